Background: an optimization exercise with open tools, aiming at small area. Do not read the settings as production practice.
In this exercise RTL edits were held to simulation tests only and were not proved equivalent to the original.
The runs stand in the order in which they began. Some may have run side by side, so a run need not build on the results above it, and the first need not be the original design.
The series may have gaps, and a smaller design here may also do less where the tests do not look.
Power and IR drop assume default switching activity.

==> flow/design.v <==
package sdu_pkg;
    typedef enum logic [2:0] {
        IDLE, IDX, COLON, DATA, CR, LF, NEXT, FIN
    } state_t;
    localparam logic [7:0] ASC_COLON = 8'h3A;
    localparam logic [7:0] ASC_CR    = 8'h0D;
    localparam logic [7:0] ASC_LF    = 8'h0A;
    localparam logic [7:0] ASC_BANG  = 8'h21;
    function automatic logic [7:0] hex2asc(input logic [3:0] nib);
        hex2asc = (nib < 4'd10) ? (8'h30 + {4'h0, nib}) : (8'h37 + {4'h0, nib});
    endfunction
    function automatic int imax(input int a, input int b);
        imax = (a > b) ? a : b;
    endfunction
endpackage
module sdu_hex_ser
#(
    parameter int SW = 32,
    parameter int CW = 4
) (
    input  logic          clk,
    input  logic          rst,
    input  logic          load,
    input  logic [SW-1:0] word,
    input  logic [CW-1:0] ndig,
    input  logic          ready,
    output logic [7:0]    data,
    output logic          valid,
    output logic          last
);
    logic [SW-1:0] sh;
    logic [CW-1:0] cnt;
    always_ff @(posedge clk or posedge rst) begin
        if (rst) begin
            sh  <= '0;
            cnt <= '0;
        end else if (load) begin
            sh  <= word;
            cnt <= ndig;
        end else if (valid && ready) begin
            sh  <= sh << 4;
            cnt <= cnt - 1'b1;
        end
    end
    assign valid = (cnt != '0);
    assign last  = (cnt == CW'(1));
    assign data  = sdu_pkg::hex2asc(sh[SW-1 -: 4]);
endmodule
module sdu_probe_dump
#(
    parameter int NCH  = 16,
    parameter int DW   = 32,
    parameter int SELW = $clog2(NCH),
    parameter int IDXD = (SELW + 3) / 4
) (
    input  logic                clk,
    input  logic                rst,
    input  logic                start,
    input  logic                mode,
    input  logic [SELW-1:0]     ch_sel,
    input  logic [NCH*DW-1:0]   probe,
    output logic [7:0]          tx_data,
    output logic                tx_valid,
    input  logic                tx_ready,
    output logic                busy,
    output logic                done,
    output logic                err
);
    localparam int SW   = sdu_pkg::imax(DW, 4 * IDXD);
    localparam int MAXD = sdu_pkg::imax(IDXD, DW / 4);
    localparam int CW   = $clog2(MAXD + 1);
    localparam logic [SELW:0] NCH_W   = (SELW + 1)'(NCH);
    localparam logic [SELW:0] LAST_CH = (SELW + 1)'(NCH - 1);
    sdu_pkg::state_t              state, state_n;
    logic [SELW:0]       c, c_n;
    logic                mode_r, bad_r;
    logic [NCH*DW-1:0]   snap;
    logic [DW-1:0]       snap_word;
    logic                accept, bad_in;
    logic                ser_ld, ser_ready, ser_valid, ser_last;
    logic [SW-1:0]       ld_word;
    logic [CW-1:0]       ld_ndig;
    logic [7:0]          ser_data;
    function automatic logic [SW-1:0] idx_word(input logic [SELW:0] v);
        logic [4*IDXD-1:0] f;
        f = (4 * IDXD)'(v);
        idx_word = SW'(f) << (SW - 4 * IDXD);
    endfunction
    assign accept    = (state == sdu_pkg::IDLE) && start;
    assign bad_in    = !mode && ({1'b0, ch_sel} >= NCH_W);
    assign snap_word = snap[c[SELW-1:0]*DW +: DW];
    assign ser_ready = tx_ready && ((state == sdu_pkg::IDX) || (state == sdu_pkg::DATA));
    assign busy      = (state != sdu_pkg::IDLE) && (state != sdu_pkg::FIN);
    assign done      = (state == sdu_pkg::FIN);
    sdu_hex_ser #(.SW(SW), .CW(CW)) u_ser (
        .clk   (clk),
        .rst   (rst),
        .load  (ser_ld),
        .word  (ld_word),
        .ndig  (ld_ndig),
        .ready (ser_ready),
        .data  (ser_data),
        .valid (ser_valid),
        .last  (ser_last)
    );
    always_ff @(posedge clk or posedge rst) begin
        if (rst) begin
            state  <= sdu_pkg::IDLE;
            c      <= '0;
            mode_r <= 1'b0;
            bad_r  <= 1'b0;
            snap   <= '0;
            err    <= 1'b0;
        end else begin
            state <= state_n;
            c     <= c_n;
            if (accept) begin
                snap   <= probe;
                mode_r <= mode;
                bad_r  <= bad_in;
                err    <= 1'b0;
            end else if ((state == sdu_pkg::COLON) && bad_r && tx_ready) begin
                err <= 1'b1;
            end
        end
    end
    always_comb begin
        state_n  = state;
        c_n      = c;
        ser_ld   = 1'b0;
        ld_word  = '0;
        ld_ndig  = '0;
        tx_valid = 1'b0;
        tx_data  = 8'h00;
        case (state)
            sdu_pkg::IDLE: begin
                if (start) begin
                    if (bad_in) begin
                        state_n = sdu_pkg::COLON;
                        c_n     = '0;
                    end else begin
                        state_n = sdu_pkg::IDX;
                        c_n     = mode ? '0 : {1'b0, ch_sel};
                        ser_ld  = 1'b1;
                        ld_word = idx_word(c_n);
                        ld_ndig = CW'(IDXD);
                    end
                end
            end
            sdu_pkg::IDX: begin
                tx_valid = ser_valid;
                tx_data  = ser_data;
                if (tx_ready && ser_valid && ser_last) state_n = sdu_pkg::COLON;
            end
            sdu_pkg::COLON: begin
                tx_valid = 1'b1;
                tx_data  = bad_r ? sdu_pkg::ASC_BANG : sdu_pkg::ASC_COLON;
                if (tx_ready) begin
                    if (bad_r) begin
                        state_n = sdu_pkg::CR;
                    end else begin
                        state_n = sdu_pkg::DATA;
                        ser_ld  = 1'b1;
                        ld_word = SW'(snap_word) << (SW - DW);
                        ld_ndig = CW'(DW / 4);
                    end
                end
            end
            sdu_pkg::DATA: begin
                tx_valid = ser_valid;
                tx_data  = ser_data;
                if (tx_ready && ser_valid && ser_last) state_n = sdu_pkg::CR;
            end
            sdu_pkg::CR: begin
                tx_valid = 1'b1;
                tx_data  = sdu_pkg::ASC_CR;
                if (tx_ready) state_n = sdu_pkg::LF;
            end
            sdu_pkg::LF: begin
                tx_valid = 1'b1;
                tx_data  = sdu_pkg::ASC_LF;
                if (tx_ready) begin
                    if (mode_r && !bad_r && (c < LAST_CH)) begin
                        state_n = sdu_pkg::IDX;
                        c_n     = c + 1'b1;
                        ser_ld  = 1'b1;
                        ld_word = idx_word(c_n);
                        ld_ndig = CW'(IDXD);
                    end else begin
                        state_n = sdu_pkg::FIN;
                    end
                end
            end
            sdu_pkg::FIN: begin
                state_n = sdu_pkg::IDLE;
            end
            default: begin
                state_n = sdu_pkg::IDLE;
            end
        endcase
    end
endmodule
module sdu_probe_dump_top (
    input  logic          clk,
    input  logic          rst,
    input  logic          start,
    input  logic          mode,
    input  logic [4:0]    ch_sel,
    input  logic [767:0]  probe,
    output logic [7:0]    tx_data,
    output logic          tx_valid,
    input  logic          tx_ready,
    output logic          busy,
    output logic          done,
    output logic          err
);
    sdu_probe_dump #(.NCH(24), .DW(32)) u_dump (
        .clk      (clk),
        .rst      (rst),
        .start    (start),
        .mode     (mode),
        .ch_sel   (ch_sel),
        .probe    (probe),
        .tx_data  (tx_data),
        .tx_valid (tx_valid),
        .tx_ready (tx_ready),
        .busy     (busy),
        .done     (done),
        .err      (err)
    );
endmodule
==> flow/run.sh <==
#!/bin/bash
# synth_recipe.tcl (not shown) runs the flow's synth.tcl, then flattens the netlist and writes it again
# the make line also repeats each setting of config.mk as NAME=value (left out here)
make -C /OpenROAD-flow-scripts/flow DESIGN_CONFIG=/design/flow/config.mk WORK_HOME=/design/flow/orfs CLKGATE_MAP_FILE= SYNTH_SCRIPT=/design/flow/synth_recipe.tcl finish
==> flow/config.mk <==
export PLATFORM = sky130hd
export DESIGN_NAME = sdu_probe_dump_top
export DESIGN_NICKNAME = sdu_probe_dump_top
export VERILOG_FILES = /design/flow/design.v
export SDC_FILE = /design/flow/constraint.sdc
export NUM_CORES = 4
export LEC_CHECK = 0
export CAP_MARGIN = 20
export CORE_MARGIN = 2
export CORE_UTILIZATION = 40
export SLEW_MARGIN = 20
==> flow/constraint.sdc <==
create_clock -name core_clock -period 4.0 [get_ports {clk}]
set_input_delay 0.8000 -clock core_clock [delete_from_list [all_inputs] [get_ports {clk}]]
set_output_delay 0.8000 -clock core_clock [all_outputs]
set_load 0.01 [all_outputs]
==> run summary, run 1 <==
maximum vdd drop=0.000414 V; final instance area=50,100 um^2; CTS tree=built; largest area contributor in the netlist=dfrtp_1; first drt pass iteration count=6; Mapped Cells=4,022; total track usage=28.3%; vias=31,000; adder-cell share of the synthesized area=0.168%; H-tree levels=3; # Max-Cap Violations=0; Worst Tran Pin Value=1.09 ns; crit share post-route=88.0%; CTS max path bufs=3; status=complete, no violations; Critical Path End Type=primary output; num rows=112; Hold Path Class=reg2reg; Setup TNS Final=0 ns; total CTS buffers=94; max-slew violations=0; grt ovf=0; CP cell instances=inv_1 -> nand2_1 -> nor2_1 -> a31oi_1 -> o21ai_0 -> clkdlybuf4s50_1; WP data arrival=2.72 ns; Final Setup Violations=0; Sink Count=816; Area after DPL=46,600 um^2; simple-gate share of the synthesized area=25.0%; most frequent cells after synthesis=2,333 x nand2_1, 816 x dfrtp_1, 187 x clkbuf_1; post-synthesis compound-gate area fraction=3.13%; CP max-delay cell=clkdlybuf4s50_1; Iter 0 DRT Violations=2,809; post-route ant nets=0; initial antenna violation count=57; DPL Wire Length=101,000 um; routability cong.=0.883; die area=95,800 um^2; final WL=137,000 um; Slew headroom=26.7%; quantity of gates resized following cts=0; Clk Latency, worst-skew pair=0.66 ns; number of synthesized flops with an enable pin=0; count of warnings emitted by yosys=2; post-synth top area share=54.7%; CP Max Fanout=17; post-synthesis async set-or-reset flop share=100%; min Tclk post-route=3.52 ns; highest clock rate=284 MHz; Die X=310 um; mux contribution to synthesized area=13.8%; RSZ-0062 raised after global routing=false; largest net degree at the start of global routing=173; vias in the first global route=30,800; max incr delay on CP=0.59 ns; count leader, synth=nand2_1; clk root buf=clkbuf_16; Pwr Total=39.9 mW; CTS clock-pin slew for the worst setup and hold paths=0.06 ns; CP required=3.20 ns; Pwr Density=797 nW/um^2; Top FF cell, synth=dfrtp_1; dpl ws=0.851 ns; sequential share of the synthesized area=54.7%; first-pass GRT wire length=198,000 um; XOR/XNOR Fraction of Synth Area=0.141%; largest family of logic cells by synthesized area=simple AND/OR/NAND/NOR gates; # DRC=0; nets=5,514; layout overhead on the synthesized area=34.1%; DR vias/cell=5.08; Setup Buffers After CTS=0; mapped cell area=37,300 um^2; crit path launch type=register; syn_nets=4,805; Setup CP Type=reg2out; setup ws final=0.482 ns; placed insts=5,889; final core occ=53.9%; die height=310 um; IO Port Bufs=788; Fin Clk Skew=0.0226 ns; Core Area=92,900 um^2; leak pwr=24.1 nW; Routed WL per cell=22.5 um; Initial Util=40.2%; Hold WS=0.467 ns; share of layout cells above drive strength 1=8.82%; I/O pin count=790; final hold viol count=0; synth unique cells=64; register bit total from synthesis=816; hold buffer count at CTS=0; main area contributors after synthesis=dfrtp_1 55%, nand2_1 23%, mux4_2 10%, mux2i_1 2.9%, clkbuf_1 1.9%; final std cells w/o fill=6,107; syn_area_per_cell=9.29 um^2
==> placed cells by master (no fill, tap or decap), types with 12 or more instances in the layout <==
| cell | instances |
|---|---|
| diode_2 | 45 |
| nand2_1 | 2333 |
| clkbuf_16 | 95 |
| mux4_2 | 172 |
| o21ai_0 | 40 |
| o21ai_1 | 21 |
| dfrtp_1 | 813 |
| clkbuf_1 | 23 |
| o22ai_1 | 24 |
| a21oi_1 | 29 |
| clkbuf_8 | 27 |
| clkdlybuf4s50_1 | 788 |
| buf_12 | 24 |
| buf_4 | 58 |
| mux2i_1 | 107 |
| nor2_1 | 72 |
| a31oi_1 | 12 |
==> area by class of cell <==
| class | count | area [um^2] |
|---|---|---|
| fillers | 8635 | 42800 |
| flip-flops and latches | 816 | 20400 |
| multi-input cells | 2938 | 15800 |
| repair buffers | 870 | 8800 |
| clock buffers | 145 | 2840 |
| well taps | 1254 | 1570 |
| clock inverters | 28 | 485 |
| diodes | 45 | 113 |
| inverters | 11 | 45.0 |
==> worst max-delay path: cells and delay by family, from the launching register on <==
family | cells | cell delay, ns
AND/OR/NAND/NOR | 2 | 0.34
flip-flops | 1 | 0.58
buffers and inverters | 2 | 0.84
AO/OA/AOI/OAI | 2 | 0.31
==> sequential cells by signal (all words and copies together), names as in the netlist <==
name,count
u_dump.err,1
u_dump.u_ser.sh,32
u_dump.u_ser.cnt,4
u_dump.mode_r,1
u_dump.bad_r,1
u_dump.state,3
u_dump.c,6
u_dump.snap,768
==> final timing paths <==
path / end / slack, ns / depth (start not counted) / start
hold / removal: u_dump.snap[175]$_DFFE_PP0P_ / 0.47 / 2 / u_dump.snap[175]$_DFFE_PP0P_
hold reg to reg: u_dump.snap[175]$_DFFE_PP0P_ / 0.47 / 2 / u_dump.snap[175]$_DFFE_PP0P_
min in group asynchronous: u_dump.snap[366]$_DFFE_PP0P_ / 0.87 / 3 / rst
setup / recovery: tx_data[3] / 0.48 / 6 / u_dump.state[0]$_DFFE_PP0P_
setup reg to reg: u_dump.u_ser.sh[16]$_DFFE_PP0P_ / 0.96 / 6 / u_dump.c[0]$_DFFE_PP0P_
max in group asynchronous: u_dump.snap[747]$_DFFE_PP0P_ / 2.29 / 3 / rst
==> where the power goes <==
part / internal (mW) / switching (mW) / leakage [nW] / total (mW)
registers: 12.1 / 2.44 / 10.2 / 14.6
clock network: 5.59 / 3.63 / 1.63 / 9.22
logic: 6.76 / 9.36 / 12.3 / 16.1
total: 24.5 / 15.4 / 24.1 / 39.9
==> per-layer routing <==
| layer | GRT usage [%] | routed length, um |
|---|---|---|
| met1 | 37.5 | 56900 |
| met2 | 45.8 | 66900 |
| met3 | 5.31 | 8430 |
| met4 | 11.8 | 4940 |
| met5 | 0 | 166 |
==> kinds of logic (layout without fill, tap and decap cells) <==
| logic type | Yosys count | count (layout) |
|---|---|---|
| AND/OR/NAND/NOR | 2453 | 2453 |
| flip-flops | 816 | 816 |
| multiplexers | 292 | 292 |
| buffers and inverters | 268 | 1054 |
| AO/OA/AOI/OAI | 181 | 181 |
| XOR/XNOR | 6 | 6 |
| adder cells (fa/ha/maj) | 5 | 5 |
| other | 1 | 46 |
==> inputs of run 2 (changes only) <==
==> flow/design.v (replaced) <==
package sdu_pkg;
    typedef enum logic [2:0] {
        IDLE, IDX, COLON, DATA, CR, LF, NEXT, FIN
    } state_t;
    localparam logic [7:0] ASC_COLON = 8'h3A;
    localparam logic [7:0] ASC_CR    = 8'h0D;
    localparam logic [7:0] ASC_LF    = 8'h0A;
    localparam logic [7:0] ASC_BANG  = 8'h21;
    function automatic logic [7:0] hex2asc(input logic [3:0] nib);
        hex2asc = (nib < 4'd10) ? (8'h30 + {4'h0, nib}) : (8'h37 + {4'h0, nib});
    endfunction
    function automatic int imax(input int a, input int b);
        imax = (a > b) ? a : b;
    endfunction
endpackage
module sdu_hex_ser
#(
    parameter int SW = 32,
    parameter int CW = 4
) (
    input  logic          clk,
    input  logic          rst,
    input  logic          load,
    input  logic [SW-1:0] word,
    input  logic [CW-1:0] ndig,
    input  logic          ready,
    output logic [7:0]    data,
    output logic          valid,
    output logic          last
);
    logic [SW-1:0] sh;
    logic [CW-1:0] cnt;
    always_ff @(posedge clk or posedge rst) begin
        if (rst) begin
            sh  <= '0;
            cnt <= '0;
        end else if (load) begin
            sh  <= word;
            cnt <= ndig;
        end else if (valid && ready) begin
            sh  <= sh << 4;
            cnt <= cnt - 1'b1;
        end
    end
    assign valid = (cnt != '0);
    assign last  = (cnt == CW'(1));
    assign data  = sdu_pkg::hex2asc(sh[SW-1 -: 4]);
endmodule
module sdu_probe_dump
#(
    parameter int NCH  = 24,
    parameter int DW   = 32
) (
    input  logic                clk,
    input  logic                rst,
    input  logic                start,
    input  logic                mode,
    input  logic [4:0]          ch_sel,
    input  logic [NCH*DW-1:0]   probe,
    output logic [7:0]          tx_data,
    output logic                tx_valid,
    input  logic                tx_ready,
    output logic                busy,
    output logic                done,
    output logic                err
);
    localparam logic [2:0] S_IDLE  = 3'd0;
    localparam logic [2:0] S_IDX   = 3'd1;
    localparam logic [2:0] S_COLON = 3'd2;
    localparam logic [2:0] S_DATA  = 3'd3;
    localparam logic [2:0] S_CR    = 3'd4;
    localparam logic [2:0] S_LF    = 3'd5;
    localparam logic [2:0] S_FIN   = 3'd6;
    logic [2:0]        state;
    logic [4:0]        c;        
    logic [2:0]        k;        
    logic              mode_r, bad_r;
    logic              ph;       
    logic [NCH*DW-1:0] snap;
    logic       idle, idle_n, bad_in, accept;
    logic [3:0] nib, dnib;
    logic [3:0] hexv;
    assign idle     = (state == S_IDLE);
    assign accept   = idle && start;
    assign idle_n   = (state == S_FIN) || (idle && !start);
    assign bad_in   = !mode && (ch_sel >= 5'd24);
    assign busy     = (state != S_IDLE) && (state != S_FIN);
    assign done     = (state == S_FIN);
    assign tx_valid = busy;
    logic ld, ld_n;
    always_ff @(posedge clk or posedge rst) begin
        if (rst) begin
            ld   <= 1'b1;
            ld_n <= 1'b0;
        end else begin
            ld   <= idle_n;
            ld_n <= ~idle_n;
        end
    end
    always_ff @(posedge clk) begin
        snap <= ~((snap | {(NCH*DW){ld}}) & (probe | {(NCH*DW){ld_n}}));
        ph   <= ld | ~ph;
    end
    logic [7:0]      ksel;
    logic [NCH-1:0]  csel;
    logic [3:0]      m1 [NCH];
    always_comb begin
        for (int n = 0; n < 8; n++) ksel[n] = (~k == 3'(n));
        for (int ch = 0; ch < NCH; ch++) csel[ch] = (c == 5'(ch));
        for (int ch = 0; ch < NCH; ch++) begin
            m1[ch] = '0;
            for (int n = 0; n < 8; n++)
                m1[ch] = m1[ch] | (snap[ch*DW + n*4 +: 4] & {4{ksel[n]}});
        end
        nib = '0;
        for (int ch = 0; ch < NCH; ch++) nib = nib | (m1[ch] & {4{csel[ch]}});
    end
    assign dnib = nib ^ {4{ph}};
    always_comb begin
        case (state)
            S_IDX:   hexv = k[0] ? c[3:0] : {3'b000, c[4]};
            default: hexv = dnib;
        endcase
    end
    always_comb begin
        case (state)
            S_COLON: tx_data = bad_r ? 8'h21 : 8'h3A;
            S_CR:    tx_data = 8'h0D;
            S_LF:    tx_data = 8'h0A;
            default: tx_data = (hexv < 4'd10) ? (8'h30 + {4'h0, hexv}) : (8'h37 + {4'h0, hexv});
        endcase
    end
    always_ff @(posedge clk or posedge rst) begin
        if (rst) begin
            state  <= S_IDLE;
            c      <= '0;
            k      <= '0;
            mode_r <= 1'b0;
            bad_r  <= 1'b0;
            err    <= 1'b0;
        end else begin
            case (state)
                S_IDLE: begin
                    k <= '0;
                    if (start) begin
                        mode_r <= mode;
                        bad_r  <= bad_in;
                        err    <= 1'b0;
                        c      <= mode ? 5'd0 : ch_sel;
                        state  <= bad_in ? S_COLON : S_IDX;
                    end
                end
                S_IDX: if (tx_ready) begin
                    k <= k[0] ? 3'd0 : 3'd1;
                    if (k[0]) state <= S_COLON;
                end
                S_COLON: if (tx_ready) begin
                    if (bad_r) begin
                        err   <= 1'b1;
                        state <= S_CR;
                    end else begin
                        state <= S_DATA;
                    end
                end
                S_DATA: if (tx_ready) begin
                    k <= k + 3'd1;
                    if (k == 3'd7) state <= S_CR;
                end
                S_CR: if (tx_ready) state <= S_LF;
                S_LF: if (tx_ready) begin
                    if (mode_r && (c != 5'd23)) begin
                        c     <= c + 5'd1;
                        state <= S_IDX;
                    end else begin
                        state <= S_FIN;
                    end
                end
                default: state <= S_IDLE;
            endcase
        end
    end
endmodule
module sdu_probe_dump_top (
    input  logic          clk,
    input  logic          rst,
    input  logic          start,
    input  logic          mode,
    input  logic [4:0]    ch_sel,
    input  logic [767:0]  probe,
    output logic [7:0]    tx_data,
    output logic          tx_valid,
    input  logic          tx_ready,
    output logic          busy,
    output logic          done,
    output logic          err
);
    sdu_probe_dump #(.NCH(24), .DW(32)) u_dump (
        .clk      (clk),
        .rst      (rst),
        .start    (start),
        .mode     (mode),
        .ch_sel   (ch_sel),
        .probe    (probe),
        .tx_data  (tx_data),
        .tx_valid (tx_valid),
        .tx_ready (tx_ready),
        .busy     (busy),
        .done     (done),
        .err      (err)
    );
endmodule
--- a/flow/config.mk
+++ b/flow/config.mk
@@ -5,7 +5,9 @@
 export SDC_FILE = /design/flow/constraint.sdc
 export NUM_CORES = 4
 export LEC_CHECK = 0
+export ABC_AREA = 1
 export CAP_MARGIN = 20
 export CORE_MARGIN = 2
-export CORE_UTILIZATION = 40
+export CORE_UTILIZATION = 65
+export PLACE_DENSITY = 0.75
 export SLEW_MARGIN = 20
==> run 2 against run 1 <==
  * The run now fails in 3_2_place_iop
  * Synthesized cell count fell by 8.6%
  * Area after synthesis decreased by 21%
==> run summary, run 2 <==
status=aborted with a tool error (was complete, no violations); Failed at=3_2_place_iop; Stop Error=[ERROR PPL-0024] Number of IO pins (790) exceeds maximum number of available positions (778). Increase the die perimeter from 866.42um to 1074.40um.; count leader, synth=nand2_1 (unchanged); main area contributors after synthesis=dfxtp_1 52%, o22ai_1 16%, nand2_1 13%, nand3_1 4.8%, nor2_1 3.9% (was dfrtp_1 55%, nand2_1 23%, mux4_2 10%, mux2i_1 2.9%, clkbuf_1 1.9%); post-synthesis async set-or-reset flop share=2.04% (was 100%); Mapped Cells=3,675 (was 4,022); register bit total from synthesis=785 (was 816); sequential share of the synthesized area=53.8% (was 54.7%); die height=217 um (was 310 um); count of warnings emitted by yosys=2 (unchanged); synth unique cells=35 (was 64); Initial Util=66.2% (was 40.2%); post-synth top area share=52.4% (was 54.7%); mapped cell area=29,400 um^2 (was 37,300 um^2); Die X=217 um (was 310 um); syn_area_per_cell=7.99 um^2 (was 9.29 um^2); syn_nets=4,465 (was 4,805); largest area contributor in the netlist=dfxtp_1 (was dfrtp_1); num rows=77 (was 112); number of synthesized flops with an enable pin=0 (unchanged); most frequent cells after synthesis=990 x nand2_1, 770 x o22ai_1, 769 x dfxtp_1 (was 2,333 x nand2_1, 816 x dfrtp_1, 187 x clkbuf_1); Top FF cell, synth=dfxtp_1 (was dfrtp_1)
## run 2: logic make-up after synthesis
logic type                 after synthesis  synth area share [%]
and+or+nand+nor                       1623                  22.3
adders and majority gates               12                 0.511
DFF                                    785                  53.8
other                                    1                0.0128
AOI/OAI and AO/OA                      834                  17.6
buffers and inverters                  420                  5.86
==> inputs of run 3 (changes only) <==
--- a/flow/design.v
+++ b/flow/design.v
@@ -104,16 +104,21 @@
     logic [7:0]      ksel;
     logic [NCH-1:0]  csel;
     logic [3:0]      m1 [NCH];
+    logic [3:0]      pr [NCH][4];
+    logic [3:0]      q2 [NCH/2];
     always_comb begin
         for (int n = 0; n < 8; n++) ksel[n] = (~k == 3'(n));
         for (int ch = 0; ch < NCH; ch++) csel[ch] = (c == 5'(ch));
         for (int ch = 0; ch < NCH; ch++) begin
-            m1[ch] = '0;
-            for (int n = 0; n < 8; n++)
-                m1[ch] = m1[ch] | (snap[ch*DW + n*4 +: 4] & {4{ksel[n]}});
-        end
+            for (int j = 0; j < 4; j++)
+                pr[ch][j] = ~((snap[ch*DW + (2*j)*4 +: 4] & {4{ksel[2*j]}}) |
+                              (snap[ch*DW + (2*j+1)*4 +: 4] & {4{ksel[2*j+1]}}));
+            m1[ch] = ~(pr[ch][0] & pr[ch][1] & pr[ch][2] & pr[ch][3]);
+        end
+        for (int j = 0; j < NCH/2; j++)
+            q2[j] = ~((m1[2*j] & {4{csel[2*j]}}) | (m1[2*j+1] & {4{csel[2*j+1]}}));
         nib = '0;
-        for (int ch = 0; ch < NCH; ch++) nib = nib | (m1[ch] & {4{csel[ch]}});
+        for (int j = 0; j < NCH/2; j++) nib = nib | ~q2[j];
     end
     assign dnib = nib ^ {4{ph}};
     always_comb begin
--- a/flow/config.mk
+++ b/flow/config.mk
@@ -7,7 +7,7 @@
 export LEC_CHECK = 0
 export ABC_AREA = 1
 export CAP_MARGIN = 20
-export CORE_MARGIN = 2
-export CORE_UTILIZATION = 65
-export PLACE_DENSITY = 0.75
+export CORE_AREA = 2 2 298 258
+export DIE_AREA = 0 0 300 260
+export PLACE_DENSITY = 0.6
 export SLEW_MARGIN = 20
==> run 3 against run 2 <==
  * Now fails the layout checks on negative setup slack
  * Synthesized cell count decreased by 0.87%
  * Area after synthesis decreased by 0.34%
==> run summary, run 3 <==
max incr delay on CP=0.47 ns; crit path launch type=register; Failed Checks=negative setup slack; Clock Power Share=21.9%; # Max-Cap Violations=0; commonest non-fill, non-tap cell in the layout=nand2_1; first-pass GRT wire length=189,000 um; Setup CP Type=reg2out; most frequent cells after synthesis=1,038 x nand2_1, 769 x dfxtp_1, 769 x o22ai_1 (was 990 x nand2_1, 770 x o22ai_1, 769 x dfxtp_1); first drt pass iteration count=6; initial antenna violation count=38; DR vias/cell=5.44; Sink Count=785; Critical Path End Type=primary output; Mapped Cells=3,643 (was 3,675); CP max-delay cell=dfrtp_2; final hold viol count=0; Slew headroom=36.5%; total CTS buffers=82; grt ovf=0; Reg with most FFs=u_dump.snap; Final Setup Violations=7; layout overhead on the synthesized area=49.6%; crit share post-route=115%; Pwr Total=36.7 mW; syn_area_per_cell=8.04 um^2 (was 7.99 um^2); Die X=300 um (was 217 um); WP data arrival=3.79 ns; Top FF cell, synth=dfxtp_1 (unchanged); Iter 0 DRT Violations=2,626; I/O pin count=790; H-tree levels=3; dpl ws=-0.759 ns; sw frac=37.0%; nets=5,297; die area=78,000 um^2; commonest cells after routing, fill and taps aside=964 x nand2_1, 781 x clkdlybuf4s50_1, 769 x o22ai_1, 769 x dfxtp_1, 222 x nor2_1; post-route ant nets=0; Fin Clk Skew=0.0262 ns; IO Port Bufs=788; main area contributors after synthesis=dfxtp_1 53%, o22ai_1 16%, nand2_1 13%, nand3_1 4.1%, nor2_1 3.4% (was dfxtp_1 52%, o22ai_1 16%, nand2_1 13%, nand3_1 4.8%, nor2_1 3.9%); count leader, synth=nand2_1 (unchanged); leak pwr=18.6 nW; sequential share of the synthesized area=54.0% (was 53.8%); Pwr Density=837 nW/um^2; Core Area=74,700 um^2; highest clock rate=218 MHz; post-synthesis async set-or-reset flop share=2.04% (unchanged); die height=260 um (was 217 um); final WL=135,000 um; status=finished with violations (was aborted with a tool error); syn_nets=4,433 (was 4,465); total track usage=32.6%; largest area contributor in the netlist=dfxtp_1 (unchanged); vias in the first global route=29,100; num rows=93 (was 77); share of layout cells above drive strength 1=12.7%; CTS clock-pin slew for the worst setup and hold paths=0.06 ns; synth unique cells=36 (was 35); setup ws final=-0.589 ns; P_int=23.1 mW; CP required=3.20 ns; area occupied by multi-input gates=12,400 um^2; routability cong.=0.906; Routed WL per cell=24.1 um; Hold Path Class=reg2reg; number of synthesized flops with an enable pin=0 (unchanged); register bit total from synthesis=785 (unchanged); RSZ-0062 raised after global routing=true; DPL Wire Length=98,000 um; CTS tree=built; power share of the combinational group=36.9%; biggest registers after layout=u_dump.snap (768), u_dump.c (5); CP cell instances=buf_6 -> ha_4 -> inv_2 -> nor2_4 -> buf_12 -> buf_12 -> buf_4 -> nand2_1 -> nand2_1 -> inv_1 -> nand3_1 -> nand2_1 -> nand4_1 -> nor2_4 -> nand2_2 -> nand2_2 -> nand3_2 -> nand2_1 -> nand2_2 -> nand2_4 -> nand2_2 -> o21ai_2 -> buf_6; Flop pwr share=41.3%; max reg flops=768; final std cells w/o fill=5,602; count of warnings emitted by yosys=4 (was 2); placed insts=5,372; largest net degree at the start of global routing=190; sequential standard cell area=15,800 um^2; Initial Util=39.2% (was 66.2%); Worst Tran Pin Value=0.952 ns; min Tclk post-route=4.59 ns; Clk Latency, worst-skew pair=0.66 ns; clk root buf=clkbuf_16; max-slew violations=0; CP Max Fanout=5; mapped cell area=29,300 um^2 (was 29,400 um^2); post-synth top area share=52.6% (was 52.4%); net switching power=13.5 mW; Hold WS=0.442 ns; # DRC=0; # fillers=6,824; CTS max path bufs=3; vias=30,500; maximum vdd drop=0.000381 V
[run 3: metrics by stage]
stage               util [%]  TNS [ns]  cell area (um^2)
finish                  58.6     -3.75             43800
global placement        52.9     -4.06             39500
CTS                     57.1     -3.76             42700
floorplan                  -         0             29300
detailed placement      52.9     -4.32             39500
global route            58.6     -4.82             43800
[run 3: cell families after synthesis]
family	Yosys count	share of synthesized area [%]
and+or+nand+nor	1589	21.8
AOI/OAI and AO/OA	837	17.7
DFF	785	54.0
buffers and inverters	418	6.04
adders and majority gates	12	0.513
xor gates and xnor gates	1	0.0299
other	1	0.0128
[run 3: path summary, 6_finish.rpt]
| path | from | end | slack, ns | cells after the start |
|---|---|---|---|---|
| max in group asynchronous | rst | u_dump.k[2]$_DFFE_PP0P_ | 2.93 | 2 |
| worst min-delay path | u_dump.snap[650]$_DFF_P_ | u_dump.snap[650]$_DFF_P_ | 0.44 | 1 |
| worst max-delay path | u_dump.k[0]$_DFFE_PP0P_ | tx_data[3] | -0.59 | 23 |
| worst max register to register | u_dump.c[0]$_DFFE_PP0P_ | u_dump.c[2]$_DFFE_PP0P_ | 1.82 | 12 |
| min in group asynchronous | rst | u_dump.err$_DFFE_PP0P_ | 0.57 | 2 |
| worst min register to register | u_dump.snap[650]$_DFF_P_ | u_dump.snap[650]$_DFF_P_ | 0.44 | 1 |
[run 3: layout make-up]
| class | count | area share, % |
|---|---|---|
| Sequential cell | 785 | 36.1 |
| Multi-Input combinational cell | 2440 | 28.3 |
| Timing Repair Buffer | 1047 | 24.8 |
| Clock buffer | 122 | 5.51 |
| Tap cell | 997 | 2.85 |
| Inverter | 151 | 1.34 |
| Clock inverter | 26 | 0.911 |
| Antenna cell | 34 | 0.194 |
[run 3: routing by layer]
layer	share of wire [%]	track usage, %	up-vias
li1	-	-	14400
met2	47	53.7	1282
met4	3.3	12.2	14
met5	0.068	0	-
met1	42	42.6	14500
met3	7.4	5.84	237
[run 3: what timing repair did]
action / in CTS / in global routing
setup endpoints to repair: 7 / 7
setup buffers: 5 / 32
cloned: 2 / 11
hold buffers: 0 / 0
resized for setup: 128 / 133
pin swaps: 39 / 96
[run 3: power by group through the flow]
| stage | clock (mW) | sequential (mW) | combinational (mW) |
|---|---|---|---|
| after detailed placement | 0 | 15.1 | 12.4 |
| final | 8.02 | 15.1 | 13.5 |
| after global routing | 8.40 | 15.5 | 14.7 |
| after global placement | 0 | 15.1 | 12.3 |
| after floorplan | 0 | 14.0 | 7.92 |
| after CTS | 8.08 | 15.0 | 12.7 |
[run 3: worst max-delay path, delay by kind of cell (launching register included)]
kind | cells | cell delay (ns)
buf+inv | 7 | 0.84
fa+ha+maj | 1 | 0.17
simple gates | 14 | 1.48
flops | 1 | 0.47
compound gates | 1 | 0.16
==> inputs of run 4 (changes only) <==
--- a/flow/design.v
+++ b/flow/design.v
@@ -65,117 +65,127 @@
     output logic                err
 );
     localparam logic [2:0] S_IDLE  = 3'd0;
-    localparam logic [2:0] S_IDX   = 3'd1;
-    localparam logic [2:0] S_COLON = 3'd2;
-    localparam logic [2:0] S_DATA  = 3'd3;
-    localparam logic [2:0] S_CR    = 3'd4;
-    localparam logic [2:0] S_LF    = 3'd5;
-    localparam logic [2:0] S_FIN   = 3'd6;
+    localparam logic [2:0] S_IDXH  = 3'd1;    
+    localparam logic [2:0] S_IDXL  = 3'd2;    
+    localparam logic [2:0] S_COLON = 3'd3;    
+    localparam logic [2:0] S_DATA  = 3'd4;
+    localparam logic [2:0] S_CR    = 3'd5;
+    localparam logic [2:0] S_LF    = 3'd6;
+    localparam logic [2:0] S_FIN   = 3'd7;
     logic [2:0]        state;
     logic [4:0]        c;        
-    logic [2:0]        k;        
+    logic [2:0]        rp;       
+    logic [3:0]        nq;       
     logic              mode_r, bad_r;
-    logic              ph;       
+    logic              ld, ld_n;
+    logic              ph;
     logic [NCH*DW-1:0] snap;
-    logic       idle, idle_n, bad_in, accept;
-    logic [3:0] nib, dnib;
-    logic [3:0] hexv;
+    logic [7:0]        txd;
+    logic       idle, bad_in, take;
+    logic [3:0] nib;
+    logic [7:0] first_b, next_b;
     assign idle     = (state == S_IDLE);
-    assign accept   = idle && start;
-    assign idle_n   = (state == S_FIN) || (idle && !start);
     assign bad_in   = !mode && (ch_sel >= 5'd24);
     assign busy     = (state != S_IDLE) && (state != S_FIN);
     assign done     = (state == S_FIN);
     assign tx_valid = busy;
-    logic ld, ld_n;
+    assign tx_data  = txd;
+    assign take     = tx_ready && busy;
+    function automatic logic [7:0] hex(input logic [3:0] v);
+        hex = (v < 4'd10) ? (8'h30 + {4'h0, v}) : (8'h37 + {4'h0, v});
+    endfunction
     always_ff @(posedge clk or posedge rst) begin
         if (rst) begin
             ld   <= 1'b1;
             ld_n <= 1'b0;
         end else begin
-            ld   <= idle_n;
-            ld_n <= ~idle_n;
+            ld   <= (state == S_FIN) || (idle && !start);
+            ld_n <= !((state == S_FIN) || (idle && !start));
         end
     end
     always_ff @(posedge clk) begin
         snap <= ~((snap | {(NCH*DW){ld}}) & (probe | {(NCH*DW){ld_n}}));
         ph   <= ld | ~ph;
     end
-    logic [7:0]      ksel;
+    logic [7:0]      nsel;
     logic [NCH-1:0]  csel;
     logic [3:0]      m1 [NCH];
-    logic [3:0]      pr [NCH][4];
-    logic [3:0]      q2 [NCH/2];
     always_comb begin
-        for (int n = 0; n < 8; n++) ksel[n] = (~k == 3'(n));
+        for (int n = 0; n < 8; n++) nsel[n] = (rp == 3'(n));
         for (int ch = 0; ch < NCH; ch++) csel[ch] = (c == 5'(ch));
         for (int ch = 0; ch < NCH; ch++) begin
-            for (int j = 0; j < 4; j++)
-                pr[ch][j] = ~((snap[ch*DW + (2*j)*4 +: 4] & {4{ksel[2*j]}}) |
-                              (snap[ch*DW + (2*j+1)*4 +: 4] & {4{ksel[2*j+1]}}));
-            m1[ch] = ~(pr[ch][0] & pr[ch][1] & pr[ch][2] & pr[ch][3]);
-        end
-        for (int j = 0; j < NCH/2; j++)
-            q2[j] = ~((m1[2*j] & {4{csel[2*j]}}) | (m1[2*j+1] & {4{csel[2*j+1]}}));
+            m1[ch] = '0;
+            for (int n = 0; n < 8; n++)
+                m1[ch] = m1[ch] | (snap[ch*DW + n*4 +: 4] & {4{nsel[n]}});
+        end
         nib = '0;
-        for (int j = 0; j < NCH/2; j++) nib = nib | ~q2[j];
-    end
-    assign dnib = nib ^ {4{ph}};
+        for (int ch = 0; ch < NCH; ch++) nib = nib | (m1[ch] & {4{csel[ch]}});
+        nib = nib ^ {4{ph}};
+    end
+    assign first_b = bad_in ? 8'h21 : (!mode && ch_sel[4]) ? 8'h31 : 8'h30;
     always_comb begin
         case (state)
-            S_IDX:   hexv = k[0] ? c[3:0] : {3'b000, c[4]};
-            default: hexv = dnib;
+            S_IDXH:  next_b = hex(c[3:0]);
+            S_IDXL:  next_b = 8'h3A;
+            S_COLON: next_b = bad_r ? 8'h0D : hex(nq);
+            S_DATA:  next_b = (rp == 3'd6) ? 8'h0D : hex(nq);
+            S_CR:    next_b = 8'h0A;
+            default: next_b = (c >= 5'd15) ? 8'h31 : 8'h30;    
         endcase
     end
-    always_comb begin
-        case (state)
-            S_COLON: tx_data = bad_r ? 8'h21 : 8'h3A;
-            S_CR:    tx_data = 8'h0D;
-            S_LF:    tx_data = 8'h0A;
-            default: tx_data = (hexv < 4'd10) ? (8'h30 + {4'h0, hexv}) : (8'h37 + {4'h0, hexv});
-        endcase
+    always_ff @(posedge clk) begin
+        if (idle)      txd <= first_b;
+        else if (take) txd <= next_b;
+    end
+    always_ff @(posedge clk) begin
+        if (take || !((state == S_COLON) || (state == S_DATA))) nq <= nib;
     end
     always_ff @(posedge clk or posedge rst) begin
         if (rst) begin
             state  <= S_IDLE;
             c      <= '0;
-            k      <= '0;
+            rp     <= 3'd7;
             mode_r <= 1'b0;
             bad_r  <= 1'b0;
             err    <= 1'b0;
         end else begin
             case (state)
                 S_IDLE: begin
-                    k <= '0;
+                    rp <= 3'd7;
                     if (start) begin
                         mode_r <= mode;
                         bad_r  <= bad_in;
                         err    <= 1'b0;
                         c      <= mode ? 5'd0 : ch_sel;
-                        state  <= bad_in ? S_COLON : S_IDX;
+                        state  <= bad_in ? S_COLON : S_IDXH;
                     end
                 end
-                S_IDX: if (tx_ready) begin
-                    k <= k[0] ? 3'd0 : 3'd1;
-                    if (k[0]) state <= S_COLON;
+                S_IDXH:  if (tx_ready) state <= S_IDXL;
+                S_IDXL:  if (tx_ready) begin
+                    rp    <= 3'd6;
+                    state <= S_COLON;
                 end
                 S_COLON: if (tx_ready) begin
                     if (bad_r) begin
                         err   <= 1'b1;
                         state <= S_CR;
                     end else begin
+                        rp    <= 3'd5;
                         state <= S_DATA;
                     end
                 end
                 S_DATA: if (tx_ready) begin
-                    k <= k + 3'd1;
-                    if (k == 3'd7) state <= S_CR;
-                end
-                S_CR: if (tx_ready) state <= S_LF;
+                    rp <= rp - 3'd1;
+                    if (rp == 3'd6) state <= S_CR;
+                end
+                S_CR: begin
+                    rp <= 3'd7;
+                    if (tx_ready) state <= S_LF;
+                end
                 S_LF: if (tx_ready) begin
                     if (mode_r && (c != 5'd23)) begin
                         c     <= c + 5'd1;
-                        state <= S_IDX;
+                        state <= S_IDXH;
                     end else begin
                         state <= S_FIN;
                     end
==> flow/flow/run.sh (new file) <==
#!/bin/bash
# Own layout flow: the standard ORFS flow (standard.sh) with two changes.
#  1. Synthesis is synth_recipe.tcl unchanged, except that the final ABC
#     technology mapping of the combinational logic uses the area-oriented
#     script flow/abc_area.script. Registers are mapped before ABC runs, so
#     they come out exactly as in the standard synthesis.
#  2. Port buffers are sky130_fd_sc_hd__buf_1 (buffer_ports -buffer_cell).
#  3. Clock tree synthesis without dummy loads, from smaller clock buffers.
# Each step's full output goes to a log file in this folder.
set -euo pipefail
W=$PWD

cat > "$W/own_synth.tcl" <<TCL
# Same as synth_recipe.tcl, with ABC's script replaced.
proc abc {args} {
  set i [lsearch -exact \$args -script]
  if {\$i >= 0} { lset args [expr {\$i + 1}] {$W/flow/abc_area.script} }
  yosys abc {*}\$args
}
source {$W/synth_recipe.tcl}
TCL

bash standard.sh SYNTH_SCRIPT="$W/own_synth.tcl" synth > "$W/log_synth.txt" 2>&1
export CTS_ARGS="-sink_clustering_enable -repair_clock_nets -dont_use_dummy_load -buf_list {sky130_fd_sc_hd__clkbuf_4 sky130_fd_sc_hd__clkbuf_8}"
BUFFER_PORTS_ARGS="-buffer_cell sky130_fd_sc_hd__buf_1" \
  bash standard.sh SYNTH_SCRIPT="$W/own_synth.tcl" finish > "$W/log_layout.txt" 2>&1
test -s "$W/out/final.def"
==> flow/flow/abc_area.script (new file) <==
strash
balance
dch
amap
topo
dnsize -c
==> flow/standard.sh (new file) <==
#!/bin/bash
# synth_recipe.tcl (not shown) runs the flow's synth.tcl, then flattens the netlist and writes it again
# the make line also repeats each setting of config.mk as NAME=value (left out here)
make -C /OpenROAD-flow-scripts/flow DESIGN_CONFIG=/design/flow/config.mk WORK_HOME=/design/flow/orfs CLKGATE_MAP_FILE= SYNTH_SCRIPT=/design/flow/synth_recipe.tcl "${@:-finish}"
--- a/flow/config.mk
+++ b/flow/config.mk
@@ -10,4 +10,5 @@
 export CORE_AREA = 2 2 298 258
 export DIE_AREA = 0 0 300 260
 export PLACE_DENSITY = 0.6
+export SETUP_SLACK_MARGIN = 0.1
 export SLEW_MARGIN = 20
removed: flow/run.sh
==> run 4 against run 3 <==
  * Sequential power up 3%
  * Largest cell class unchanged
  * Die area unchanged
  * Clock-buffer cell count up 11
  * Design area down 24%
  * Via count down 15%
  * Now clean on timing, DRC and antenna
  * Wire length down 17%
  * Area after synthesis down 10%
  * Final cell count down 23%
  * Clock skew up 0.040 ns
==> run summary, run 4 <==
IO Port Bufs=788 (unchanged); setup ws final=0.313 ns (was -0.589 ns); layout overhead on the synthesized area=26.4% (was 49.6%); crit path launch type=register (unchanged); most frequent cells after synthesis=809 x o22ai_1, 769 x dfxtp_1, 201 x a22o_1 (was 1,038 x nand2_1, 769 x dfxtp_1, 769 x o22ai_1); max-slew violations=0 (unchanged); count leader, synth=o22ai_1 (was nand2_1); routability cong.=0.928 (was 0.906); Pwr Total=32.5 mW (was 36.7 mW); # DRC=0 (unchanged); Iter 0 DRT Violations=2,297 (was 2,626); min Tclk post-route=3.69 ns (was 4.59 ns); worst hold endpoint=u_dump.snap[541]$_DFF_P_ (was u_dump.snap[650]$_DFF_P_); nets=4,107 (was 5,297); clk root buf=clkbuf_8 (was clkbuf_16); first-pass GRT wire length=160,000 um (was 189,000 um); Reg with most FFs=u_dump.snap (unchanged); final hold viol count=0 (unchanged); DPL Wire Length=81,400 um (was 98,000 um); met2 WL=53,700 um (was 63,900 um); Pwr Density=976 nW/um^2 (was 837 nW/um^2); Top FF cell, synth=dfxtp_1 (unchanged); net switching power=12.2 mW (was 13.5 mW); commonest non-fill, non-tap cell in the layout=o22ai_1 (was nand2_1); leak pwr=11.8 nW (was 18.6 nW); RR Startpoint=u_dump.rp[0]$_DFFE_PP1P_ (was u_dump.c[0]$_DFFE_PP0P_); Initial Util=35.2% (was 39.2%); syn_nets=3,109 (was 4,433); initial antenna violation count=19 (was 38); Flop pwr share=47.7% (was 41.3%); grt ovf=0 (unchanged); Fin Clk Skew=0.0662 ns (was 0.0262 ns); Clock Power Share=18.1% (was 21.9%); first drt pass iteration count=6 (unchanged); Clk Latency, worst-skew pair=0.77 ns (was 0.66 ns); final instance area=33,300 um^2 (was 43,800 um^2); I/O pin count=790 (unchanged); synth unique cells=41 (was 36); crit share post-route=92.2% (was 115%); sw frac=37.7% (was 37.0%); Worst Tran Pin Value=0.906 ns (was 0.952 ns); dpl ws=0.0246 ns (was -0.759 ns); Die X=300 um (unchanged); Setup Buffers After CTS=0 (was 5); commonest cells after routing, fill and taps aside=809 x o22ai_1, 788 x buf_1, 769 x dfxtp_1 (was 964 x nand2_1, 781 x clkdlybuf4s50_1, 769 x o22ai_1, 769 x dfxtp_1, 222 x nor2_1); Setup CP Type=reg2reg (was reg2out); vias in the first global route=25,000 (was 29,100); main area contributors after synthesis=dfxtp_1 58%, o22ai_1 19%, a22o_1 6.7%, a22oi_1 3.4%, edfxtp_1 1.3% (was dfxtp_1 53%, o22ai_1 16%, nand2_1 13%, nand3_1 4.1%, nor2_1 3.4%); met1 wire length=47,100 um (was 56,800 um); WP data arrival=4.12 ns (was 3.79 ns); sequential share of the synthesized area=61.3% (was 54.0%); H-tree levels=4 (was 3); share of layout cells above drive strength 1=6.82% (was 12.7%); Sink Count=796 (was 785); cells on worst reg2reg path=11 (was 12); Core Area=74,700 um^2 (unchanged); highest clock rate=271 MHz (was 218 MHz); register bit total from synthesis=796 (was 785); total track usage=27.5% (was 32.6%); CTS max path bufs=3 (unchanged); Critical Path End Type=register (was primary output); largest area contributor in the netlist=dfxtp_1 (unchanged); CTS tree=built (unchanged); syn_area_per_cell=11.4 um^2 (was 8.04 um^2); min-delay src=probe[541] (was u_dump.snap[650]$_DFF_P_); status=complete, no violations (was finished with violations); post-synth top area share=58.5% (was 52.6%); mapped cell area=26,300 um^2 (was 29,300 um^2); biggest registers after layout=u_dump.snap (768), u_dump.txd (7), u_dump.c (5) (was u_dump.snap (768), u_dump.c (5)); # Max-Cap Violations=0 (unchanged); Mapped Cells=2,319 (was 3,643); total CTS buffers=133 (was 82); max reg flops=768 (unchanged); Routed WL per cell=26.0 um (was 24.1 um); RSZ-0062 raised after global routing=false (was true); number of synthesized flops with an enable pin=11 (was 0); CP Max Fanout=32 (was 5); count of warnings emitted by yosys=2 (was 4); Slew headroom=39.6% (was 36.5%); DR vias/cell=5.97 (was 5.44); post-synthesis async set-or-reset flop share=2.01% (was 2.04%); Final Setup Violations=0 (was 7); Hold Path Class=in2reg (was reg2reg); P_int=20.2 mW (was 23.1 mW); Worst R2R End=u_dump.nq[2]$_DFFE_PP_ (was u_dump.c[2]$_DFFE_PP0P_); final WL=112,000 um (was 135,000 um); CTS clock-pin slew for the worst setup and hold paths=0.06 ns (about the same); metal3 WL=8390 um (was 10,000 um); largest net degree at the start of global routing=145 (was 190); minimum setup slack among reg-to-reg paths=0.31 ns (was 1.82 ns); CP required=4.44 ns (was 3.20 ns); num rows=93 (unchanged); post-route ant nets=0 (unchanged); die area=78,000 um^2 (unchanged); Max Used Layer=met5 (unchanged); Area after DPL=31,400 um^2 (was 39,500 um^2); hold depth=2 (was 1); vias=25,800 (was 30,500); maximum vdd drop=0.000434 V (was 0.000381 V); die height=260 um (unchanged); power share of the combinational group=34.2% (was 36.9%); Hold WS=0.202 ns (was 0.442 ns)
## run 4: logic make-up after synthesis
family          count (synthesis)  share of synthesized area [%]
compound gates               1244                           32.8
fa+ha+maj                      12                          0.570
buf+inv                        40                          0.599
flops                         796                           61.3
other cells                     1                         0.0142
simple gates                  226                           4.75
## run 4: per-layer routing
metal / GRT usage [%] / up-vias
met3: 5.63 / 194
met5: 0 / -
li1: - / 11900
met2: 45.0 / 1241
met1: 35.8 / 12500
met4: 10.2 / 14
## run 4: metrics by stage
step	utilization [%]	TNS [ns]	std cells
2_1_floorplan	-	-426.99	2319
3_3_place_gp	42.0	-0.0287	4178
3_5_place_dp	42.0	0	4178
4_1_cts	44.5	0	4312
5_1_grt	44.5	0	4322
6_report	44.5	0	4322
## run 4: power by group through the flow
stage                     sequential (mW)  clock, mW  combinational, mW
after global placement               15.6          0               10.8
after global routing                 15.9       6.33               12.2
after detailed placement             15.5          0               11.0
final                                15.5       5.86               11.1
after floorplan                      15.6          0               6.49
after CTS                            15.4       5.98               11.1
## run 4: repair_timing
item / CTS / global route
hold buffers: 1 / 0
pin swaps: 0 / 0
endpoints found under the hold margin: 3 / 0
setup endpoints to repair: 2 / 3
resized for setup: 2 / 4
## run 4: area by class of cell
cell class,count,area [um^2]
multi-input combinational,1483,10100
fill,7318,41400
tap,997,1250
timing repair buffer,865,3780
sequential,796,16100
inverter,38,148
clock buffer,133,1830
antenna,10,25.0
## run 4: how the worst max path moves through the flow
stage	cells past startpoint	startpoint	endpoint	slack, ns
floorplan	1	u_dump.ld_n$_DFF_PP0_	u_dump.snap[0]$_DFF_P_	-0.55
global placement	12	u_dump.rp[0]$_DFFE_PP1P_	u_dump.nq[3]$_DFFE_PP_	-0.03
detailed placement	12	u_dump.rp[0]$_DFFE_PP1P_	u_dump.nq[3]$_DFFE_PP_	0.02
CTS	12	u_dump.rp[0]$_DFFE_PP1P_	u_dump.nq[3]$_DFFE_PP_	0.20
global route	12	u_dump.rp[0]$_DFFE_PP1P_	u_dump.nq[1]$_DFFE_PP_	0.17
finish	11	u_dump.rp[0]$_DFFE_PP1P_	u_dump.nq[2]$_DFFE_PP_	0.31
## run 4: worst max-delay path, cell delays in order (launching register included)
cell and delay (ns):
dfstp_2 0.55, clkinv_1 0.13, ha_1 0.24, nor2b_4 0.26, buf_4 0.34, a22o_1 0.26
nor4_1 0.41, o22ai_1 0.26, nor4_1 0.52, nand4_1 0.18, nand2_1 0.10, o21ai_0 0.11
==> inputs of run 5 (changes only) <==
--- a/flow/design.v
+++ b/flow/design.v
@@ -109,18 +109,37 @@
     end
     logic [7:0]      nsel;
     logic [NCH-1:0]  csel;
-    logic [3:0]      m1 [NCH];
+    logic [1:0]      hp [8][4];      
+    logic [5:0]      g2;
+    logic [3:0]      raw;
     always_comb begin
         for (int n = 0; n < 8; n++) nsel[n] = (rp == 3'(n));
         for (int ch = 0; ch < NCH; ch++) csel[ch] = (c == 5'(ch));
-        for (int ch = 0; ch < NCH; ch++) begin
-            m1[ch] = '0;
-            for (int n = 0; n < 8; n++)
-                m1[ch] = m1[ch] | (snap[ch*DW + n*4 +: 4] & {4{nsel[n]}});
-        end
-        nib = '0;
-        for (int ch = 0; ch < NCH; ch++) nib = nib | (m1[ch] & {4{csel[ch]}});
-        nib = nib ^ {4{ph}};
+        for (int n = 0; n < 8; n++)
+            for (int b = 0; b < 4; b++)
+                for (int h = 0; h < 2; h++) begin
+                    logic [3:0] g;
+                    for (int j = 0; j < 4; j++) begin
+                        int ch;
+                        ch = 12*h + 3*j;
+                        g[j] = ~((snap[ch*DW + n*4 + b]     & csel[ch]) |
+                                 (snap[(ch+1)*DW + n*4 + b] & csel[ch+1]) |
+                                 (snap[(ch+2)*DW + n*4 + b] & csel[ch+2]));
+                    end
+                    hp[n][b][h] = ~(&g);
+                end
+        for (int b = 0; b < 4; b++) begin
+            for (int k = 0; k < 5; k++) begin
+                int i0, i1, i2;
+                i0 = 3*k; i1 = 3*k + 1; i2 = 3*k + 2;
+                g2[k] = ~((hp[i0/2][b][i0%2] & nsel[i0/2]) |
+                          (hp[i1/2][b][i1%2] & nsel[i1/2]) |
+                          (hp[i2/2][b][i2%2] & nsel[i2/2]));
+            end
+            g2[5] = ~(hp[7][b][1] & nsel[7]);
+            raw[b] = ~(&g2);
+        end
+        nib = raw ^ {4{ph}};
     end
     assign first_b = bad_in ? 8'h21 : (!mode && ch_sel[4]) ? 8'h31 : 8'h30;
     always_comb begin
--- a/flow/flow/run.sh
+++ b/flow/flow/run.sh
@@ -21,7 +21,7 @@
 TCL
 
 bash standard.sh SYNTH_SCRIPT="$W/own_synth.tcl" synth > "$W/log_synth.txt" 2>&1
-export CTS_ARGS="-sink_clustering_enable -repair_clock_nets -dont_use_dummy_load -buf_list {sky130_fd_sc_hd__clkbuf_4 sky130_fd_sc_hd__clkbuf_8}"
+export CTS_ARGS="-sink_clustering_enable -repair_clock_nets -dont_use_dummy_load -sink_clustering_size 30 -sink_clustering_max_diameter 80 -buf_list {sky130_fd_sc_hd__clkbuf_8 sky130_fd_sc_hd__clkbuf_16}"
 BUFFER_PORTS_ARGS="-buffer_cell sky130_fd_sc_hd__buf_1" \
   bash standard.sh SYNTH_SCRIPT="$W/own_synth.tcl" finish > "$W/log_layout.txt" 2>&1
 test -s "$W/out/final.def"
==> flow/flow/abc_area.script (replaced) <==
&get -n
&st
&nf -R 1000
&put
topo
dnsize -c
==> run 5 against run 4 <==
  * Largest power group unchanged
  * Global-route usage decreased by 0.10 points
  * Via count decreased by 2.9%
  * Combinational power decreased by 14%
  * Design area decreased by 5.2%
==> run summary, run 5 <==
Flop pwr share=53.5% (was 47.7%); Mapped Cells=2,137 (was 2,319); count of warnings emitted by yosys=2 (unchanged); H-tree levels=2 (was 4); Top FF cell, synth=dfxtp_1 (unchanged); max reg flops=768 (unchanged); clk root buf=clkbuf_16 (was clkbuf_8); CTS tree=built (unchanged); Iter 0 DRT Violations=4,269 (was 2,297); Initial Util=34.2% (was 35.2%); routability cong.=0.893 (was 0.928); layout overhead on the synthesized area=23.5% (was 26.4%); nets=3,808 (was 4,107); Routed WL per cell=28.1 um (was 26.0 um); final core occ=42.2% (was 44.5%); area occupied by multi-input gates=9510 um^2 (was 10,100 um^2); final instance area=31,500 um^2 (was 33,300 um^2); commonest non-fill, non-tap cell in the layout=buf_1 (was o22ai_1); syn_nets=2,927 (was 3,109); register bit total from synthesis=796 (unchanged); Clock Power Share=14.2% (was 18.1%); maximum vdd drop=0.000496 V (was 0.000434 V); largest net degree at the start of global routing=132 (was 145); Core Area=74,700 um^2 (unchanged); synth unique cells=46 (was 41); Worst R2R End=u_dump.nq[3]$_DFFE_PP_ (was u_dump.nq[2]$_DFFE_PP_); P_int=18.4 mW (was 20.2 mW); sequential standard cell area=16,100 um^2 (about the same); status=complete, no violations (unchanged); met1 Use GR=35.3% (was 35.8%); Clk Latency, worst-skew pair=0.60 ns (was 0.77 ns); placed insts=3,975 (was 4,178); RR Startpoint=u_dump.c[1]$_DFFE_PP0P_ (was u_dump.rp[0]$_DFFE_PP1P_); vias in the first global route=23,700 (was 25,000); sw frac=37.9% (was 37.7%); hold buffer count at CTS=0 (was 1); leak pwr=10.6 nW (was 11.8 nW); DPL Wire Length=83,400 um (was 81,400 um); grt met3 use=7.13% (was 5.63%); initial antenna violation count=37 (was 19); post-synthesis async set-or-reset flop share=2.01% (unchanged); number of synthesized flops with an enable pin=11 (unchanged); main area contributors after synthesis=dfxtp_1 60%, o22ai_1 19%, a222oi_1 10%, edfxtp_1 1.3%, nand4_1 1.2% (was dfxtp_1 58%, o22ai_1 19%, a22o_1 6.7%, a22oi_1 3.4%, edfxtp_1 1.3%); Sink Count=796 (unchanged); largest area contributor in the netlist=dfxtp_1 (unchanged); max-slew violations=0 (unchanged); commonest cells after routing, fill and taps aside=788 x buf_1, 769 x o22ai_1, 769 x dfxtp_1 (was 809 x o22ai_1, 788 x buf_1, 769 x dfxtp_1); minimum setup slack among reg-to-reg paths=0.27 ns (was 0.31 ns); # DRC=0 (unchanged); CTS max path bufs=3 (unchanged); final WL=114,000 um (was 112,000 um); sequential share of the synthesized area=63.2% (was 61.3%); I/O pin count=790 (unchanged); cells on worst reg2reg path=11 (unchanged); min Tclk post-route=3.73 ns (was 3.69 ns); Setup CP Type=reg2reg (unchanged); total track usage=27.4% (was 27.5%); share of layout cells above drive strength 1=4.38% (was 6.82%); DR vias/cell=6.20 (was 5.97); total CTS buffers=38 (was 133); met2 usage in global routing=43.4% (was 45.0%); Worst Tran Pin Value=1.07 ns (was 0.906 ns); final hold viol count=0 (unchanged); CP required=4.27 ns (was 4.44 ns); # fillers=7,387 (was 7,318); die area=78,000 um^2 (unchanged); CP Max Fanout=31 (was 32); mapped cell area=25,500 um^2 (was 26,300 um^2); first drt pass iteration count=14 (was 6); # Max-Cap Violations=0 (unchanged); Slew headroom=28.8% (was 39.6%); biggest registers after layout=u_dump.snap (768), u_dump.txd (7), u_dump.c (5) (unchanged); power share of the combinational group=32.4% (was 34.2%); crit share post-route=93.3% (was 92.2%); IO Port Bufs=788 (unchanged); Reg with most FFs=u_dump.snap (unchanged); Critical Path End Type=register (unchanged); crit path launch=u_dump.c[1]$_DFFE_PP0P_ (was u_dump.rp[0]$_DFFE_PP1P_); final std cells w/o fill=4,040 (was 4,322); most frequent cells after synthesis=769 x dfxtp_1, 769 x o22ai_1, 256 x a222oi_1 (was 809 x o22ai_1, 769 x dfxtp_1, 201 x a22o_1); vias=25,000 (was 25,800); syn_area_per_cell=12.0 um^2 (was 11.4 um^2); highest clock rate=268 MHz (was 271 MHz); Pwr Density=939 nW/um^2 (was 976 nW/um^2); Die X=300 um (unchanged); gr busiest metal=met2 (unchanged); num rows=93 (unchanged); WP data arrival=4.01 ns (was 4.12 ns); net switching power=11.2 mW (was 12.2 mW); die height=260 um (unchanged); Area after DPL=30,400 um^2 (was 31,400 um^2); Fin Clk Skew=0.0859 ns (was 0.0662 ns); Hold Path Class=in2async (was in2reg); post-synth top area share=60.3% (was 58.5%); CTS clock-pin slew for the worst setup and hold paths=0.06 ns (about the same); grt ovf=0 (unchanged); post-route ant nets=0 (unchanged); first-pass GRT wire length=159,000 um (was 160,000 um); crit path launch type=register (unchanged); Final Setup Violations=0 (unchanged); RSZ-0062 raised after global routing=false (unchanged); Critical Path End=u_dump.nq[3]$_DFFE_PP_ (was u_dump.nq[2]$_DFFE_PP_)
==> run 5: metal layers <==
metal / up-vias / wire, um / share of wire, %
met5: - / 100 / 0.088
met2: 1446 / 51900 / 46
li1: 11300 / - / -
met4: 14 / 4760 / 4.2
met1: 12100 / 45500 / 40
met3: 211 / 11300 / 10
==> run 5: cell families after synthesis <==
group	count (synthesis)	synth area share (%)
mux	8	0.343
simple gates	175	3.88
flops	796	63.2
xor+xnor	11	0.377
other cells	1	0.0147
fa+ha+maj	12	0.588
compound gates	1122	31.4
buf+inv	12	0.206
==> run 5: per-stage QoR <==
stage	setup WS [ns]	hold slack, ns	setup TNS [ns]	power, mW
floorplan	-0.380	0.421	-292.00	21.2
global placement	-0.154	0.430	-0.154	25.1
detailed placement	-0.303	0.436	-0.303	25.3
CTS	0.0790	0.204	0	29.4
global route	0.104	0.248	0	31.1
finish	0.269	0.224	0	29.6
==> run 5: final cells by class <==
cell class | count | area share [%]
Inverter | 10 | 0.119
Clock buffer | 38 | 3.01
Antenna cell | 27 | 0.214
Timing Repair Buffer | 843 | 11.4
Multi-Input combinational cell | 1329 | 30.2
Tap cell | 997 | 3.96
Sequential cell | 796 | 51.2
==> run 5: worst max-delay path, stage by stage, from the launching register on <==
cell and delay, ns:
dfrtp_2 0.44, clkinv_1 0.18, ha_2 0.27, and3_2 0.20, buf_4 0.26, a222oi_1 0.38, nand4_1 0.38, a2111oi_4 0.42
buf_4 0.16, nand4_1 0.22, nor4b_2 0.41, xnor2_1 0.10
==> run 5: timing repair <==
| item | CTS | global route |
|---|---|---|
| cloned | 0 | 0 |
| pin swaps | 3 | 8 |
| setup endpoints to repair | 2 | 4 |
| resized for setup | 7 | 17 |
| setup buffers | 0 | 0 |
==> run 5: worst min-delay path by stage <==
stage	from	slack (ns)	endpoint
after floorplan	u_dump.snap[0]$_DFF_P_	0.42	u_dump.snap[0]$_DFF_P_
after global placement	u_dump.snap[381]$_DFF_P_	0.43	u_dump.snap[381]$_DFF_P_
after detailed placement	u_dump.snap[759]$_DFF_P_	0.44	u_dump.snap[759]$_DFF_P_
after CTS	rst	0.20	u_dump.c[1]$_DFFE_PP0P_
after global routing	rst	0.25	u_dump.ld_n$_DFF_PP0_
final	rst	0.22	u_dump.c[3]$_DFFE_PP0P_
==> run 5: power by group through the flow <==
stage	clock [mW]	sequential, mW	combinational [mW]
after detailed placement	0	15.9	9.41
final	4.19	15.8	9.58
after global placement	0	16.0	9.14
after global routing	4.52	16.2	10.4
after CTS	4.27	15.7	9.48
after floorplan	0	15.7	5.51
==> inputs of run 6 (changes only) <==
--- a/flow/design.v
+++ b/flow/design.v
@@ -161,57 +161,44 @@
     end
     always_ff @(posedge clk or posedge rst) begin
         if (rst) begin
-            state  <= S_IDLE;
-            c      <= '0;
-            rp     <= 3'd7;
-            mode_r <= 1'b0;
-            bad_r  <= 1'b0;
-            err    <= 1'b0;
+            state <= S_IDLE;
+            err   <= 1'b0;
         end else begin
             case (state)
-                S_IDLE: begin
-                    rp <= 3'd7;
-                    if (start) begin
-                        mode_r <= mode;
-                        bad_r  <= bad_in;
-                        err    <= 1'b0;
-                        c      <= mode ? 5'd0 : ch_sel;
-                        state  <= bad_in ? S_COLON : S_IDXH;
-                    end
+                S_IDLE:  if (start) begin
+                    err   <= 1'b0;
+                    state <= bad_in ? S_COLON : S_IDXH;
                 end
                 S_IDXH:  if (tx_ready) state <= S_IDXL;
-                S_IDXL:  if (tx_ready) begin
-                    rp    <= 3'd6;
-                    state <= S_COLON;
-                end
+                S_IDXL:  if (tx_ready) state <= S_COLON;
                 S_COLON: if (tx_ready) begin
-                    if (bad_r) begin
-                        err   <= 1'b1;
-                        state <= S_CR;
-                    end else begin
-                        rp    <= 3'd5;
-                        state <= S_DATA;
-                    end
-                end
-                S_DATA: if (tx_ready) begin
-                    rp <= rp - 3'd1;
-                    if (rp == 3'd6) state <= S_CR;
-                end
-                S_CR: begin
-                    rp <= 3'd7;
-                    if (tx_ready) state <= S_LF;
-                end
-                S_LF: if (tx_ready) begin
-                    if (mode_r && (c != 5'd23)) begin
-                        c     <= c + 5'd1;
-                        state <= S_IDXH;
-                    end else begin
-                        state <= S_FIN;
-                    end
-                end
+                    if (bad_r) err <= 1'b1;
+                    state <= bad_r ? S_CR : S_DATA;
+                end
+                S_DATA:  if (tx_ready && (rp == 3'd6)) state <= S_CR;
+                S_CR:    if (tx_ready) state <= S_LF;
+                S_LF:    if (tx_ready) state <= (mode_r && (c != 5'd23)) ? S_IDXH : S_FIN;
                 default: state <= S_IDLE;
             endcase
         end
+    end
+    always_ff @(posedge clk) begin
+        case (state)
+            S_IDLE: begin
+                rp <= 3'd7;
+                if (start) begin
+                    mode_r <= mode;
+                    bad_r  <= bad_in;
+                    c      <= mode ? 5'd0 : ch_sel;
+                end
+            end
+            S_IDXL:  if (tx_ready) rp <= 3'd6;
+            S_COLON: if (tx_ready) rp <= 3'd5;
+            S_DATA:  if (tx_ready) rp <= rp - 3'd1;
+            S_CR:    rp <= 3'd7;
+            S_LF:    if (tx_ready && mode_r && (c != 5'd23)) c <= c + 5'd1;
+            default: ;
+        endcase
     end
 endmodule
 module sdu_probe_dump_top (
--- a/flow/flow/run.sh
+++ b/flow/flow/run.sh
@@ -5,7 +5,8 @@
 #     script flow/abc_area.script. Registers are mapped before ABC runs, so
 #     they come out exactly as in the standard synthesis.
 #  2. Port buffers are sky130_fd_sc_hd__buf_1 (buffer_ports -buffer_cell).
-#  3. Clock tree synthesis without dummy loads, from smaller clock buffers.
+#  3. Clock tree synthesis without dummy loads, with larger sink clusters
+#     (up to 30 flip-flops per clock buffer).
 # Each step's full output goes to a log file in this folder.
 set -euo pipefail
 W=$PWD
--- a/flow/config.mk
+++ b/flow/config.mk
@@ -7,8 +7,8 @@
 export LEC_CHECK = 0
 export ABC_AREA = 1
 export CAP_MARGIN = 20
-export CORE_AREA = 2 2 298 258
-export DIE_AREA = 0 0 300 260
-export PLACE_DENSITY = 0.6
+export CORE_AREA = 2 2 278 260
+export DIE_AREA = 0 0 280 262
+export PLACE_DENSITY = 0.75
 export SETUP_SLACK_MARGIN = 0.1
 export SLEW_MARGIN = 20
==> run 6 against run 5 <==
  * Still clean
  * Area after synthesis is 0.21% lower
  * Die area is 5.9% lower
  * Clock power is 2% higher
  * Setup slack worse by 0.20 ns
  * Maximum frequency is 5.0% lower
  * Clock-buffer cell count is 2 higher
  * Hold slack worse by 0.11 ns
  * Sequential power hardly changed
  * Final cell count is 2.3% lower
  * Utilization is 2.4 points higher
  * Sequential share of layout area is 0.35 points higher
  * Critical path type unchanged
  * Largest power group unchanged
==> run summary, run 6 <==
status=complete, no violations (unchanged); Top FF cell, synth=dfxtp_1 (unchanged); Core Area=70,500 um^2 (was 74,700 um^2); vias=25,500 (was 25,000); CTS max path bufs=3 (unchanged); biggest registers after layout=u_dump.snap (768), u_dump.txd (7), u_dump.c (5) (unchanged); Worst Tran Pin Value=0.908 ns (was 1.07 ns); syn_area_per_cell=12.0 um^2 (about the same); Critical Path End Type=register (unchanged); commonest cells after routing, fill and taps aside=788 x buf_1, 769 x dfxtp_1, 768 x o22ai_1 (was 788 x buf_1, 769 x o22ai_1, 769 x dfxtp_1); Mapped Cells=2,125 (was 2,137); crit path launch type=register (unchanged); syn_nets=2,915 (was 2,927); Iter 0 DRT Violations=4,122 (was 4,269); mapped cell area=25,500 um^2 (about the same); simple-gate share of the synthesized area=3.80% (was 3.88%); largest family of logic cells by synthesized area=compound AO/OA/AOI/OAI gates (unchanged); Flop pwr share=53.9% (was 53.5%); routability cong.=0.948 (was 0.893); P_int=18.4 mW (about the same); nets=3,817 (was 3,808); Die X=280 um (was 300 um); # fillers=6,711 (was 7,387); max-slew violations=0 (unchanged); CP cell instances=clkinv_1 -> ha_1 -> and3_2 -> buf_4 -> a222oi_1 -> nand4_1 -> o21ai_1 -> nand4_1 -> nor4b_2 -> xnor2_1 (was clkinv_1 -> ha_2 -> and3_2 -> buf_4 -> a222oi_1 -> nand4_1 -> a2111oi_4 -> buf_4 -> nand4_1 -> nor4b_2 -> xnor2_1); CTS tree=built (unchanged); total track usage=27.9% (was 27.4%); post-synth top area share=60.4% (was 60.3%); Fin Clk Skew=0.0739 ns (was 0.0859 ns); Slew headroom=39.2% (was 28.8%); max reg flops=768 (unchanged); Sink Count=796 (unchanged); total CTS buffers=40 (was 38); num rows=94 (was 93); Routed WL per cell=27.7 um (was 28.1 um); dpl ws=-0.0812 ns (was -0.303 ns); CP most frequent cell=nand4_1; commonest non-fill, non-tap cell in the layout=buf_1 (unchanged); CP max-delay cell=a222oi_1 (was dfrtp_2); CP Max Fanout=24 (was 31); largest area contributor in the netlist=dfxtp_1 (unchanged); die area=73,400 um^2 (was 78,000 um^2); H-tree levels=2 (unchanged); Clk Latency, worst-skew pair=0.60 ns (about the same); count of warnings emitted by yosys=2 (unchanged); XOR/XNOR Fraction of Synth Area=0.378% (was 0.377%); die height=262 um (was 260 um); DR vias/cell=6.47 (was 6.20); first drt pass iteration count=13 (was 14); maximum vdd drop=0.000479 V (was 0.000496 V); count leader, synth=dfxtp_1; final core occ=44.6% (was 42.2%); sw frac=37.9% (about the same); main area contributors after synthesis=dfxtp_1 60%, o22ai_1 19%, a222oi_1 10%, edfxtp_1 2.5%, nand4_1 1.2% (was dfxtp_1 60%, o22ai_1 19%, a222oi_1 10%, edfxtp_1 1.3%, nand4_1 1.2%); RSZ-0062 raised after global routing=true (was false); CTS clock-pin slew for the worst setup and hold paths=0.09 ns (was 0.06 ns); # DRC=0 (unchanged); # Max-Cap Violations=0 (unchanged); initial antenna violation count=18 (was 37); synth unique cells=45 (was 46); DPL Wire Length=81,300 um (was 83,400 um); largest net degree at the start of global routing=130 (was 132); Clock Power Share=14.5% (was 14.2%); vias in the first global route=24,000 (was 23,700); Initial Util=36.2% (was 34.2%); min Tclk post-route=3.93 ns (was 3.73 ns); most frequent cells after synthesis=769 x dfxtp_1, 768 x o22ai_1, 256 x a222oi_1 (was 769 x dfxtp_1, 769 x o22ai_1, 256 x a222oi_1); I/O pin count=790 (unchanged); Hold Path Class=in2async (unchanged); Setup CP Type=reg2reg (unchanged); power share of the combinational group=31.7% (was 32.4%); number of synthesized flops with an enable pin=21 (was 11); IO Port Bufs=788 (unchanged); first-pass GRT wire length=154,000 um (was 159,000 um); post-route ant nets=0 (unchanged); WP data arrival=4.25 ns (was 4.01 ns); post-synthesis compound-gate area fraction=31.5% (was 31.4%); layout overhead on the synthesized area=23.3% (was 23.5%); sequential share of the synthesized area=63.5% (was 63.2%); grt ovf=0 (unchanged); share of layout cells above drive strength 1=4.79% (was 4.38%); max incr delay on CP=0.67 ns (was 0.44 ns); final hold viol count=0 (unchanged); CP required=4.32 ns (was 4.27 ns); net switching power=11.2 mW (about the same); highest clock rate=255 MHz (was 268 MHz); cell family contributing the most delay on the critical path=simple AND/OR/NAND/NOR gates (unchanged); post-synthesis async set-or-reset flop share=0.754% (was 2.01%); adder-cell share of the synthesized area=0.589% (was 0.588%); setup ws final=0.0732 ns (was 0.269 ns); register bit total from synthesis=796 (unchanged); mux contribution to synthesized area=0.0442% (was 0.343%); Pwr Density=941 nW/um^2 (was 939 nW/um^2); crit share post-route=98.2% (was 93.3%); final WL=109,000 um (was 114,000 um); WP buf/inv=2 (was 3); Reg with most FFs=u_dump.snap (unchanged); clk root buf=clkbuf_16 (unchanged); Final Setup Violations=0 (unchanged); leak pwr=10.7 nW (was 10.6 nW)
[run 6: cell count changes after synthesis, sizes merged, moves of 3 or more]
cell / delta
nor2b: -3
nand2: -5
edfxtp: +10
mux2: -5
dfrtp: -7
dfstp: -3
[run 6: power by group through the flow]
stage	Clock (mW)	Sequential (mW)	Combinational, mW
final	4.28	15.9	9.36
after global routing	4.60	16.2	10.2
after CTS	4.33	15.7	9.22
after detailed placement	0	15.9	9.15
after global placement	0	15.9	8.92
after floorplan	0	15.7	5.30
[run 6: layer usage]
layer / wire length, um / vias to the layer above / part of all wire [%] / GRT usage, %
met5: 46 / - / 0.042 / 0
met2: 50900 / 1750 / 47 / 45.7
met1: 41600 / 12200 / 38 / 35.7
met3: 11300 / 285 / 10 / 5.56
met4: 5320 / 8 / 4.9 / 13.0
li1: - / 11200 / - / -
[run 6: cell families (layout without fill, tap and decap cells)]
logic type / Yosys count / count (layout)
AO/OA/AOI/OAI: 1120 / 1120
XOR/XNOR: 11 / 11
adder cells (fa/ha/maj): 12 / 12
buffers and inverters: 14 / 914
flip-flops: 796 / 796
multiplexers: 1 / 1
other: 1 / 11
AND/OR/NAND/NOR: 170 / 170
[run 6: area by class of cell]
type                       instances  area, um^2  share of cell area [%]
inverter                          12        45.0                   0.143
clock buffer                      40        1000                    3.19
sequential                       796       16200                    51.5
tap                              912        1140                    3.63
multi-input combinational       1315        9360                    29.8
timing repair buffer             862        3650                    11.6
antenna                           10        25.0                  0.0797
[run 6: what timing repair did]
action | in CTS | in global routing
gates resized for setup | 6 | 5
setup buffers | 3 | 3
setup endpoints to repair | 1 | 2
endpoints found under the hold margin | 0 | 0
pin swaps | 4 | 3
hold buffers | 0 | 0
[run 6: worst paths after layout]
check	start	endpoint	slack, ns	cells after the start
setup reg to reg	u_dump.c[0]$_DFFE_PP_	u_dump.nq[3]$_DFFE_PP_	0.07	10
hold reg to reg	u_dump.snap[322]$_DFF_P_	u_dump.snap[322]$_DFF_P_	0.44	1
hold / removal	rst	u_dump.ld_n$_DFF_PP0_	0.11	2
max in group asynchronous	rst	u_dump.ld$_DFF_PP1_	3.66	2
setup / recovery	u_dump.c[0]$_DFFE_PP_	u_dump.nq[3]$_DFFE_PP_	0.07	10
min in group core_clock	probe[433]	u_dump.snap[433]$_DFF_P_	0.36	2
[run 6: stage by stage]
step / std cells / hold slack (ns) / TNS [ns] / power, mW / instance area, um^2
after floorplan: 2125 / 0.421 / -292.00 / 21.0 / 25500
after global placement: 3891 / 0.429 / -0.224 / 24.8 / 30300
after detailed placement: 3891 / 0.436 / -0.0812 / 25.0 / 30300
after CTS: 3934 / 0.0749 / 0 / 29.3 / 31300
after global routing: 3944 / 0.0952 / 0 / 31.0 / 31400
final: 3947 / 0.113 / 0 / 29.6 / 31400
==> inputs of run 7 (changes only) <==
--- a/flow/design.v
+++ b/flow/design.v
@@ -80,16 +80,32 @@
     logic              ld, ld_n;
     logic              ph;
     logic [NCH*DW-1:0] snap;
-    logic [7:0]        txd;
+    logic              txh;      
+    logic [3:0]        txv;      
     logic       idle, bad_in, take;
     logic [3:0] nib;
-    logic [7:0] first_b, next_b;
+    logic       first_h, next_h;
+    logic [3:0] first_v, next_v;
+    localparam logic [3:0] C_COLON = 4'd0;
+    localparam logic [3:0] C_BANG  = 4'd1;
+    localparam logic [3:0] C_CR    = 4'd2;
+    localparam logic [3:0] C_LF    = 4'd3;
     assign idle     = (state == S_IDLE);
     assign bad_in   = !mode && (ch_sel >= 5'd24);
     assign busy     = (state != S_IDLE) && (state != S_FIN);
     assign done     = (state == S_FIN);
     assign tx_valid = busy;
-    assign tx_data  = txd;
+    always_comb begin
+        if (txh)
+            tx_data = hex(txv);
+        else
+            case (txv[1:0])
+                2'd0:    tx_data = 8'h3A;
+                2'd1:    tx_data = 8'h21;
+                2'd2:    tx_data = 8'h0D;
+                default: tx_data = 8'h0A;
+            endcase
+    end
     assign take     = tx_ready && busy;
     function automatic logic [7:0] hex(input logic [3:0] v);
         hex = (v < 4'd10) ? (8'h30 + {4'h0, v}) : (8'h37 + {4'h0, v});
@@ -141,20 +157,28 @@
         end
         nib = raw ^ {4{ph}};
     end
-    assign first_b = bad_in ? 8'h21 : (!mode && ch_sel[4]) ? 8'h31 : 8'h30;
+    assign first_h = !bad_in;
+    assign first_v = bad_in ? C_BANG : {3'b000, !mode && ch_sel[4]};
     always_comb begin
+        next_h = 1'b1;
+        next_v = nq;
         case (state)
-            S_IDXH:  next_b = hex(c[3:0]);
-            S_IDXL:  next_b = 8'h3A;
-            S_COLON: next_b = bad_r ? 8'h0D : hex(nq);
-            S_DATA:  next_b = (rp == 3'd6) ? 8'h0D : hex(nq);
-            S_CR:    next_b = 8'h0A;
-            default: next_b = (c >= 5'd15) ? 8'h31 : 8'h30;    
+            S_IDXH:  next_v = c[3:0];
+            S_IDXL:  begin next_h = 1'b0; next_v = C_COLON; end
+            S_COLON: if (bad_r) begin next_h = 1'b0; next_v = C_CR; end
+            S_DATA:  if (rp == 3'd6) begin next_h = 1'b0; next_v = C_CR; end
+            S_CR:    begin next_h = 1'b0; next_v = C_LF; end
+            default: next_v = {3'b000, c >= 5'd15};    
         endcase
     end
     always_ff @(posedge clk) begin
-        if (idle)      txd <= first_b;
-        else if (take) txd <= next_b;
+        if (idle) begin
+            txh <= first_h;
+            txv <= first_v;
+        end else if (take) begin
+            txh <= next_h;
+            txv <= next_v;
+        end
     end
     always_ff @(posedge clk) begin
         if (take || !((state == S_COLON) || (state == S_DATA))) nq <= nib;
--- a/flow/flow/run.sh
+++ b/flow/flow/run.sh
@@ -1,8 +1,8 @@
 #!/bin/bash
-# Own layout flow: the standard ORFS flow (standard.sh) with two changes.
+# Own layout flow: the standard ORFS flow (standard.sh) with three changes.
 #  1. Synthesis is synth_recipe.tcl unchanged, except that the final ABC
-#     technology mapping of the combinational logic uses the area-oriented
-#     script flow/abc_area.script. Registers are mapped before ABC runs, so
+#     technology mapping of the combinational logic uses flow/abc_area.script,
+#     an area-oriented mapping that keeps the structure the RTL writes. Registers are mapped before ABC runs, so
 #     they come out exactly as in the standard synthesis.
 #  2. Port buffers are sky130_fd_sc_hd__buf_1 (buffer_ports -buffer_cell).
 #  3. Clock tree synthesis without dummy loads, with larger sink clusters
==> flow/flow/abc_area.script (replaced) <==
&get -n
&st
&dch
&nf -R 1000
&put
topo
dnsize -c
--- a/flow/config.mk
+++ b/flow/config.mk
@@ -7,8 +7,8 @@
 export LEC_CHECK = 0
 export ABC_AREA = 1
 export CAP_MARGIN = 20
-export CORE_AREA = 2 2 278 260
-export DIE_AREA = 0 0 280 262
-export PLACE_DENSITY = 0.75
+export CORE_AREA = 2 2 298 258
+export DIE_AREA = 0 0 300 260
+export PLACE_DENSITY = 0.6
 export SETUP_SLACK_MARGIN = 0.1
 export SLEW_MARGIN = 20
==> run 7 against run 6 <==
  * Clock skew down 0.014 ns
  * Wire length up 1.9%
  * Register-to-register slack improved by 0.21 ns
  * Clock-buffer cell count decreased by 2
  * Maximum frequency up 5.7%
  * Largest power group unchanged
==> run summary, run 7 <==
status=complete, no violations (unchanged); metal3 WL=8640 um (was 11,300 um); first-pass GRT wire length=157,000 um (was 154,000 um); IO Port Bufs=788 (unchanged); syn_nets=2,910 (was 2,915); largest family of logic cells by synthesized area=compound AO/OA/AOI/OAI gates (unchanged); total CTS buffers=38 (was 40); met1 wire length=45,500 um (was 41,600 um); H-tree levels=2 (unchanged); die area=78,000 um^2 (was 73,400 um^2); count leader, synth=o22ai_1 (was dfxtp_1); # Max-Cap Violations=0 (unchanged); Critical Path End Type=register (unchanged); Pwr Total=28.5 mW (was 29.6 mW); layout overhead on the synthesized area=23.4% (was 23.3%); mapped cell area=25,300 um^2 (was 25,500 um^2); Clk Latency, worst-skew pair=0.58 ns (was 0.60 ns); final hold viol count=0 (unchanged); initial antenna violation count=10 (was 18); leak pwr=10.4 nW (was 10.7 nW); Sink Count=794 (was 796); largest net degree at the start of global routing=110 (was 130); placed insts=3,952 (was 3,891); crit path launch=u_dump.c[0]$_DFFE_PP_ (unchanged); post-synth top area share=60.9% (was 60.4%); Reg with most FFs=u_dump.snap (unchanged); DR vias/cell=6.15 (was 6.47); Iter 0 DRT Violations=3,489 (was 4,122); CP Max Fanout=21 (was 24); Final Setup Violations=0 (unchanged); RSZ-0062 raised after global routing=false (was true); RR Startpoint=u_dump.c[0]$_DFFE_PP_ (unchanged); Area after DPL=30,200 um^2 (was 30,300 um^2); cells on worst reg2reg path=12 (was 10); number of synthesized flops with an enable pin=19 (was 21); maximum vdd drop=0.000449 V (was 0.000479 V); # fillers=7,394 (was 6,711); Die X=300 um (was 280 um); main area contributors after synthesis=dfxtp_1 61%, o22ai_1 19%, a222oi_1 9.5%, edfxtp_1 2.3%, a41oi_1 1.0% (was dfxtp_1 60%, o22ai_1 19%, a222oi_1 10%, edfxtp_1 2.5%, nand4_1 1.2%); sequential share of the synthesized area=63.7% (was 63.5%); CP required=4.31 ns (was 4.32 ns); commonest cells after routing, fill and taps aside=788 x buf_1, 770 x o22ai_1, 769 x dfxtp_1 (was 788 x buf_1, 769 x dfxtp_1, 768 x o22ai_1); # DRC=0 (unchanged); nets=3,788 (was 3,817); Core Area=74,700 um^2 (was 70,500 um^2); clk root buf=clkbuf_16 (unchanged); crit path launch type=register (unchanged); CTS clock-pin slew for the worst setup and hold paths=0.07 ns (was 0.09 ns); CP cell instances=clkinv_1 -> ha_1 -> nand2_2 -> nor2_4 -> buf_4 -> a222oi_1 -> a41oi_2 -> a311oi_1 -> nand3_1 -> nor2_1 -> nand2_1 -> xor2_1 (was clkinv_1 -> ha_1 -> and3_2 -> buf_4 -> a222oi_1 -> nand4_1 -> o21ai_1 -> nand4_1 -> nor4b_2 -> xnor2_1); minimum setup slack among reg-to-reg paths=0.28 ns (was 0.07 ns); share of layout cells above drive strength 1=3.94% (was 4.79%); post-synthesis async set-or-reset flop share=0.756% (was 0.754%); post-synthesis compound-gate area fraction=31.8% (was 31.5%); num rows=93 (was 94); max-slew violations=0 (unchanged); register bit total from synthesis=794 (was 796); final std cells w/o fill=3,999 (was 3,947); synth unique cells=39 (was 45); largest area contributor in the netlist=dfxtp_1 (unchanged); crit share post-route=92.9% (was 98.2%); die height=260 um (was 262 um); DPL Wire Length=81,200 um (was 81,300 um); WP data arrival=4.03 ns (was 4.25 ns); count of warnings emitted by yosys=2 (unchanged); max incr delay on CP=0.79 ns (was 0.67 ns); routability cong.=0.907 (was 0.948); adder-cell share of the synthesized area=0.693% (was 0.589%); hold buffer count at CTS=0 (unchanged); biggest registers after layout=u_dump.snap (768), u_dump.c (5) (was u_dump.snap (768), u_dump.txd (7), u_dump.c (5)); CTS max path bufs=3 (unchanged); final WL=111,000 um (was 109,000 um); most frequent cells after synthesis=770 x o22ai_1, 769 x dfxtp_1, 239 x a222oi_1 (was 769 x dfxtp_1, 768 x o22ai_1, 256 x a222oi_1); met2 WL=53,100 um (was 50,900 um); CP Depth=12 (was 10); final instance area=31,200 um^2 (was 31,400 um^2); max reg flops=768 (unchanged); CP max-delay cell=a222oi_1 (unchanged); Top FF cell, synth=dfxtp_1 (unchanged); syn_area_per_cell=11.9 um^2 (was 12.0 um^2); min Tclk post-route=3.72 ns (was 3.93 ns); Max Used Layer=met5 (unchanged); Critical Path End=u_dump.nq[3]$_DFFE_PP_ (unchanged); WP buf/inv=2 (unchanged); vias in the first global route=23,400 (was 24,000); I/O pin count=790 (unchanged); cell family contributing the most delay on the critical path=compound AO/OA/AOI/OAI gates (was simple AND/OR/NAND/NOR gates); mux contribution to synthesized area=0.0891% (was 0.0442%); Fin Clk Skew=0.0596 ns (was 0.0739 ns); total track usage=26.9% (was 27.9%); simple-gate share of the synthesized area=3.11% (was 3.80%); CTS tree=built (unchanged); Mapped Cells=2,118 (was 2,125); final core occ=41.8% (was 44.6%); grt ovf=0 (unchanged); Worst Tran Pin Value=1.22 ns (was 0.908 ns); Initial Util=33.8% (was 36.2%); Hold Path Class=in2async (unchanged); Setup CP Type=reg2reg (unchanged); Hold WS=0.115 ns (was 0.113 ns); first drt pass iteration count=13 (unchanged); Worst R2R End=u_dump.nq[3]$_DFFE_PP_ (unchanged); commonest non-fill, non-tap cell in the layout=buf_1 (unchanged); Pwr Density=914 nW/um^2 (was 941 nW/um^2); Routed WL per cell=27.8 um (was 27.7 um); highest clock rate=269 MHz (was 255 MHz); vias=24,600 (was 25,500); XOR/XNOR Fraction of Synth Area=0.312% (was 0.378%); post-route ant nets=0 (unchanged); Slew headroom=18.4% (was 39.2%)
-- run 7: changes by cell type in the layout (fill, tap and decap cells not counted), sizes merged, moves of 5 or more --
cell	before	now
buf	862	840
o21ai	38	22
and3	19	1
a21oi	7	32
nor3b	8	1
a222oi	256	239
a211oi	5	0
a22o	0	19
nor2	13	40
a41oi	21	29
nand4	50	39
-- run 7: where the power goes --
group,switching [mW],internal (mW),leakage [nW]
sequential,3.33,12.5,6.74
combinational,4.65,3.77,3.19
clock,2.53,1.71,0.468
-- run 7: metrics by stage --
step / setup TNS, ns / setup WS (ns)
6_report: 0 / 0.284
3_5_place_dp: 0 / 0.158
5_1_grt: 0 / 0.135
3_3_place_gp: 0 / 0.227
4_1_cts: 0 / 0.151
2_1_floorplan: -292.07 / -0.432
-- run 7: metal layers --
metal,GRT usage [%],up-vias
met1,35.6,12000
met5,0,-
met2,44.6,1270
met3,4.04,200
met4,9.49,6
li1,-,11100
-- run 7: logic make-up after synthesis --
logic type / after synthesis
multiplexers: 2
buffers and inverters: 15
other: 1
XOR/XNOR: 9
adder cells (fa/ha/maj): 14
flip-flops: 794
AO/OA/AOI/OAI: 1127
AND/OR/NAND/NOR: 156
-- run 7: final cells by class --
| class | count | area [um^2] | share of cell area (%) |
|---|---|---|---|
| diodes | 8 | 20.0 | 0.0642 |
| repair buffers | 840 | 3520 | 11.3 |
| flip-flops and latches | 794 | 16100 | 51.7 |
| inverters | 13 | 48.8 | 0.156 |
| clock buffers | 38 | 951 | 3.05 |
| well taps | 997 | 1250 | 4.00 |
| multi-input cells | 1309 | 9290 | 29.8 |
-- run 7: repair_timing --
action | 4_1_cts | 5_1_grt
endpoints found under the hold margin | 0 | 0
setup endpoints to repair | 0 | 1
resized for setup | 0 | 2
setup buffers | 0 | 0
-- run 7: how the worst min path moves through the flow --
stage | from | end | cells after the start
5_1_grt | rst | u_dump.err$_DFFE_PP0P_ | 2
4_1_cts | rst | u_dump.err$_DFFE_PP0P_ | 2
3_5_place_dp | u_dump.snap[163]$_DFF_P_ | u_dump.snap[163]$_DFF_P_ | 1
2_1_floorplan | u_dump.snap[160]$_DFF_P_ | u_dump.snap[160]$_DFF_P_ | 1
6_report | rst | u_dump.err$_DFFE_PP0P_ | 2
3_3_place_gp | u_dump.snap[373]$_DFF_P_ | u_dump.snap[373]$_DFF_P_ | 1

[separate check: timing with driven ports]
In the flow no input, the clock included, has a driving cell. The finished layouts below were timed again as built, in two steps.
Step 1: set_driving_cell puts a clkbuf_16 on clk and a buf_2 on each other input, an assumption about the parent block.
Step 2 times the ports against the registers' clock, not the clock port: input delays grow and output delays shrink by t, the midpoint of the rising clock arrivals with the driver on.
a / b / c = ideal / step 1 / step 2; a / b = the first two.
run	t, ns	slack for setup (ns)	clock arrival spread, ns	worst slew at a driven data input, ns
run 1	0.718	0.482 / 0.410 / 0.799	0.025 / 0.025	0.13
run 3	0.707	-0.589 / -0.657 / 0.050	0.044 / 0.044	0.22
run 4	0.804	0.313 / 0.313 / 0.313	0.066 / 0.067	0.15
run 5	0.625	0.269 / 0.269 / 0.269	0.086 / 0.086	0.17
run 6	0.617	0.073 / 0.073 / 0.073	0.091 / 0.091	0.16
run 7	0.636	0.284 / 0.284 / 0.284	0.092 / 0.092	0.12
